What follows belongs to an exercise in optimizing a design on an open flow for small area, a short achievable clock period and few clock cycles; a production flow would make more cautious choices.
At most, simulation tests tie the RTL to the original design; equivalence was not proved.
Runs are listed by start time; runs that overlapped did not see each other's results, and the first one shown may already differ from the original design.
Some runs may be left out. An edit can pass the tests and still lose a function that they never use.
For runs 3 and 8, only the layout was checked, not whether the RTL still works.

==> design/flow/design.v <==
module dcache_line_nway #(
  parameter int unsigned DATABITS      = 32,
  parameter int unsigned ADDRBITS      = 32,
  parameter int unsigned CACHEADDRBITS = 4,
  parameter int unsigned LSBITS        = 2,
  parameter int unsigned WAYS          = 4,
  parameter int unsigned WAYBITS       = (WAYS > 1) ? $clog2(WAYS) : 1,
  parameter int unsigned CNTMISSBITS   = 8
) (
  input  logic                     clk,
  input  logic                     reset,
  input  logic [ADDRBITS-1:0]      dcache_addr,
  input  logic [DATABITS-1:0]      dcache_in,
  input  logic [DATABITS/8-1:0]    byteenable,
  input  logic                     dcache_rdreq,
  input  logic                     dcache_wrreq,
  output logic [DATABITS-1:0]      dcache_out,
  output logic                     dcache_valid,
  output logic                     dcache_busy,
  input  logic                     invalidate,
  output logic [ADDRBITS-1:0]      mem_addr,
  output logic [DATABITS-1:0]      mem_out,
  output logic                     mem_wrreq,
  input  logic                     mem_wr_ack,
  output logic                     mem_rdreq,
  input  logic [DATABITS-1:0]      mem_in,
  input  logic                     mem_in_valid,
  output logic [CNTMISSBITS-1:0]   cnt_miss
);
  localparam int unsigned TAGBITS = ADDRBITS - CACHEADDRBITS - LSBITS;
  localparam int unsigned BANKNUM = DATABITS / 8;
  localparam int unsigned WORDS   = 1 << CACHEADDRBITS;
  localparam logic [CACHEADDRBITS-1:0] LastWord = CACHEADDRBITS'(WORDS - 1);
  localparam logic [WAYBITS-1:0]       LastWay  = WAYBITS'(WAYS - 1);
  typedef enum logic [1:0] {StIdle, StWb, StFill, StDone} state_e;
  state_e                   state_q, state_d;
  logic [WAYS-1:0]          valid_q, valid_d;
  logic [WAYS-1:0]          dirty_q, dirty_d;
  logic [WAYBITS-1:0]       ptr_q, ptr_d;
  logic [WAYBITS-1:0]       victim_q, victim_d;
  logic [CACHEADDRBITS-1:0] cnt_q, cnt_d;
  logic [TAGBITS-1:0]       req_tag_q, req_tag_d;
  logic [CACHEADDRBITS-1:0] req_word_q, req_word_d;
  logic [DATABITS-1:0]      wdata_q, wdata_d;
  logic [BANKNUM-1:0]       be_q, be_d;
  logic                     is_wr_q, is_wr_d;
  logic [CNTMISSBITS-1:0]   cnt_miss_q, cnt_miss_d;
  logic [DATABITS-1:0]      out_q, out_d;
  logic                     out_valid_q, out_valid_d;
  logic [TAGBITS-1:0]       tag_q  [WAYS];
  logic [DATABITS-1:0]      data_q [WAYS][WORDS];
  logic                     data_we;
  logic [WAYBITS-1:0]       data_way;
  logic [CACHEADDRBITS-1:0] data_idx;
  logic [DATABITS-1:0]      data_wdata;
  logic                     tag_we;
  logic [TAGBITS-1:0]       in_tag;
  logic [CACHEADDRBITS-1:0] in_word;
  logic                     hit;
  logic [WAYBITS-1:0]       hit_way;
  logic                     inv_found;
  logic [WAYBITS-1:0]       inv_way;
  logic                     unused_lsb;
  assign in_tag     = dcache_addr[ADDRBITS-1 -: TAGBITS];
  assign in_word    = dcache_addr[LSBITS +: CACHEADDRBITS];
  assign unused_lsb = ^dcache_addr[LSBITS-1:0];
  function automatic logic [DATABITS-1:0] merge_bytes(input logic [DATABITS-1:0] old_w,
                                                      input logic [DATABITS-1:0] new_w,
                                                      input logic [BANKNUM-1:0]  be);
    logic [DATABITS-1:0] r;
    r = old_w;
    for (int b = 0; b < BANKNUM; b++) begin
      if (be[b]) r[8*b +: 8] = new_w[8*b +: 8];
    end
    merge_bytes = r;
  endfunction
  always_comb begin
    hit       = 1'b0;
    hit_way   = '0;
    inv_found = 1'b0;
    inv_way   = '0;
    for (int w = WAYS - 1; w >= 0; w--) begin
      if (valid_q[w] && (tag_q[w] == in_tag)) begin
        hit     = 1'b1;
        hit_way = WAYBITS'(w);
      end
      if (!valid_q[w]) begin
        inv_found = 1'b1;
        inv_way   = WAYBITS'(w);
      end
    end
  end
  always_comb begin
    state_d     = state_q;
    valid_d     = valid_q;
    dirty_d     = dirty_q;
    ptr_d       = ptr_q;
    victim_d    = victim_q;
    cnt_d       = cnt_q;
    req_tag_d   = req_tag_q;
    req_word_d  = req_word_q;
    wdata_d     = wdata_q;
    be_d        = be_q;
    is_wr_d     = is_wr_q;
    cnt_miss_d  = cnt_miss_q;
    out_d       = out_q;
    out_valid_d = 1'b0;
    data_we     = 1'b0;
    data_way    = victim_q;
    data_idx    = cnt_q;
    data_wdata  = mem_in;
    tag_we      = 1'b0;
    mem_addr    = '0;
    mem_out     = '0;
    mem_wrreq   = 1'b0;
    mem_rdreq   = 1'b0;
    unique case (state_q)
      StIdle: begin
        if (invalidate) begin
          valid_d = '0;
          dirty_d = '0;
        end else if (dcache_wrreq || dcache_rdreq) begin
          if (hit) begin
            if (dcache_wrreq) begin
              data_we           = 1'b1;
              data_way          = hit_way;
              data_idx          = in_word;
              data_wdata        = merge_bytes(data_q[hit_way][in_word], dcache_in, byteenable);
              dirty_d[hit_way]  = 1'b1;
            end else begin
              out_d = data_q[hit_way][in_word];
            end
            out_valid_d = 1'b1;
          end else begin
            req_tag_d  = in_tag;
            req_word_d = in_word;
            wdata_d    = dcache_in;
            be_d       = byteenable;
            is_wr_d    = dcache_wrreq;
            if (cnt_miss_q != '1) cnt_miss_d = cnt_miss_q + 1'b1;
            victim_d = inv_found ? inv_way : ptr_q;
            cnt_d    = '0;
            state_d  = (valid_q[victim_d] && dirty_q[victim_d]) ? StWb : StFill;
          end
        end
      end
      StWb: begin
        mem_addr  = {tag_q[victim_q], cnt_q, {LSBITS{1'b0}}};
        mem_out   = data_q[victim_q][cnt_q];
        mem_wrreq = 1'b1;
        if (mem_wr_ack) begin
          cnt_d = cnt_q + 1'b1;
          if (cnt_q == LastWord) begin
            cnt_d   = '0;
            state_d = StFill;
          end
        end
      end
      StFill: begin
        mem_addr  = {req_tag_q, cnt_q, {LSBITS{1'b0}}};
        mem_rdreq = 1'b1;
        if (mem_in_valid) begin
          data_we = 1'b1;
          cnt_d   = cnt_q + 1'b1;
          if (cnt_q == LastWord) begin
            tag_we            = 1'b1;
            valid_d[victim_q] = 1'b1;
            dirty_d[victim_q] = 1'b0;
            if (victim_q == ptr_q) ptr_d = (ptr_q == LastWay) ? '0 : ptr_q + 1'b1;
            cnt_d   = '0;
            state_d = StDone;
          end
        end
      end
      StDone: begin
        if (is_wr_q) begin
          data_we           = 1'b1;
          data_idx          = req_word_q;
          data_wdata        = merge_bytes(data_q[victim_q][req_word_q], wdata_q, be_q);
          dirty_d[victim_q] = 1'b1;
        end else begin
          out_d = data_q[victim_q][req_word_q];
        end
        out_valid_d = 1'b1;
        state_d     = StIdle;
      end
      default: state_d = StIdle;
    endcase
  end
  always_ff @(posedge clk or posedge reset) begin
    if (reset) begin
      state_q     <= StIdle;
      valid_q     <= '0;
      dirty_q     <= '0;
      ptr_q       <= '0;
      victim_q    <= '0;
      cnt_q       <= '0;
      req_tag_q   <= '0;
      req_word_q  <= '0;
      wdata_q     <= '0;
      be_q        <= '0;
      is_wr_q     <= 1'b0;
      cnt_miss_q  <= '0;
      out_q       <= '0;
      out_valid_q <= 1'b0;
    end else begin
      state_q     <= state_d;
      valid_q     <= valid_d;
      dirty_q     <= dirty_d;
      ptr_q       <= ptr_d;
      victim_q    <= victim_d;
      cnt_q       <= cnt_d;
      req_tag_q   <= req_tag_d;
      req_word_q  <= req_word_d;
      wdata_q     <= wdata_d;
      be_q        <= be_d;
      is_wr_q     <= is_wr_d;
      cnt_miss_q  <= cnt_miss_d;
      out_q       <= out_d;
      out_valid_q <= out_valid_d;
    end
  end
  always_ff @(posedge clk) begin
    if (data_we) data_q[data_way][data_idx] <= data_wdata;
    if (tag_we)  tag_q[victim_q] <= req_tag_q;
  end
  assign dcache_out   = out_q;
  assign dcache_valid = out_valid_q;
  assign dcache_busy  = (state_q != StIdle);
  assign cnt_miss     = cnt_miss_q;
endmodule
==> design/flow/run.sh <==
#!/bin/bash
# synth_recipe.tcl (not shown) runs the flow's synth.tcl, then flattens the netlist and writes it again
# the make line also repeats each setting of config.mk as NAME=value (left out here)
make -C /OpenROAD-flow-scripts/flow DESIGN_CONFIG=/design/flow/config.mk WORK_HOME=/design/flow/orfs CLKGATE_MAP_FILE= SYNTH_SCRIPT=/design/flow/synth_recipe.tcl finish
==> design/flow/config.mk <==
export PLATFORM = sky130hd
export DESIGN_NAME = dcache_line_nway
export DESIGN_NICKNAME = dcache_line_nway
export VERILOG_FILES = /design/flow/design.v
export SDC_FILE = /design/flow/constraint.sdc
export NUM_CORES = 4
export LEC_CHECK = 0
export CAP_MARGIN = 20
export CORE_MARGIN = 2
export CORE_UTILIZATION = 30
export PLACE_DENSITY = 0.45
export SLEW_MARGIN = 20
==> design/flow/constraint.sdc <==
create_clock -name core_clock -period 10.0 [get_ports {clk}]
set_input_delay 2.0000 -clock core_clock [delete_from_list [all_inputs] [get_ports {clk}]]
set_output_delay 2.0000 -clock core_clock [all_outputs]
set_load 0.01 [all_outputs]
==> run summary, run 1 <==
number of antenna-violating nets in the routed design=0; top cell type by total area after synthesis=edfxtp_1; CP delay by family, top=multiplexers; Cell variety after synth=76; FILL cells=38100; dpl hpwl=318000 um; worst min path class=register to register; critical path cell sequence=buf_4 > buf_4 > mux4_2 > mux4_2 > mux4_2 > and2_1 > clkdlybuf4s50_1; synth warn=1; fin area=141000 um^2; Mapped Cells=6584; final slew viol count=0; Startpoint Class=register; top area cells in the synthesized netlist=edfxtp_1 53%, mux4_2 31%, dfrtp_1 2.6%; final WL=528000 um; H-tree levels=5; placed cell area=132000 um^2; fin crit share=76.9%; count of final setup violators=0; Hold Buf Count CTS=0; total of max-cap violations=0; Required @ worst endpoint=8.00 ns; Clock transition at path regs=0.06 ns; wire length per cell=42.5 um; synthesized area per cell=18.5 um^2; die extent in y=642 um; Fin Clk Skew=0.0617 ns; top-area cell type share of the netlist area=52.9%; global route overflow=0; CP most frequent cell=mux4_2; post_cts resized=0; Rel. slew slack=13.9%; status=timing/DRC/antenna clean; vias in the first global route=78700; critical path arrival=5.69 ns; Post-CTS Repair Setup Buffers=0; FF+latch count, synth=2278; Top Ports=215; synth-to-layout area growth=15.6%; DR pass1 iterations=6; unrepaired setup endpoints after global routing=no; fmax=130 MHz; share of cells above drive strength 1=38.0%; setup tns final=0 ns; CTS tree=built; Post-synth EDFFs=2152; sequential share of the synthesized area=55.5%; fin nets=6887; Core Rows=234; total core area=406000 um^2; Mapped Area=122000 um^2; Worst-Skew Late Latency=0.94 ns; Die W=642 um; Initial Util=30.1%; number of port buffers=210; top_reg_cell synth=edfxtp_1; Buf/Inv on CP=3; clk sinks=2278; Die Area=412000 um^2; GPL Wtd Cong=0.908; Final Hold Fails=0; Slew @ Worst Pin=1.29 ns; largest net degree at the start of global routing=126; 1st-iter DRT viols=10700; Global Route Usage Sum=25.0%; clock root buffer master=clkbuf_16; Util after Layout=34.8%; most numerous cell in the Yosys netlist=edfxtp_1; DRC=0; max incr delay on CP=1.00 ns; Synth top cells by count=2152 x edfxtp_1, 1659 x mux4_2, 426 x clkbuf_1; CTS max path bufs=4; Via Count=78300; DR vias/cell=6.30; initial antenna violation count=29; ys async rst share=5.53%; fin crit period=7.69 ns; CTS Buf Count=275; Setup CP Type=register to output port; crit path max fanout=34; crit path max-delay cell type=dfrtp_4; global-route wire length before repair=707000 um; Worst Setup End Kind=output port
==> through the flow <==
step | hold slack [ns] | setup WS [ns] | cells
2_1_floorplan | 0.480 | 2.01 | 6585
5_1_grt | 0.513 | 2.15 | 12400
6_report | 0.482 | 2.31 | 12400
4_1_cts | 0.489 | 2.18 | 12400
3_3_place_gp | 0.474 | 1.75 | 11900
3_5_place_dp | 0.477 | 2.01 | 11900
==> final cells by class <==
cell class,count,area [um^2],area share [%]
Clock buffer,351,7400,5.24
Clock inverter,143,1320,0.938
Timing Repair Buffer,547,5230,3.70
Sequential cell,2278,67800,48.0
Inverter,15,66.3,0.0470
Tap cell,5428,6790,4.81
Antenna cell,23,57.6,0.0408
Multi-Input combinational cell,3656,52500,37.2
==> sequential cells by signal, summed over array words and instances, names as in the netlist, 8 cells and up, named ones only <==
| register | cells |
|---|---|
| cnt_miss_q | 8 |
| wdata_q | 32 |
| tag_q | 104 |
| out_q | 32 |
| req_tag_q | 26 |
| data_q | 2048 |
==> cell families after synthesis <==
kind of cell	share of synthesized area, %
and+or+nand+nor	2.27
adders and majority gates	0.0717
muxes	33.0
buffers and inverters	2.14
xor gates and xnor gates	0.845
DFF	55.5
AOI/OAI and AO/OA	6.18
other	0.00307
==> final timing paths <==
| check | slack [ns] | from | endpoint | depth (start not counted) |
|---|---|---|---|---|
| max | 2.31 | cnt_q[0] | mem_out[12] | 7 |
| min | 0.48 | cnt_miss_q[5] | cnt_miss_q[5] | 1 |
| max reg2reg | 3.35 | state_q[1] | data_q[61][16] | 11 |
| min reg2reg | 0.48 | cnt_miss_q[5] | cnt_miss_q[5] | 1 |
| max in group asynchronous | 7.19 | reset | out_q[12] | 3 |
| min in group asynchronous | 1.56 | reset | req_tag_q[8] | 2 |
==> cell usage in the layout, fill, tap and decap left out, drive strengths merged, types with 44 or more instances in the layout <==
cell type      instances
edfxtp              2152
mux4                1659
clkbuf               351
a22oi                345
buf                  341
a21oi                216
clkdlybuf4s50        206
mux2                 147
o21ai                135
dfrtp                126
mux2i                125
nand2                124
clkinv               108
a221oi                99
a22o                  87
xnor2                 83
nor2                  80
nor3                  57
nor4                  51
nand3                 49
nand4                 44
==> layer usage <==
layer	vias up	GRT usage (%)	wire [um]
li1	29600	-	-
met1	43300	32.9	210000
met2	4490	39.4	246000
met3	948	5.73	46000
met4	14	11.2	26800
met5	-	0	86
Testbench counts, summed over its fixed seeds: cycles 92,628.
Power of run 1 is not shown: the default activity estimate is doubtful for this run.
==> inputs of run 2 (changes only) <==
==> design/flow/design.v (replaced) <==
module dcache_line_nway #(
  parameter int unsigned DATABITS      = 32,
  parameter int unsigned ADDRBITS      = 32,
  parameter int unsigned CACHEADDRBITS = 4,
  parameter int unsigned LSBITS        = 2,
  parameter int unsigned WAYS          = 4,
  parameter int unsigned WAYBITS       = (WAYS > 1) ? $clog2(WAYS) : 1,
  parameter int unsigned CNTMISSBITS   = 8
) (
  input  logic                     clk,
  input  logic                     reset,
  input  logic [ADDRBITS-1:0]      dcache_addr,
  input  logic [DATABITS-1:0]      dcache_in,
  input  logic [DATABITS/8-1:0]    byteenable,
  input  logic                     dcache_rdreq,
  input  logic                     dcache_wrreq,
  output logic [DATABITS-1:0]      dcache_out,
  output logic                     dcache_valid,
  output logic                     dcache_busy,
  input  logic                     invalidate,
  output logic [ADDRBITS-1:0]      mem_addr,
  output logic [DATABITS-1:0]      mem_out,
  output logic                     mem_wrreq,
  input  logic                     mem_wr_ack,
  output logic                     mem_rdreq,
  input  logic [DATABITS-1:0]      mem_in,
  input  logic                     mem_in_valid,
  output logic [CNTMISSBITS-1:0]   cnt_miss
);
  localparam int unsigned TAGBITS = ADDRBITS - CACHEADDRBITS - LSBITS;
  localparam int unsigned BANKNUM = DATABITS / 8;
  localparam int unsigned WORDS   = 1 << CACHEADDRBITS;
  localparam logic [CACHEADDRBITS-1:0] LastWord = CACHEADDRBITS'(WORDS - 1);
  logic                     busy_q, wb_q, fill_q, dvalid_q;
  logic [WAYS-1:0]          valid_q, dirty_q;
  logic [WAYBITS-1:0]       ptr_q;
  logic [CACHEADDRBITS-1:0] cnt_q;
  logic [CNTMISSBITS-1:0]   cnt_miss_q;
  logic [CACHEADDRBITS-1:0] req_word_q;
  logic [DATABITS-1:0]      wdata_q;
  logic [BANKNUM-1:0]       be_q;
  logic                     is_wr_q;
  logic [TAGBITS-1:0]       mtag_q;
  logic [DATABITS-1:0]      mout_q;
  logic [DATABITS-1:0]      out_q;
  logic [TAGBITS-1:0]       tag_q  [WAYS];
  logic [DATABITS-1:0]      data_q [WAYS][WORDS];
  logic                     idle, req, miss, vdirty;
  logic [TAGBITS-1:0]       in_tag, vic_tag;
  logic [CACHEADDRBITS-1:0] in_word, rd_word;
  logic [WAYS-1:0]          hit_w, vic, rd_way;
  logic                     hit;
  logic [DATABITS-1:0]      rd_data, w0_data, wbus;
  logic                     fill_beat, wb_beat, last;
  logic                     unused_lsb;
  assign idle       = !busy_q;
  assign req        = dcache_rdreq || dcache_wrreq;
  assign in_tag     = dcache_addr[ADDRBITS-1 -: TAGBITS];
  assign in_word    = dcache_addr[LSBITS +: CACHEADDRBITS];
  assign unused_lsb = ^dcache_addr[LSBITS-1:0];
  assign last       = (cnt_q == LastWord);
  assign fill_beat  = fill_q && mem_in_valid;
  assign wb_beat    = wb_q && mem_wr_ack;
  always_comb begin
    vic = '0;
    vic[ptr_q] = 1'b1;
    for (int w = WAYS - 1; w >= 0; w--) begin
      if (!valid_q[w]) begin
        vic    = '0;
        vic[w] = 1'b1;
      end
    end
  end
  always_comb begin
    vdirty  = 1'b0;
    vic_tag = '0;
    w0_data = '0;
    for (int w = 0; w < WAYS; w++) begin
      vdirty  = vdirty | (vic[w] & valid_q[w] & dirty_q[w]);
      vic_tag = vic_tag | ({TAGBITS{vic[w]}} & tag_q[w]);
      w0_data = w0_data | ({DATABITS{vic[w]}} & data_q[w][0]);
    end
  end
  always_comb begin
    for (int w = 0; w < WAYS; w++) hit_w[w] = valid_q[w] && (tag_q[w] == in_tag);
  end
  assign hit  = |hit_w;
  assign miss = idle && req && !hit;
  assign rd_word = busy_q ? (cnt_q + 1'b1) : in_word;
  always_comb begin
    for (int w = 0; w < WAYS; w++) rd_way[w] = busy_q ? vic[w] : hit_w[w];
  end
  always_comb begin
    rd_data = '0;
    for (int w = 0; w < WAYS; w++)
      rd_data = rd_data | ({DATABITS{rd_way[w]}} & data_q[w][rd_word]);
  end
  always_comb begin
    for (int b = 0; b < BANKNUM; b++) begin
      if (idle)
        wbus[8*b +: 8] = dcache_in[8*b +: 8];
      else if (is_wr_q && (cnt_q == req_word_q) && be_q[b])
        wbus[8*b +: 8] = wdata_q[8*b +: 8];
      else
        wbus[8*b +: 8] = mem_in[8*b +: 8];
    end
  end
  always_ff @(posedge clk) begin
    for (int w = 0; w < WAYS; w++) begin
      for (int k = 0; k < WORDS; k++) begin
        for (int b = 0; b < BANKNUM; b++) begin
          if ((idle && dcache_wrreq && hit_w[w] && (in_word == k) && byteenable[b]) ||
              (fill_beat && vic[w] && (cnt_q == k)))
            data_q[w][k][8*b +: 8] <= wbus[8*b +: 8];
        end
      end
      if (miss && vic[w]) tag_q[w] <= in_tag;
    end
  end
  always_ff @(posedge clk) begin
    if (idle) begin
      req_word_q <= in_word;
      wdata_q    <= dcache_in;
      be_q       <= byteenable;
      is_wr_q    <= dcache_wrreq;
      mtag_q     <= vdirty ? vic_tag : in_tag;
      mout_q     <= w0_data;
    end else if (wb_beat) begin
      mout_q     <= rd_data;
      if (last) mtag_q <= vic_tag;
    end
    if (idle ? dcache_rdreq : (fill_beat && !is_wr_q && (cnt_q == req_word_q)))
      out_q <= idle ? rd_data : mem_in;
  end
  always_ff @(posedge clk or posedge reset) begin
    if (reset) begin
      busy_q     <= 1'b0;
      wb_q       <= 1'b0;
      fill_q     <= 1'b0;
      dvalid_q   <= 1'b0;
      valid_q    <= '0;
      dirty_q    <= '0;
      ptr_q      <= '0;
      cnt_q      <= '0;
      cnt_miss_q <= '0;
    end else begin
      dvalid_q <= 1'b0;
      if (idle) begin
        if (invalidate) begin
          valid_q <= '0;
          dirty_q <= '0;
        end
        if (req) begin
          if (hit) begin
            dvalid_q <= 1'b1;
            if (dcache_wrreq) dirty_q <= dirty_q | hit_w;
          end else begin
            busy_q <= 1'b1;
            wb_q   <= vdirty;
            fill_q <= !vdirty;
            if (cnt_miss_q != '1) cnt_miss_q <= cnt_miss_q + 1'b1;
          end
        end
      end
      if (wb_beat) begin
        cnt_q <= cnt_q + 1'b1;
        if (last) begin
          wb_q   <= 1'b0;
          fill_q <= 1'b1;
        end
      end
      if (fill_beat) begin
        cnt_q <= cnt_q + 1'b1;
        if (last) begin
          fill_q   <= 1'b0;
          busy_q   <= 1'b0;
          dvalid_q <= 1'b1;
          valid_q  <= valid_q | vic;
          dirty_q  <= is_wr_q ? (dirty_q | vic) : (dirty_q & ~vic);
          if (vic[ptr_q]) ptr_q <= ptr_q + 1'b1;
        end
      end
    end
  end
  assign dcache_out   = out_q;
  assign dcache_valid = dvalid_q;
  assign dcache_busy  = busy_q;
  assign mem_wrreq    = wb_q;
  assign mem_rdreq    = fill_q;
  assign mem_addr     = {mtag_q, cnt_q, {LSBITS{1'b0}}};
  assign mem_out      = mout_q;
  assign cnt_miss     = cnt_miss_q;
endmodule
==> run summary, run 2 <==
max incr delay on CP=0.88 ns; initial antenna violation count=39; FILL cells=28800; clk sinks=2309; Setup CP Type=input port to register; Core Rows=202; critical path cell sequence=clkdlybuf4s50_1 > or3b_2 > nand2_4 > buf_12 > a22oi_1 > o22ai_1 > nor4_1 > a31oi_1 > a221o_1 > o2bb2a_1; Final Hold Fails=0; Mapped Area=91400 um^2; Worst Setup End Kind=register; synth warn=3; total of max-cap violations=0; most numerous cell in the Yosys netlist=edfxtp_1; Fin Clk Skew=0.0738 ns; top-area cell type share of the netlist area=75.0%; number of port buffers=210; FF+latch count, synth=2309; DRC=0; Global Route Usage Sum=21.8%; Worst-Skew Late Latency=0.92 ns; GPL Wtd Cong=0.958; area of the multi-input gates=20900 um^2; Util after Layout=35.4%; Storage cell area=69200 um^2; Startpoint Class=input port; synth-to-layout area growth=17.4%; post_cts resized=0; Die W=556 um; top area cells in the synthesized netlist=edfxtp_1 75%, a22oi_1 4.2%, o21ai_0 2.2%; Post-synth EDFFs=2283; Die Area=309000 um^2; Setup crit start=dcache_addr[3]; synthesized area per cell=15.6 um^2; critical path arrival=6.93 ns; global-route wire length before repair=470000 um; top_reg_cell synth=edfxtp_1; ys async rst share=1.13%; Clock transition at path regs=0.06 ns; Biggest register=data_q; WHS Endpoint=cnt_miss_q[4]; unrepaired setup endpoints after global routing=no; largest net degree at the start of global routing=113; hold_ws=0.500 ns; fin crit share=62.7%; reg2reg setup slack=4.41 ns; commonest non-fill, non-tap cells in the layout=2283 x edfxtp_1, 507 x a22oi_1, 436 x nand2_1; top flop regs=data_q (2048), tag_q (104); DR vias/cell=5.64; H-tree levels=4; crit path max fanout=105; global route overflow=0; hold_sp=cnt_miss_q[4]; hold path depth=1; sequential share of the synthesized area=75.8%; 1st-iter DRT viols=8775; Synth top cells by count=2283 x edfxtp_1, 507 x a22oi_1, 446 x nand2_1; die extent in y=556 um; crit path max-delay cell type=clkdlybuf4s50_1; Post-CTS Repair Setup Buffers=0; number of antenna-violating nets in the routed design=0; final WL=346000 um; Rel. slew slack=19.9%; Required @ worst endpoint=10.66 ns; dpl hpwl=231000 um; top cell type by total area after synthesis=edfxtp_1; wire length per cell=33.3 um; vias in the first global route=55300; number of cells on the critical path=10; fin crit period=6.27 ns; max reg flops=2048; setup tns final=0 ns; CTS Buf Count=239; worst min path class=register to register; Cell variety after synth=79; fin nets=6317; final slew viol count=0; share of cells above drive strength 1=12.8%; r2r startpoint=cnt_q[0]; Initial Util=30.2%; FF-to-FF path depth=11; Mapped Cells=5868; FF-to-FF End=mout_q[10]; Buf/Inv on CP=2; Via Count=58600; clock root buffer master=clkbuf_16; total core area=303000 um^2; fmax=159 MHz; Top Ports=215; Slew @ Worst Pin=1.20 ns; commonest non-fill, non-tap cell in the layout=edfxtp_1; DR pass1 iterations=10; CP delay by family, top=simple AND/OR/NAND/NOR gates; count of final setup violators=0; Hold Buf Count CTS=0; CTS tree=built; CTS max path bufs=4; status=timing/DRC/antenna clean
[run 2: final cells by class]
| cell class | instances | area share (%) |
|---|---|---|
| tap | 3978 | 4.64 |
| timing repair buffer | 551 | 4.44 |
| antenna | 26 | 0.0607 |
| multi-input combinational | 3087 | 19.5 |
| inverter | 13 | 0.0478 |
| clock inverter | 138 | 1.03 |
| clock buffer | 293 | 5.80 |
| sequential | 2309 | 64.5 |
[run 2: worst reg2reg max path, cell delays in order (launching register included)]
cell      delay, ns
dfrtp_1        0.32
buf_4          0.32
ha_1           0.68
nor2b_1        0.16
a22oi_2        0.40
and2_4         0.80
buf_4          0.61
o22ai_1        0.13
nor4_1         0.74
a21oi_1        0.25
a221o_1        0.54
o2bb2a_2       0.35
[run 2: metrics by stage]
stage | setup slack (ns) | instances | area (um^2)
6_report | 3.73 | 10400 | 107000
4_1_cts | 3.97 | 10400 | 107000
3_5_place_dp | 3.00 | 9936 | 99800
2_1_floorplan | 5.11 | 5869 | 91400
3_3_place_gp | 2.97 | 9933 | 99700
5_1_grt | 3.76 | 10400 | 107000
[run 2: metal layers]
layer  vias to the layer above  part of all wire, %  routed length (um)  track usage, %
met5                         -                0.049                 169           0.266
met4                        10                  4.4               15100            8.77
met3                       570                  8.8               30600            4.36
met2                      3059                   45              155000            33.5
met1                     30400                   42              145000            30.0
li1                      24600                    -                   -               -
[run 2: logic make-up (layout without fill, tap and decap cells)]
group	after synthesis	after routing	synth area share, %
other cells	1	28	0.00410
compound gates	1944	1944	15.0
xor+xnor	120	120	1.18
flops	2309	2309	75.8
fa+ha+maj	9	9	0.123
mux	117	117	1.34
simple gates	895	895	4.42
buf+inv	473	995	2.22
[run 2: worst max path at each step]
stage	endpoint	slack [ns]
after floorplan	tag_q[0][0]	5.11
after global placement	mout_q[1]	2.97
after detailed placement	mout_q[1]	3.00
after CTS	mout_q[1]	3.97
after global routing	mout_q[6]	3.76
final	mout_q[6]	3.73
Testbench counts for the RTL of run 2, summed over its fixed seeds: cycles 90,735.
Power of run 2 is not shown: the default activity estimate is doubtful for this run.
==> inputs of run 3 (changes only) <==
--- a/design/flow/design.v
+++ b/design/flow/design.v
@@ -42,5 +42,4 @@
   logic                     is_wr_q;
   logic [TAGBITS-1:0]       mtag_q;
-  logic [DATABITS-1:0]      mout_q;
   logic [DATABITS-1:0]      out_q;
   logic [TAGBITS-1:0]       tag_q  [WAYS];
@@ -125,11 +124,13 @@
       is_wr_q    <= dcache_wrreq;
       mtag_q     <= vdirty ? vic_tag : in_tag;
-      mout_q     <= w0_data;
-    end else if (wb_beat) begin
-      mout_q     <= rd_data;
-      if (last) mtag_q <= vic_tag;
+    end else if (wb_beat && last) begin
+      mtag_q     <= vic_tag;
     end
-    if (idle ? dcache_rdreq : (fill_beat && !is_wr_q && (cnt_q == req_word_q)))
-      out_q <= idle ? rd_data : mem_in;
+    if (idle)
+      out_q <= hit ? rd_data : w0_data;
+    else if (wb_beat)
+      out_q <= rd_data;
+    else if (fill_beat && !is_wr_q && (cnt_q == req_word_q))
+      out_q <= mem_in;
   end
   always_ff @(posedge clk or posedge reset) begin
@@ -189,5 +190,5 @@
   assign mem_rdreq    = fill_q;
   assign mem_addr     = {mtag_q, cnt_q, {LSBITS{1'b0}}};
-  assign mem_out      = mout_q;
+  assign mem_out      = out_q;
   assign cnt_miss     = cnt_miss_q;
 endmodule
==> design/flow/flow/run.sh (new file) <==
#!/bin/bash
export SETUP_SLACK_MARGIN=6.5
bash standard.sh > standard_flow.log 2>&1
==> design/flow/standard.sh (new file) <==
#!/bin/bash
# synth_recipe.tcl (not shown) runs the flow's synth.tcl, then flattens the netlist and writes it again
# the make line also repeats each setting of config.mk as NAME=value (left out here)
make -C /OpenROAD-flow-scripts/flow DESIGN_CONFIG=/design/flow/config.mk WORK_HOME=/design/flow/orfs CLKGATE_MAP_FILE= SYNTH_SCRIPT=/design/flow/synth_recipe.tcl "${@:-finish}"
removed: design/flow/run.sh
==> run summary, run 3 <==
status=timing/DRC/antenna clean; hold path depth=1; Startpoint Class=input port; fmax=222 MHz; Global Route Usage Sum=29.0%; Required @ worst endpoint=10.68 ns; top_reg_cell synth=edfxtp_1; synth-to-layout area growth=40.3%; wire length per cell=41.7 um; Die Area=303000 um^2; dpl hpwl=237000 um; clock root buffer master=clkbuf_16; Fin Clk Skew=0.0786 ns; Rel. slew slack=15.5%; fin nets=6898; FF-to-FF path depth=11; synth warn=3; top cell type by total area after synthesis=edfxtp_1; sequential share of the synthesized area=76.1%; Slew @ Worst Pin=1.23 ns; top-area cell type share of the netlist area=75.4%; critical path cell sequence=buf_12 > nand2b_2 > mux2i_1 > buf_4 > a22oi_1 > o21ai_0 > nor3_4 > o22ai_2 > nor4_4 > a311oi_2; 1st-iter DRT viols=11300; top flop regs=data_q (2048), tag_q (104); Via Count=67400; CTS max path bufs=4; max reg flops=2048; DRC=0; DR vias/cell=6.16; Final Hold Fails=0; synthesized area per cell=15.8 um^2; worst min path class=register to register; CTS tree=built; Setup CP Type=input port to register; FF-to-FF End=out_q[17]; Hold Buf Count CTS=0; Die W=551 um; GPL Wtd Cong=0.962; Worst Setup End Kind=register; r2r startpoint=cnt_q[1]; Mapped Cells=5684; hold_sp=ptr_q[1]; number of port buffers=210; Post-synth EDFFs=2251; commonest non-fill, non-tap cells in the layout=2251 x edfxtp_1, 411 x buf_12, 403 x nand2_1; largest net degree at the start of global routing=65; clk sinks=2277; unrepaired setup endpoints after global routing=yes; vias in the first global route=62300; Mapped Area=89700 um^2; critical path arrival=5.19 ns; hold_ws=0.575 ns; count of final setup violators=0; Initial Util=30.2%; WHS Endpoint=ptr_q[1]; ys async rst share=1.14%; commonest non-fill, non-tap cell in the layout=edfxtp_1; share of cells above drive strength 1=34.1%; Setup crit start=dcache_addr[4]; total of max-cap violations=0; Synth top cells by count=2251 x edfxtp_1, 460 x nand2_1, 353 x o21ai_0; Clock transition at path regs=0.06 ns; Util after Layout=42.3%; top area cells in the synthesized netlist=edfxtp_1 75%, a22oi_1 2.9%, a222oi_1 2.4%; global route overflow=0; most numerous cell in the Yosys netlist=edfxtp_1; reg2reg setup slack=5.69 ns; total core area=297000 um^2; final WL=457000 um; Biggest register=data_q; Core Rows=200; Worst-Skew Late Latency=0.97 ns; global-route wire length before repair=589000 um; fin crit share=45.1%; Top Ports=215; Cell variety after synth=98; number of antenna-violating nets in the routed design=0; H-tree levels=4; final slew viol count=0; die extent in y=551 um; max incr delay on CP=0.98 ns; CTS Buf Count=248; initial antenna violation count=28; crit path max-delay cell type=mux2i_1; setup tns final=0 ns; DR pass1 iterations=12; crit path max fanout=11; FF+latch count, synth=2277; fin crit period=4.51 ns
==> run 3: cell count changes in the layout (fill, tap and decap cells not counted), moves of 100 or more <==
cell	before	now
o21ai_0	326	76
buf_12	8	411
a22oi_1	507	325
buf_6	2	174
o22ai_1	188	29
clkdlybuf4s50_1	210	70
o21ai_4	2	259
buf_2	1	101
==> run 3: layer usage <==
metal / wire length, um / GRT usage, % / vias up
met5: 712 / 0.578 / -
met3: 56600 / 9.68 / 1422
met2: 197000 / 43.3 / 5130
met1: 171000 / 37.2 / 35200
met4: 31600 / 15.3 / 25
li1: - / - / 25600
==> run 3: critical path: cells and delay by family <==
family                 cells  cell delay (ns)
buffers and inverters      2             0.45
AOI/OAI and AO/OA          4             1.25
muxes                      1             0.98
and+or+nand+nor            3             0.46
==> run 3: area by class of cell <==
class | instances | area (um^2)
inverters | 12 | 70.1
flip-flops and latches | 2277 | 68300
well taps | 3939 | 4930
fillers | 26100 | 171000
clock buffers | 302 | 6470
diodes | 15 | 37.5
multi-input cells | 2976 | 26700
clock inverters | 152 | 1200
repair buffers | 1267 | 18100
==> run 3: cells by family after synthesis <==
logic type	share of synthesized area [%]
DFF	76.1
buffers and inverters	2.38
other	0.00418
xor gates and xnor gates	1.21
adders and majority gates	0.126
muxes	1.16
and+or+nand+nor	5.39
AOI/OAI and AO/OA	13.6
==> run 3: what timing repair did <==
item | in CTS | in global routing
setup buffers | 632 | 155
pin swaps | 471 | 338
endpoints found under the setup margin | 4389 | 3617
gates cloned | 95 | 7
resized for setup | 1569 | 303
==> run 3: stage by stage <==
step                cells  worst slack [ns]  cell area (um^2)
global route        10900              5.64            126000
detailed placement   9581              2.66             99800
CTS                 10800              5.85            123000
finish              10900              5.49            126000
global placement     9581              2.67             99800
floorplan            5685              5.43             93900
==> run 3: worst max path at each step <==
stage                               end  slack, ns  cells after the start
after floorplan           data_q[8][10]       5.43                      8
after global placement        out_q[22]       2.67                      9
after detailed placement      out_q[14]       2.66                     11
after CTS                     out_q[19]       5.85                     14
after global routing          out_q[20]       5.64                     15
final                         out_q[17]       5.49                     10
Power of run 3 is not shown: the default activity estimate is doubtful for this run.
==> inputs of run 4 (changes only) <==
--- a/design/flow/design.v
+++ b/design/flow/design.v
@@ -37,4 +37,5 @@
   logic [CACHEADDRBITS-1:0] cnt_q;
   logic [CNTMISSBITS-1:0]   cnt_miss_q;
+  logic [TAGBITS-1:0]       req_tag_q;
   logic [CACHEADDRBITS-1:0] req_word_q;
   logic [DATABITS-1:0]      wdata_q;
@@ -42,16 +43,20 @@
   logic                     is_wr_q;
   logic [TAGBITS-1:0]       mtag_q;
+  logic [DATABITS-1:0]      mout_q;
   logic [DATABITS-1:0]      out_q;
   logic [TAGBITS-1:0]       tag_q  [WAYS];
   logic [DATABITS-1:0]      data_q [WAYS][WORDS];
-  logic                     idle, req, miss, vdirty;
+  logic                     idle, req, hit, vdirty;
   logic [TAGBITS-1:0]       in_tag, vic_tag;
-  logic [CACHEADDRBITS-1:0] in_word, rd_word;
+  logic [CACHEADDRBITS-1:0] in_word, nxt_word;
   logic [WAYS-1:0]          hit_w, vic, rd_way;
-  logic                     hit;
+  logic [WORDS-1:0]         rd_sel;
   logic [DATABITS-1:0]      rd_data, w0_data, wbus;
-  logic                     fill_beat, wb_beat, last;
+  logic [DATABITS-1:0]      way_word [WAYS];
+  logic                     fill_beat, wb_beat, last, merge_word;
+  logic [WORDS-1:0]         fill_sel;
+  logic [BANKNUM-1:0]       wr_sel [WORDS];
   logic                     unused_lsb;
-  assign idle       = !busy_q;
+  assign idle       = !(wb_q || fill_q);
   assign req        = dcache_rdreq || dcache_wrreq;
   assign in_tag     = dcache_addr[ADDRBITS-1 -: TAGBITS];
@@ -61,4 +66,6 @@
   assign fill_beat  = fill_q && mem_in_valid;
   assign wb_beat    = wb_q && mem_wr_ack;
+  assign nxt_word   = cnt_q + 1'b1;
+  assign merge_word = is_wr_q && (cnt_q == req_word_q);
   always_comb begin
     vic = '0;
@@ -84,23 +91,29 @@
     for (int w = 0; w < WAYS; w++) hit_w[w] = valid_q[w] && (tag_q[w] == in_tag);
   end
-  assign hit  = |hit_w;
-  assign miss = idle && req && !hit;
-  assign rd_word = busy_q ? (cnt_q + 1'b1) : in_word;
-  always_comb begin
-    for (int w = 0; w < WAYS; w++) rd_way[w] = busy_q ? vic[w] : hit_w[w];
+  assign hit = |hit_w;
+  always_comb begin
+    for (int k = 0; k < WORDS; k++)
+      rd_sel[k] = idle ? (in_word == k) : (nxt_word == k);
+    for (int w = 0; w < WAYS; w++) rd_way[w] = idle ? hit_w[w] : vic[w];
   end
   always_comb begin
     rd_data = '0;
-    for (int w = 0; w < WAYS; w++)
-      rd_data = rd_data | ({DATABITS{rd_way[w]}} & data_q[w][rd_word]);
-  end
-  always_comb begin
-    for (int b = 0; b < BANKNUM; b++) begin
-      if (idle)
-        wbus[8*b +: 8] = dcache_in[8*b +: 8];
-      else if (is_wr_q && (cnt_q == req_word_q) && be_q[b])
-        wbus[8*b +: 8] = wdata_q[8*b +: 8];
-      else
-        wbus[8*b +: 8] = mem_in[8*b +: 8];
+    for (int w = 0; w < WAYS; w++) begin
+      way_word[w] = '0;
+      for (int k = 0; k < WORDS; k++)
+        way_word[w] = way_word[w] | ({DATABITS{rd_sel[k]}} & data_q[w][k]);
+      rd_data = rd_data | ({DATABITS{rd_way[w]}} & way_word[w]);
+    end
+  end
+  always_comb begin
+    for (int b = 0; b < BANKNUM; b++)
+      wbus[8*b +: 8] = idle ? dcache_in[8*b +: 8] :
+                       (merge_word && be_q[b]) ? wdata_q[8*b +: 8] : mem_in[8*b +: 8];
+  end
+  always_comb begin
+    for (int k = 0; k < WORDS; k++) begin
+      fill_sel[k] = fill_beat && (cnt_q == k);
+      for (int b = 0; b < BANKNUM; b++)
+        wr_sel[k][b] = idle && dcache_wrreq && (in_word == k) && byteenable[b];
     end
   end
@@ -109,14 +122,14 @@
       for (int k = 0; k < WORDS; k++) begin
         for (int b = 0; b < BANKNUM; b++) begin
-          if ((idle && dcache_wrreq && hit_w[w] && (in_word == k) && byteenable[b]) ||
-              (fill_beat && vic[w] && (cnt_q == k)))
+          if ((hit_w[w] && wr_sel[k][b]) || (vic[w] && fill_sel[k]))
             data_q[w][k][8*b +: 8] <= wbus[8*b +: 8];
         end
       end
-      if (miss && vic[w]) tag_q[w] <= in_tag;
+      if (fill_beat && last && vic[w]) tag_q[w] <= req_tag_q;
     end
   end
   always_ff @(posedge clk) begin
     if (idle) begin
+      req_tag_q  <= in_tag;
       req_word_q <= in_word;
       wdata_q    <= dcache_in;
@@ -124,13 +137,11 @@
       is_wr_q    <= dcache_wrreq;
       mtag_q     <= vdirty ? vic_tag : in_tag;
-    end else if (wb_beat && last) begin
-      mtag_q     <= vic_tag;
-    end
-    if (idle)
-      out_q <= hit ? rd_data : w0_data;
-    else if (wb_beat)
-      out_q <= rd_data;
-    else if (fill_beat && !is_wr_q && (cnt_q == req_word_q))
-      out_q <= mem_in;
+      mout_q     <= w0_data;
+    end else if (wb_beat) begin
+      mout_q     <= rd_data;
+      if (last) mtag_q <= req_tag_q;
+    end
+    if (idle ? dcache_rdreq : (fill_beat && !is_wr_q && (cnt_q == req_word_q)))
+      out_q <= idle ? rd_data : mem_in;
   end
   always_ff @(posedge clk or posedge reset) begin
@@ -190,5 +201,5 @@
   assign mem_rdreq    = fill_q;
   assign mem_addr     = {mtag_q, cnt_q, {LSBITS{1'b0}}};
-  assign mem_out      = out_q;
+  assign mem_out      = mout_q;
   assign cnt_miss     = cnt_miss_q;
 endmodule
==> design/flow/flow/run.sh (replaced) <==
#!/bin/bash
export SETUP_SLACK_MARGIN=5.8
bash standard.sh > standard_flow.log 2>&1
--- a/design/flow/config.mk
+++ b/design/flow/config.mk
@@ -8,5 +8,6 @@
 export CAP_MARGIN = 20
 export CORE_MARGIN = 2
-export CORE_UTILIZATION = 30
-export PLACE_DENSITY = 0.45
+export CORE_UTILIZATION = 50
+export PLACE_DENSITY = 0.6
 export SLEW_MARGIN = 20
+export TNS_END_PERCENT = 10
==> run summary, run 4 <==
status=timing/DRC/antenna clean; FF-to-FF End=mout_q[13]; CTS max path bufs=3; Fin Clk Skew=0.0570 ns; largest net degree at the start of global routing=111; Die W=430 um; crit path max fanout=11; top-area cell type share of the netlist area=76.6%; Die Area=185000 um^2; reg2reg setup slack=5.68 ns; top flop regs=data_q (2048), tag_q (104); Storage cell area=70000 um^2; FF-to-FF path depth=13; Hold Buf Count CTS=0; clock root buffer master=clkbuf_16; 1st-iter DRT viols=11600; hold_sp=cnt_miss_q[5]; die extent in y=430 um; top area cells in the synthesized netlist=edfxtp_1 77%, a22oi_1 5.5%, o21ai_0 3.1%; critical path arrival=5.07 ns; total core area=180000 um^2; CTS tree=built; Cell variety after synth=68; vias in the first global route=57000; Via Count=61700; Post-synth EDFFs=2309; synthesized area per cell=16.0 um^2; hold path depth=1; Mapped Cells=5653; Core Rows=156; top_reg_cell synth=edfxtp_1; Top Ports=215; global-route wire length before repair=474000 um; commonest non-fill, non-tap cells in the layout=2309 x edfxtp_1, 654 x a22oi_1, 505 x nand2_1; Final Hold Fails=0; Startpoint Class=input port; Setup crit start=dcache_wrreq; final slew viol count=0; Global Route Usage Sum=37.3%; fin nets=6308; top cell type by total area after synthesis=edfxtp_1; DR pass1 iterations=8; fin crit period=4.58 ns; fmax=218 MHz; GPL Wtd Cong=0.973; synth warn=5; most numerous cell in the Yosys netlist=edfxtp_1; max reg flops=2048; share of cells above drive strength 1=18.1%; FF+latch count, synth=2335; Initial Util=50.2%; count of final setup violators=0; global route overflow=0; final WL=349000 um; clk sinks=2335; Mapped Area=90500 um^2; H-tree levels=4; Required @ worst endpoint=10.48 ns; dpl hpwl=195000 um; number of antenna-violating nets in the routed design=0; unrepaired setup endpoints after global routing=yes; Slew @ Worst Pin=1.34 ns; total of max-cap violations=0; Clock transition at path regs=0.06 ns; wire length per cell=39.8 um; DRC=0; commonest non-fill, non-tap cell in the layout=edfxtp_1; FILL cells=13400; Worst Setup End Kind=register; setup tns final=0 ns; r2r startpoint=cnt_q[1]; worst min path class=register to register; area of the multi-input gates=21200 um^2; number of port buffers=210; initial antenna violation count=29; ys async rst share=1.11%; WHS Endpoint=cnt_miss_q[5]; Biggest register=data_q; Rel. slew slack=10.4%; Worst-Skew Late Latency=0.90 ns; sequential share of the synthesized area=77.3%; Setup CP Type=input port to register; fin crit share=45.8%; CTS Buf Count=228; synth-to-layout area growth=20.1%; DR vias/cell=7.03; Synth top cells by count=2309 x edfxtp_1, 663 x a22oi_1, 561 x o21ai_0
-- run 4: how the worst max path moves through the flow --
stage | end | slack [ns] | depth (start not counted)
6_report | data_q[12][20] | 5.42 | 6
4_1_cts | mem_rdreq | 5.57 | 1
5_1_grt | mout_q[29] | 5.58 | 13
2_1_floorplan | data_q[0][10] | 4.70 | 2
3_5_place_dp | mout_q[15] | 2.88 | 10
3_3_place_gp | mout_q[13] | 2.91 | 10
-- run 4: metrics by stage --
stage | area [um^2] | setup slack, ns | hold WS [ns] | util [%] | std cells
2_1_floorplan | 90600 | 4.70 | 0.482 | - | 5654
3_3_place_gp | 97500 | 2.91 | 0.481 | 54.1 | 8183
3_5_place_dp | 97500 | 2.88 | 0.484 | 54.1 | 8184
4_1_cts | 108000 | 5.57 | 0.501 | 60.2 | 8740
5_1_grt | 109000 | 5.58 | 0.526 | 60.2 | 8749
6_report | 109000 | 5.42 | 0.500 | 60.3 | 8768
-- run 4: logic make-up after synthesis --
logic type	synth area share [%]
AOI/OAI and AO/OA	14.3
xor gates and xnor gates	1.14
adders and majority gates	0.138
buffers and inverters	2.05
DFF	77.3
muxes	0.391
other	0.00414
and+or+nand+nor	4.68
-- run 4: layer usage --
| layer | GRT usage [%] | wire, um |
|---|---|---|
| met1 | 49.6 | 125000 |
| met3 | 13.4 | 52000 |
| met5 | 1.28 | 511 |
| met2 | 53.8 | 149000 |
| met4 | 19.3 | 22000 |
-- run 4: final cells by class --
type | instances | area share [%]
Multi-Input combinational cell | 2883 | 19.5
Clock buffer | 278 | 5.50
Timing Repair Buffer | 699 | 6.55
Clock inverter | 134 | 1.11
Tap cell | 2370 | 2.73
Sequential cell | 2335 | 64.4
Antenna cell | 25 | 0.0575
Inverter | 44 | 0.159
-- run 4: critical path: stages --
cell and delay [ns]:
clkdlybuf4s50_1 0.47, buf_4 0.22, nand3_1 0.16, nor2_1 1.03, nand2_1 0.28, o21ai_2 0.87
-- run 4: repair_timing --
item / CTS / global route
setup buffers: 109 / 3
endpoints found under the setup margin: 2537 / 1478
gates resized for setup: 407 / 24
gates cloned: 35 / 0
pin swaps: 68 / 1
Testbench counts for the RTL of run 4, summed over its fixed seeds: cycles 90,735.
Power of run 4 is not shown: the default activity estimate is doubtful for this run.
==> inputs of run 5 (changes only) <==
==> design/flow/flow/run.sh (replaced) <==
#!/bin/bash
export SETUP_SLACK_MARGIN=6.3
bash standard.sh > standard_flow.log 2>&1
==> run summary, run 5 <==
fin crit share=44.0%; Rel. slew slack=22.9%; global route overflow=0; FF-to-FF End=out_q[15]; commonest non-fill, non-tap cell in the layout=edfxtp_1; CP endpoint=mout_q[13]; final WL=360000 um; Via Count=63500; Die W=430 um; most numerous cell in the Yosys netlist=edfxtp_1; largest net degree at the start of global routing=121; reg2reg setup slack=5.77 ns; Startpoint Class=input port; status=timing/DRC/antenna clean; top cell type by total area after synthesis=edfxtp_1; top_reg_cell synth=edfxtp_1; ys async rst share=1.11%; Buf/Inv on CP=3; 1st-iter DRT viols=12800; vias in the first global route=57700; Top Ports=215; placed cell area=97600 um^2; DR vias/cell=7.11; total core area=180000 um^2; top area cells in the synthesized netlist=edfxtp_1 77%, a22oi_1 5.5%, o21ai_0 3.1%; r2r startpoint=cnt_q[1]; fin nets=6468; initial antenna violation count=30; final slew viol count=0; CP most frequent cell=buf_12; commonest non-fill, non-tap cells in the layout=2309 x edfxtp_1, 589 x a22oi_1, 496 x nand2_1; clk sinks=2335; Slew @ Worst Pin=1.16 ns; Mapped Cells=5653; FILL cells=13000; dpl cells=8174; DR pass1 iterations=11; unrepaired setup endpoints after global routing=yes; CP delay by family, top=compound AO/OA/AOI/OAI gates; Global Route Usage Sum=37.8%; H-tree levels=4; synth-to-layout area growth=24.2%; fin area=112000 um^2; CTS tree=built; Non-Filler Instances=8928; Worst Setup End Kind=register; fmax=227 MHz; max reg flops=2048; FF-to-FF path depth=13; final setup margin=5.60 ns; crit path max-delay cell type=a221oi_1; fin crit period=4.40 ns; top-area cell type share of the netlist area=76.6%; Worst-Skew Late Latency=0.90 ns; share of cells above drive strength 1=22.7%; FF+latch count, synth=2335; Initial Util=50.2%; dpl hpwl=193000 um; Biggest register=data_q; setup tns final=0 ns; global-route wire length before repair=480000 um; count of final setup violators=0; Post-synth EDFFs=2309; Mapped Area=90500 um^2; Setup CP Type=input port to register; CTS Buf Count=231; number of cells on the critical path=11; CTS max path bufs=3; top flop regs=data_q (2048), tag_q (104); wire length per cell=40.3 um; die extent in y=430 um; Final Hold Fails=0; critical path arrival=4.99 ns; Core Rows=156; critical path cell sequence=buf_12 > nor4bb_4 > a32oi_2 > o21ai_4 > buf_12 > a22o_1 > a221oi_1 > a31oi_2 > a2111oi_4 > buf_6 > a21oi_2; GPL Wtd Cong=0.976; number of antenna-violating nets in the routed design=0; Synth top cells by count=2309 x edfxtp_1, 663 x a22oi_1, 561 x o21ai_0; number of port buffers=210; synthesized area per cell=16.0 um^2; Die Area=185000 um^2; Clock transition at path regs=0.06 ns; Cell variety after synth=68; crit path max fanout=81; sequential share of the synthesized area=77.3%; Fin Clk Skew=0.0338 ns; DP Worst Slack=3.18 ns; Required @ worst endpoint=10.59 ns; clock root buffer master=clkbuf_16; worst min path class=register to register; max incr delay on CP=0.53 ns; total of max-cap violations=0; synth warn=5; DRC=0; Setup crit start=dcache_addr[4]
-- run 5: cell counts after synthesis --
Identical to the previous run, type by type.
-- run 5: worst min-delay path by stage --
stage	startpoint	end	slack, ns	cells after the start
final	cnt_miss_q[5]	cnt_miss_q[5]	0.50	1
after global routing	cnt_miss_q[5]	cnt_miss_q[5]	0.52	1
after CTS	cnt_miss_q[5]	cnt_miss_q[5]	0.50	1
after detailed placement	cnt_miss_q[5]	cnt_miss_q[5]	0.49	1
after global placement	cnt_miss_q[5]	cnt_miss_q[5]	0.48	1
after floorplan	req_tag_q[0]	tag_q[0][0]	0.48	0
-- run 5: per-layer routing --
metal	wire (um)	GRT usage, %
met5	897	1.12
met4	22400	18.6
met3	55300	13.6
met2	155000	54.8
met1	126000	50.4
-- run 5: per-stage QoR --
stage,util (%),hold slack (ns)
final,62.3,0.500
after detailed placement,54.1,0.489
after CTS,61.4,0.503
after floorplan,-,0.482
after global routing,62.3,0.524
after global placement,54.1,0.481
-- run 5: cell families after synthesis --
group / count (synthesis) / synth area share, %
and+or+nand+nor: 881 / 4.68
muxes: 34 / 0.391
other: 1 / 0.00414
buffers and inverters: 449 / 2.05
adders and majority gates: 10 / 0.138
AOI/OAI and AO/OA: 1825 / 14.3
DFF: 2335 / 77.3
xor gates and xnor gates: 118 / 1.14
-- run 5: layout make-up --
cell class | count | area, um^2 | share of cell area (%)
antenna | 26 | 65.1 | 0.0579
clock buffer | 293 | 6080 | 5.40
clock inverter | 121 | 1020 | 0.910
inverter | 44 | 173 | 0.154
multi-input combinational | 2886 | 22500 | 20.0
sequential | 2335 | 70000 | 62.3
tap | 2370 | 2970 | 2.64
timing repair buffer | 853 | 9680 | 8.61
-- run 5: worst reg2reg max path: cells and delay by family (launching register included) --
family / cells / cell delay [ns]
simple gates: 4 / 1.16
compound gates: 4 / 1.28
flops: 1 / 0.49
buf+inv: 5 / 1.04
-- run 5: timing repair --
item                        CTS  global route
hold buffers                  0             0
gates resized for setup     675           177
pin swaps                   164           132
setup buffers               195            51
setup endpoints to repair  4439          2582
cloned                       55            13
Power of run 5 is not shown: the default activity estimate is doubtful for this run.
==> inputs of run 6 (changes only) <==
==> design/flow/flow/run.sh (replaced) <==
#!/bin/bash
bash standard.sh SETUP_SLACK_MARGIN=6.3 MATCH_CELL_FOOTPRINT=0 \
  "BUFFER_PORTS_ARGS=-buffer_cell sky130_fd_sc_hd__buf_2" finish > standard_flow.log 2>&1
--- a/design/flow/config.mk
+++ b/design/flow/config.mk
@@ -8,6 +8,8 @@
 export CAP_MARGIN = 20
 export CORE_MARGIN = 2
-export CORE_UTILIZATION = 50
-export PLACE_DENSITY = 0.6
+export CORE_UTILIZATION = 60
+export CTS_CLUSTER_DIAMETER = 100
+export CTS_CLUSTER_SIZE = 30
+export PLACE_DENSITY = 0.7
 export SLEW_MARGIN = 20
 export TNS_END_PERCENT = 10
==> run summary, run 6 <==
status=timing/DRC/antenna clean; die extent in y=392 um; final slew viol count=0; Core Rows=142; FF+latch count, synth=2335; Die Area=154000 um^2; dpl hpwl=185000 um; crit path max fanout=32; sequential share of the synthesized area=77.3%; Util after Layout=71.3%; Mapped Area=90500 um^2; Required @ worst endpoint=10.52 ns; synth warn=5; placed cell area=96100 um^2; total of max-cap violations=0; most numerous cell in the Yosys netlist=edfxtp_1; Synth top cells by count=2309 x edfxtp_1, 663 x a22oi_1, 561 x o21ai_0; fin nets=6357; dpl cells=7813; DR pass1 iterations=14; fin crit share=43.8%; top-area cell type share of the netlist area=76.6%; largest net degree at the start of global routing=89; 1st-iter DRT viols=14600; CP most frequent cell=buf_4; ys async rst share=1.11%; Setup CP Type=register to register; fmax=228 MHz; Hold Buf Count CTS=0; max incr delay on CP=0.64 ns; share of cells above drive strength 1=24.3%; clk sinks=2335; Rel. slew slack=16.1%; Fin Clk Skew=0.0450 ns; Mapped Cells=5653; Slew @ Worst Pin=1.25 ns; top area cells in the synthesized netlist=edfxtp_1 77%, a22oi_1 5.5%, o21ai_0 3.1%; commonest non-fill, non-tap cells in the layout=2309 x edfxtp_1, 552 x a22oi_1, 500 x nand2_1; Post-synth EDFFs=2309; commonest non-fill, non-tap cell in the layout=edfxtp_1; Final Hold Fails=0; worst min path class=register to register; CTS tree=built; initial antenna violation count=31; clock root buffer master=clkbuf_16; DRC=0; synth-to-layout area growth=17.9%; number of antenna-violating nets in the routed design=0; top flop regs=data_q (2048), tag_q (104); CTS Buf Count=89; GPL Wtd Cong=1.03; Global Route Usage Sum=46.2%; critical path arrival=4.90 ns; global route overflow=0; count of final setup violators=0; number of port buffers=210; Top Ports=215; fin crit period=4.38 ns; global-route wire length before repair=477000 um; FILL cells=9218; max reg flops=2048; CTS max path bufs=3; setup tns final=0 ns; Initial Util=60.5%; Worst Setup End Kind=register; crit path max-delay cell type=dfrtp_1; synthesized area per cell=16.0 um^2; final WL=367000 um; Via Count=64600; Non-Filler Instances=8315; Startpoint Class=register; vias in the first global route=57500; fin area=107000 um^2; Worst-Skew Late Latency=0.80 ns; Cell variety after synth=68; DR vias/cell=7.77; Die W=392 um; unrepaired setup endpoints after global routing=yes; H-tree levels=3; wire length per cell=44.1 um; Biggest register=data_q; top cell type by total area after synthesis=edfxtp_1; total core area=150000 um^2; critical path cell sequence=a21boi_2 > nor3_2 > buf_4 > or2_4 > buf_16 > a22oi_1 > nand2_1 > or4_4 > a2111oi_4 > buf_4 > o21ai_1; top_reg_cell synth=edfxtp_1; Clock transition at path regs=0.11 ns
## run 6: metal layers
layer  part of all wire (%)  vias to the layer above  track usage (%)
li1                       -                    24000                -
met1                     30                    31300             57.0
met2                     40                     7255             63.7
met3                     20                     1932             23.1
met4                    9.4                       60             30.3
met5                   0.27                        -             3.13
## run 6: critical path: cells and delay by family (launching register included)
kind            cells  cell delay (ns)
compound gates      4             1.39
simple gates        4             1.19
buf+inv             3             0.75
flops               1             0.64
## run 6: path summary, 6_finish.rpt
path	to	cells after the start	slack, ns	start
hold / removal	cnt_miss_q[5]	1	0.49	cnt_miss_q[5]
hold reg to reg	cnt_miss_q[5]	1	0.49	cnt_miss_q[5]
max in group asynchronous	cnt_q[2]	3	8.33	reset
setup reg to reg	out_q[29]	11	5.62	cnt_q[3]
setup / recovery	out_q[29]	11	5.62	cnt_q[3]
min in group asynchronous	cnt_miss_q[7]	3	1.30	reset
## run 6: through the flow
| step | setup WS [ns] | hold slack (ns) |
|---|---|---|
| after detailed placement | 3.71 | 0.475 |
| after CTS | 5.79 | 0.493 |
| final | 5.62 | 0.491 |
| after floorplan | 5.60 | 0.482 |
| after global placement | 3.76 | 0.471 |
| after global routing | 5.61 | 0.522 |
## run 6: kinds of logic (layout without fill, tap and decap cells)
logic type / after synthesis / in the layout / synth area share, %
multiplexers: 34 / 34 / 0.391
flip-flops: 2335 / 2335 / 77.3
AO/OA/AOI/OAI: 1825 / 1825 / 14.3
XOR/XNOR: 118 / 118 / 1.14
adder cells (fa/ha/maj): 10 / 10 / 0.138
other: 1 / 35 / 0.00414
buffers and inverters: 449 / 1041 / 2.05
AND/OR/NAND/NOR: 881 / 901 / 4.68
## run 6: final cells by class
type | instances | area [um^2] | area share [%]
clock inverter | 9 | 160 | 0.150
antenna | 33 | 82.6 | 0.0774
inverter | 44 | 173 | 0.162
multi-input combinational | 2890 | 22500 | 21.1
clock buffer | 108 | 2340 | 2.19
sequential | 2335 | 70000 | 65.6
tap | 2016 | 2520 | 2.36
timing repair buffer | 880 | 8920 | 8.35
## run 6: timing repair
item,4_1_cts,5_1_grt
pin swaps,176,160
cloned,79,15
setup endpoints to repair,4136,2575
resized for setup,518,263
setup buffers,191,67
Power of run 6 is not shown: the default activity estimate is doubtful for this run.
==> inputs of run 7 (changes only) <==
--- a/design/flow/config.mk
+++ b/design/flow/config.mk
@@ -8,8 +8,6 @@
 export CAP_MARGIN = 20
 export CORE_MARGIN = 2
-export CORE_UTILIZATION = 60
-export CTS_CLUSTER_DIAMETER = 100
-export CTS_CLUSTER_SIZE = 30
-export PLACE_DENSITY = 0.7
+export CORE_UTILIZATION = 50
+export PLACE_DENSITY = 0.6
 export SLEW_MARGIN = 20
 export TNS_END_PERCENT = 10
==> run summary, run 7 <==
setup tns final=0 ns; commonest non-fill, non-tap cells in the layout=2309 x edfxtp_1, 607 x a22oi_1, 497 x nand2_1; critical path cell sequence=buf_12 > nor4b_4 > a32o_2 > buf_12 > or2_4 > buf_12 > buf_12 > buf_12 > a22oi_2 > nand2_1 > or4_4 > a2111oi_4 > a21oi_1; dpl hpwl=193000 um; Required @ worst endpoint=10.60 ns; Worst Setup End Kind=register; DR vias/cell=7.11; share of cells above drive strength 1=23.7%; die extent in y=430 um; H-tree levels=4; max reg flops=2048; commonest non-fill, non-tap cell in the layout=edfxtp_1; GPL Wtd Cong=0.983; Cell variety after synth=68; top area cells in the synthesized netlist=edfxtp_1 77%, a22oi_1 5.5%, o21ai_0 3.1%; wire length per cell=40.3 um; Post-synth EDFFs=2309; reg2reg setup slack=5.67 ns; CP delay by family, top=compound AO/OA/AOI/OAI gates; final slew viol count=0; total of max-cap violations=0; Worst-Skew Late Latency=0.91 ns; final WL=357000 um; Buf/Inv on CP=5; number of port buffers=210; Hold Buf Count CTS=0; Slew @ Worst Pin=1.19 ns; clk sinks=2335; Initial Util=50.2%; Top Ports=215; DRC=0; DR pass1 iterations=13; largest net degree at the start of global routing=78; status=timing/DRC/antenna clean; Rel. slew slack=20.9%; count of final setup violators=0; dpl cells=8165; Fin Clk Skew=0.0448 ns; fmax=230 MHz; CTS Buf Count=227; vias in the first global route=57600; top cell type by total area after synthesis=edfxtp_1; most numerous cell in the Yosys netlist=edfxtp_1; Die Area=185000 um^2; top flop regs=data_q (2048), tag_q (104); CTS tree=built; max incr delay on CP=0.58 ns; CP most frequent cell=buf_12; total core area=180000 um^2; number of antenna-violating nets in the routed design=0; global route overflow=0; Final Hold Fails=0; Biggest register=data_q; CTS max path bufs=3; initial antenna violation count=23; fin crit period=4.35 ns; Core Rows=156; fin crit share=43.5%; Via Count=63000; Clock transition at path regs=0.06 ns; Setup CP Type=input port to register; ys async rst share=1.11%; crit path max-delay cell type=or4_4; worst min path class=register to register; top-area cell type share of the netlist area=76.6%; Mapped Area=90500 um^2; fin nets=6389; crit path max fanout=6; Die W=430 um; 1st-iter DRT viols=12600; synth warn=5; Synth top cells by count=2309 x edfxtp_1, 663 x a22oi_1, 561 x o21ai_0; unrepaired setup endpoints after global routing=yes; top_reg_cell synth=edfxtp_1; synthesized area per cell=16.0 um^2; global-route wire length before repair=475000 um; synth-to-layout area growth=20.8%; sequential share of the synthesized area=77.3%; Mapped Cells=5653; Non-Filler Instances=8858; Global Route Usage Sum=37.5%; critical path arrival=4.95 ns; Startpoint Class=input port; FF+latch count, synth=2335; clock root buffer master=clkbuf_16
-- run 7: cell counts after synthesis --
No cell type changed its count.
-- run 7: metal layers --
| layer | track usage (%) | vias up | wire, um |
|---|---|---|---|
| met2 | 53.6 | 5807 | 152000 |
| met3 | 14.4 | 1284 | 57500 |
| met4 | 19.4 | 26 | 23700 |
| met5 | 0.286 | - | 498 |
| met1 | 49.8 | 31500 | 123000 |
| li1 | - | 24300 | - |
-- run 7: repair_timing --
item	CTS	global route
resized for setup	444	181
gates cloned	45	10
setup buffers	144	48
endpoints found under the setup margin	3686	3530
pin swaps	139	95
-- run 7: final timing paths --
path,to,cells after the start,startpoint
max,mout_q[24],13,dcache_addr[5]
min,cnt_miss_q[5],1,cnt_miss_q[5]
max reg2reg,mout_q[24],13,wb_q
min reg2reg,cnt_miss_q[5],1,cnt_miss_q[5]
max in group asynchronous,cnt_q[0],3,reset
min in group asynchronous,cnt_miss_q[7],3,reset
-- run 7: cells by family (layout without fill, tap and decap cells) --
kind of cell / Yosys count / after routing / synth area share [%]
simple gates: 881 / 896 / 4.68
other cells: 1 / 29 / 0.00414
xor+xnor: 118 / 118 / 1.14
buf+inv: 449 / 1241 / 2.05
fa+ha+maj: 10 / 10 / 0.138
flops: 2335 / 2335 / 77.3
compound gates: 1825 / 1825 / 14.3
mux: 34 / 34 / 0.391
-- run 7: final cells by class --
cell class              instances  area (um^2)
diodes                         27         67.6
clock buffers                 297         5990
clock inverters               121          947
fillers                     13300        71000
inverters                      44          181
multi-input cells            2885        21900
flip-flops and latches       2335        70000
well taps                    2370         2970
repair buffers                779         7320
-- run 7: worst reg2reg max path: stages, from the launching register on --
cell       delay (ns)
dfrtp_2          0.58
buf_4            0.31
o21ba_2          0.37
a32o_2           0.38
buf_12           0.17
or2_4            0.30
buf_12           0.17
buf_12           0.14
buf_12           0.15
a22oi_2          0.18
nand2_1          0.07
or4_4            0.58
a2111oi_4        0.50
a21oi_1          0.13
-- run 7: stage by stage --
step           hold WS, ns  area, um^2  utilization (%)  worst slack (ns)
3_3_place_gp         0.474       96400             53.5              3.60
5_1_grt              0.536      109000             60.6              5.72
3_5_place_dp         0.495       96400             53.5              3.65
6_report             0.498      109000             60.6              5.65
4_1_cts              0.505      108000             59.7              5.73
2_1_floorplan        0.482       90900                -              5.60
Power of run 7 is not shown: the default activity estimate is doubtful for this run.
==> inputs of run 8 (changes only) <==
--- a/design/flow/design.v
+++ b/design/flow/design.v
@@ -36,4 +36,5 @@
   logic [WAYBITS-1:0]       ptr_q;
   logic [CACHEADDRBITS-1:0] cnt_q;
+  logic [CACHEADDRBITS-1:0] nxt_q;       
   logic [CNTMISSBITS-1:0]   cnt_miss_q;
   logic [TAGBITS-1:0]       req_tag_q;
@@ -66,5 +67,5 @@
   assign fill_beat  = fill_q && mem_in_valid;
   assign wb_beat    = wb_q && mem_wr_ack;
-  assign nxt_word   = cnt_q + 1'b1;
+  assign nxt_word   = nxt_q;
   assign merge_word = is_wr_q && (cnt_q == req_word_q);
   always_comb begin
@@ -94,6 +95,6 @@
   always_comb begin
     for (int k = 0; k < WORDS; k++)
-      rd_sel[k] = idle ? (in_word == k) : (nxt_word == k);
-    for (int w = 0; w < WAYS; w++) rd_way[w] = idle ? hit_w[w] : vic[w];
+      rd_sel[k] = ((idle ? in_word : nxt_word) == k);
+    for (int w = 0; w < WAYS; w++) rd_way[w] = (idle && hit_w[w]) || (wb_q && vic[w]);
   end
   always_comb begin
@@ -137,11 +138,11 @@
       is_wr_q    <= dcache_wrreq;
       mtag_q     <= vdirty ? vic_tag : in_tag;
-      mout_q     <= w0_data;
-    end else if (wb_beat) begin
-      mout_q     <= rd_data;
-      if (last) mtag_q <= req_tag_q;
-    end
+    end else if (wb_beat && last) begin
+      mtag_q     <= req_tag_q;
+    end
+    if (idle || wb_beat)
+      mout_q <= rd_data | ({DATABITS{idle}} & w0_data);
     if (idle ? dcache_rdreq : (fill_beat && !is_wr_q && (cnt_q == req_word_q)))
-      out_q <= idle ? rd_data : mem_in;
+      out_q <= rd_data | ({DATABITS{fill_q}} & mem_in);
   end
   always_ff @(posedge clk or posedge reset) begin
@@ -155,4 +156,5 @@
       ptr_q      <= '0;
       cnt_q      <= '0;
+      nxt_q      <= CACHEADDRBITS'(1);
       cnt_miss_q <= '0;
     end else begin
@@ -176,5 +178,6 @@
       end
       if (wb_beat) begin
-        cnt_q <= cnt_q + 1'b1;
+        cnt_q <= nxt_q;
+        nxt_q <= nxt_q + 1'b1;
         if (last) begin
           wb_q   <= 1'b0;
@@ -183,5 +186,6 @@
       end
       if (fill_beat) begin
-        cnt_q <= cnt_q + 1'b1;
+        cnt_q <= nxt_q;
+        nxt_q <= nxt_q + 1'b1;
         if (last) begin
           fill_q   <= 1'b0;
--- a/design/flow/config.mk
+++ b/design/flow/config.mk
@@ -8,6 +8,8 @@
 export CAP_MARGIN = 20
 export CORE_MARGIN = 2
-export CORE_UTILIZATION = 50
-export PLACE_DENSITY = 0.6
+export CORE_UTILIZATION = 60
+export CTS_CLUSTER_DIAMETER = 100
+export CTS_CLUSTER_SIZE = 24
+export PLACE_DENSITY = 0.7
 export SLEW_MARGIN = 20
 export TNS_END_PERCENT = 10
==> run summary, run 8 <==
status=timing/DRC/antenna clean; CTS tree=built; share of cells above drive strength 1=23.9%; clock root buffer master=clkbuf_16; Die W=395 um; fin nets=6531; DR vias/cell=8.07; clk sinks=2339; Top Ports=215; die extent in y=395 um; 1st-iter DRT viols=16800; CTS Buf Count=107; Slew @ Worst Pin=1.25 ns; setup tns final=0 ns; synth-to-layout area growth=18.3%; vias in the first global route=62300; crit path max fanout=7; sequential share of the synthesized area=76.6%; total core area=152000 um^2; worst min path class=register to register; Cell variety after synth=99; wire length per cell=46.9 um; Via Count=68900; synthesized area per cell=15.9 um^2; Setup CP Type=input port to register; Setup crit start=dcache_addr[4]; number of antenna-violating nets in the routed design=0; Synth top cells by count=2309 x edfxtp_1, 489 x nand2_1, 443 x o21ai_0; critical path cell sequence=buf_16 > or4b_4 > o21ai_4 > buf_12 > a222oi_1 > o221ai_2 > nor3_4 > o221a_4 > or3b_4; top flop regs=data_q (2048), tag_q (104); total of max-cap violations=0; routed wl met2=157000 um; H-tree levels=3; max reg flops=2048; top-area cell type share of the netlist area=75.8%; fin crit share=44.8%; FILL cells=9682; ys async rst share=1.28%; initial antenna violation count=44; fmax=223 MHz; commonest non-fill, non-tap cells in the layout=2309 x edfxtp_1, 518 x buf_4, 462 x nand2_1; Biggest register=data_q; max incr delay on CP=0.91 ns; Mapped Area=91500 um^2; Worst-Skew Late Latency=0.80 ns; crit path max-delay cell type=a222oi_1; Rel. slew slack=16.2%; commonest non-fill, non-tap cell in the layout=edfxtp_1; Core Rows=143; number of port buffers=210; top_reg_cell synth=edfxtp_1; global route overflow=0; dpl hpwl=218000 um; placed cell area=97200 um^2; largest net degree at the start of global routing=72; hold_sp=cnt_miss_q[6]; Buf/Inv on CP=2; final WL=401000 um; Worst Setup End Kind=register; most numerous cell in the Yosys netlist=edfxtp_1; met3 WL post-DR=80200 um; unrepaired setup endpoints after global routing=yes; highest routing layer actually used=met5; Final Hold Fails=0; Initial Util=60.3%; synth warn=5; CTS max path bufs=3; wl on met1=123000 um; Mapped Cells=5737; CP delay by family, top=compound AO/OA/AOI/OAI gates; Fin Clk Skew=0.0269 ns; Post-synth EDFFs=2309; top area cells in the synthesized netlist=edfxtp_1 76%, a22oi_1 3.6%, a222oi_1 2.7%; critical path arrival=5.02 ns; Global Route Usage Sum=50.9%; r2r startpoint=fill_q; final slew viol count=0; Clock transition at path regs=0.10 ns; Startpoint Class=input port; DRC=0; fin crit period=4.48 ns; DR pass1 iterations=14; Required @ worst endpoint=10.55 ns; Die Area=156000 um^2; count of final setup violators=0; FF+latch count, synth=2339; Hold Buf Count CTS=0; top cell type by total area after synthesis=edfxtp_1; fin area=108000 um^2; GPL Wtd Cong=1.07; global-route wire length before repair=532000 um
run 8: cell types whose count changed after synthesis, sizes merged, moves of 37 or more:
cell / before / now
a21oi: 46 / 139
a221oi: 113 / 61
a222oi: 58 / 245
a22o: 126 / 89
a22oi: 663 / 437
and3: 70 / 6
and4: 41 / 4
mux2i: 32 / 99
nor2: 26 / 138
o21ai: 590 / 457
o22ai: 0 / 118
run 8: path summary, 6_finish.rpt:
kind / endpoint / slack (ns) / cells past startpoint
setup / recovery: mout_q[31] / 5.52 / 9
hold / removal: cnt_miss_q[6] / 0.50 / 1
setup reg to reg: mout_q[30] / 5.58 / 11
hold reg to reg: cnt_miss_q[6] / 0.50 / 1
max in group asynchronous: fill_q / 8.28 / 3
min in group asynchronous: cnt_miss_q[1] / 1.30 / 3
run 8: logic make-up (layout without fill, tap and decap cells):
| family | after synthesis | in the layout | synth area share, % |
|---|---|---|---|
| multiplexers | 124 | 129 | 1.44 |
| AO/OA/AOI/OAI | 1834 | 1836 | 14.5 |
| AND/OR/NAND/NOR | 884 | 890 | 4.31 |
| adder cells (fa/ha/maj) | 6 | 6 | 0.0820 |
| flip-flops | 2339 | 2339 | 76.6 |
| other | 1 | 55 | 0.00410 |
| XOR/XNOR | 118 | 118 | 1.13 |
| buffers and inverters | 431 | 1136 | 1.97 |
run 8: cell type report:
cell class,count,area (um^2),share of cell area [%]
Inverter,12,61.3,0.0566
Tap cell,2030,2540,2.35
Timing Repair Buffer,977,9650,8.91
Antenna cell,53,133,0.123
Sequential cell,2339,70100,64.7
Clock inverter,7,80.1,0.0740
Multi-Input combinational cell,2981,22900,21.1
Clock buffer,140,2840,2.63
run 8: repair_timing:
| item | 4_1_cts | 5_1_grt |
|---|---|---|
| hold endpoints to repair | 0 | 0 |
| pin swaps | 231 | 19 |
| resized for setup | 755 | 20 |
| setup endpoints to repair | 4297 | 4013 |
| cloned | 65 | 0 |
| setup buffers | 328 | 13 |
run 8: metrics by stage:
| step | util (%) | std cells | worst slack (ns) | hold WS (ns) |
|---|---|---|---|---|
| 5_1_grt | 71.3 | 8491 | 5.70 | 0.517 |
| 2_1_floorplan | - | 5738 | 5.62 | 0.482 |
| 3_3_place_gp | 64.0 | 7932 | 3.34 | 0.487 |
| 4_1_cts | 71.2 | 8473 | 5.86 | 0.498 |
| 6_report | 71.3 | 8539 | 5.52 | 0.498 |
| 3_5_place_dp | 64.0 | 7933 | 3.35 | 0.484 |
run 8: layer usage:
layer | GRT usage (%) | vias up
li1 | - | 24900
met1 | 62.9 | 33300
met2 | 67.6 | 8389
met3 | 27.7 | 2262
met4 | 36.0 | 65
met5 | 2.49 | -
Power of run 8 is not shown: the default activity estimate is doubtful for this run.
==> inputs of run 9 (changes only) <==
--- a/design/flow/design.v
+++ b/design/flow/design.v
@@ -38,5 +38,4 @@
   logic [CACHEADDRBITS-1:0] nxt_q;       
   logic [CNTMISSBITS-1:0]   cnt_miss_q;
-  logic [TAGBITS-1:0]       req_tag_q;
   logic [CACHEADDRBITS-1:0] req_word_q;
   logic [DATABITS-1:0]      wdata_q;
@@ -127,10 +126,9 @@
         end
       end
-      if (fill_beat && last && vic[w]) tag_q[w] <= req_tag_q;
+      if (idle && req && !hit && vic[w]) tag_q[w] <= in_tag;
     end
   end
   always_ff @(posedge clk) begin
     if (idle) begin
-      req_tag_q  <= in_tag;
       req_word_q <= in_word;
       wdata_q    <= dcache_in;
@@ -139,5 +137,5 @@
       mtag_q     <= vdirty ? vic_tag : in_tag;
     end else if (wb_beat && last) begin
-      mtag_q     <= req_tag_q;
+      mtag_q     <= vic_tag;    
     end
     if (idle || wb_beat)
==> run summary, run 9 <==
count of final setup violators=0; wire length per cell=46.5 um; Startpoint Class=input port; Storage cell area=69300 um^2; post-synthesis compound-gate area fraction=14.1%; ys async rst share=1.30%; largest net degree at the start of global routing=67; placed cell area=96800 um^2; vias in the first global route=61800; Rel. slew slack=11.7%; Core Rows=142; global route overflow=0; top cell type by total area after synthesis=edfxtp_1; fin nets=6574; GRT busiest layer=met2; Synth top cells by count=2283 x edfxtp_1, 563 x nand2_1, 372 x o21ai_0; met1 Usage GRT=62.3%; Worst Setup End Kind=register; worst min path class=register to register; Required @ worst endpoint=10.58 ns; Slew @ Worst Pin=1.32 ns; final slew viol count=0; Setup CP Type=input port to register; fmax=225 MHz; fin crit share=44.5%; 1st-iter DRT viols=17900; top flop regs=data_q (2048), tag_q (104); FILL cells=9231; global-route wire length before repair=521000 um; Via Count=69400; commonest non-fill, non-tap cell in the layout=edfxtp_1; adder-cell share of the synthesized area=0.0825%; DR vias/cell=8.10; sequential share of the synthesized area=76.2%; CTS Buf Count=106; Global Route Usage Sum=49.6%; Clock transition at path regs=0.10 ns; GPL Wtd Cong=1.05; Post-synth EDFFs=2283; fin crit period=4.45 ns; synth-to-layout area growth=19.1%; dpl hpwl=217000 um; FF+latch count, synth=2313; Util after Layout=72.2%; Initial Util=60.6%; top area cells in the synthesized netlist=edfxtp_1 75%, a222oi_1 2.9%, a22oi_1 2.7%; Mapped Area=91000 um^2; Simple-Gate Fraction of Synth Area=4.54%; CTS max path bufs=3; clock root buffer master=clkbuf_16; fin area=108000 um^2; Fin Clk Skew=0.0626 ns; synth warn=5; DR pass1 iterations=17; max reg flops=2048; GR Layer Usage met2=65.5%; commonest non-fill, non-tap cells in the layout=2283 x edfxtp_1, 538 x nand2_1, 532 x buf_4; number of antenna-violating nets in the routed design=0; synthesized area per cell=15.9 um^2; Final Hold Fails=0; clk sinks=2313; status=timing/DRC/antenna clean; total of max-cap violations=0; Top Ports=215; Biggest register=data_q; Hold Buf Count CTS=0; proportion of synthesized area in mux cells=1.95%; Die Area=155000 um^2; top-area cell type share of the netlist area=75.4%; M3 GR Usage=27.5%; DRC=0; initial antenna violation count=36; Die W=393 um; unrepaired setup endpoints after global routing=yes; Worst-Skew Late Latency=0.84 ns; most numerous cell in the Yosys netlist=edfxtp_1; top_reg_cell synth=edfxtp_1; Mapped Cells=5738; number of port buffers=210; CTS tree=built; H-tree levels=3; share of cells above drive strength 1=25.2%; area of the multi-input gates=23100 um^2; crit path max fanout=6; Cell variety after synth=94; total core area=150000 um^2; xor/xnor cell area share of the yosys netlist=1.10%; main combinational cell family by area after synthesis=compound AO/OA/AOI/OAI gates; die extent in y=393 um; critical path arrival=5.03 ns; setup tns final=0 ns; final WL=398000 um
[run 9: cell types whose count changed after synthesis, sizes merged, moves of 27 or more]
cell    previous run  this run
a22oi            437       323
o21ai            457       377
nand2            490       564
a21oi            139       208
buf              165       215
clkbuf           254       205
nand3             59        30
a221oi            61        89
mux2              22        49
[run 9: area by class of cell]
cell class,count,area share [%]
repair buffers,1021,9.53
clock buffers,133,2.58
well taps,2016,2.33
flip-flops and latches,2313,63.9
multi-input cells,3002,21.3
inverters,17,0.0831
clock inverters,7,0.0727
diodes,59,0.136
[run 9: metal layers]
| layer | vias to the layer above | share of wire [%] |
|---|---|---|
| met5 | - | 0.19 |
| met4 | 34 | 9.1 |
| met3 | 2236 | 21 |
| met2 | 8712 | 39 |
| met1 | 33500 | 31 |
| li1 | 25000 | - |
[run 9: cell families after synthesis]
logic type / after synthesis
buffers and inverters: 437
flip-flops: 2313
AND/OR/NAND/NOR: 947
multiplexers: 157
XOR/XNOR: 114
adder cells (fa/ha/maj): 6
other: 1
AO/OA/AOI/OAI: 1763
[run 9: repair_timing]
item | CTS | global route
setup buffers | 272 | 73
pin swaps | 171 | 122
gates cloned | 61 | 17
endpoints found under the setup margin | 3278 | 1614
gates resized for setup | 662 | 204
[run 9: worst max-delay path, cell delays in order]
cell and delay, ns:
buf_16 0.13, or3b_4 0.35, buf_6 0.14, a211oi_4 0.08
buf_12 0.17, clkbuf_16 0.18, buf_4 0.18, a22oi_1 0.22
o22ai_2 0.15, o41ai_4 0.61, nand4_1 0.36, buf_6 0.26
a21o_1 0.16
[run 9: stage by stage]
stage,instances,hold slack (ns),worst slack (ns)
finish,8568,0.503,5.56
global route,8526,0.531,5.61
CTS,8419,0.500,5.68
detailed placement,7946,0.484,2.70
global placement,7945,0.470,2.84
floorplan,5739,0.472,5.45
[run 9: path summary, 6_finish.rpt]
path	startpoint	end	slack [ns]	depth (start not counted)
setup / recovery	dcache_addr[4]	out_q[14]	5.56	13
hold / removal	cnt_miss_q[7]	cnt_miss_q[7]	0.50	1
setup reg to reg	wb_q	mout_q[29]	5.77	12
hold reg to reg	cnt_miss_q[7]	cnt_miss_q[7]	0.50	1
max in group asynchronous	reset	nxt_q[0]	8.33	3
min in group asynchronous	reset	nxt_q[1]	1.15	2
Testbench counts for the RTL of run 9, summed over its fixed seeds: cycles 90,735.
Power of run 9 is not shown: the default activity estimate is doubtful for this run.
==> inputs of run 10 (changes only) <==
--- a/design/flow/design.v
+++ b/design/flow/design.v
@@ -39,10 +39,9 @@
   logic [CNTMISSBITS-1:0]   cnt_miss_q;
   logic [CACHEADDRBITS-1:0] req_word_q;
-  logic [DATABITS-1:0]      wdata_q;
   logic [BANKNUM-1:0]       be_q;
   logic                     is_wr_q;
   logic [TAGBITS-1:0]       mtag_q;
   logic [DATABITS-1:0]      mout_q;
-  logic [DATABITS-1:0]      out_q;
+  logic [DATABITS-1:0]      out_q;       
   logic [TAGBITS-1:0]       tag_q  [WAYS];
   logic [DATABITS-1:0]      data_q [WAYS][WORDS];
@@ -95,5 +94,6 @@
     for (int k = 0; k < WORDS; k++)
       rd_sel[k] = ((idle ? in_word : nxt_word) == k);
-    for (int w = 0; w < WAYS; w++) rd_way[w] = (idle && hit_w[w]) || (wb_q && vic[w]);
+    for (int w = 0; w < WAYS; w++)
+      rd_way[w] = (idle && dcache_rdreq && hit_w[w]) || (wb_q && vic[w]);
   end
   always_comb begin
@@ -109,5 +109,5 @@
     for (int b = 0; b < BANKNUM; b++)
       wbus[8*b +: 8] = idle ? dcache_in[8*b +: 8] :
-                       (merge_word && be_q[b]) ? wdata_q[8*b +: 8] : mem_in[8*b +: 8];
+                       (merge_word && be_q[b]) ? out_q[8*b +: 8] : mem_in[8*b +: 8];
   end
   always_comb begin
@@ -132,5 +132,4 @@
     if (idle) begin
       req_word_q <= in_word;
-      wdata_q    <= dcache_in;
       be_q       <= byteenable;
       is_wr_q    <= dcache_wrreq;
@@ -141,6 +140,6 @@
     if (idle || wb_beat)
       mout_q <= rd_data | ({DATABITS{idle}} & w0_data);
-    if (idle ? dcache_rdreq : (fill_beat && !is_wr_q && (cnt_q == req_word_q)))
-      out_q <= rd_data | ({DATABITS{fill_q}} & mem_in);
+    if (idle ? req : (fill_beat && !is_wr_q && (cnt_q == req_word_q)))
+      out_q <= rd_data | ({DATABITS{fill_q}} & mem_in) | ({DATABITS{idle && dcache_wrreq}} & dcache_in);
   end
   always_ff @(posedge clk or posedge reset) begin
==> run summary, run 10 <==
status=timing/DRC/antenna clean; synth-to-layout area growth=19.1%; final slew viol count=0; largest net degree at the start of global routing=106; fmax=234 MHz; number of port buffers=210; Worst-Skew Late Latency=0.83 ns; Top Ports=215; vias in the first global route=59100; FILL cells=8762; Initial Util=60.6%; dpl cells=7422; synth warn=5; Cell variety after synth=80; DR vias/cell=8.12; number of antenna-violating nets in the routed design=0; Final Hold Fails=0; worst min path class=register to register; Core Rows=140; clk sinks=2281; DR pass1 iterations=14; Die Area=150000 um^2; setup tns final=0 ns; top-area cell type share of the netlist area=76.4%; synthesized area per cell=16.4 um^2; total of max-cap violations=0; fin crit period=4.28 ns; Post-synth EDFFs=2251; H-tree levels=3; most numerous cell in the Yosys netlist=edfxtp_1; die extent in y=388 um; top flop regs=data_q (2048), tag_q (104); Biggest register=data_q; commonest non-fill, non-tap cell in the layout=edfxtp_1; CTS max path bufs=3; Via Count=64900; Setup CP Type=register to register; dpl hpwl=187000 um; clock root buffer master=clkbuf_16; Startpoint Class=register; DRC=0; unrepaired setup endpoints after global routing=yes; Hold Buf Count CTS=0; Mapped Cells=5404; commonest non-fill, non-tap cells in the layout=2251 x edfxtp_1, 424 x buf_4, 419 x a22oi_1; FF-to-FF path depth=12; Slew @ Worst Pin=1.14 ns; Required @ worst endpoint=10.60 ns; Fin Clk Skew=0.0374 ns; critical path arrival=4.87 ns; initial antenna violation count=25; share of cells above drive strength 1=24.7%; fin crit share=42.8%; CTS Buf Count=105; max reg flops=2048; r2r startpoint=fill_q; Rel. slew slack=24.1%; Synth top cells by count=2251 x edfxtp_1, 434 x a22oi_1, 374 x a222oi_1; Global Route Usage Sum=47.5%; Worst Setup End Kind=register; crit path max fanout=23; Storage cell area=68400 um^2; area of the multi-input gates=22000 um^2; FF+latch count, synth=2281; FF-to-FF End=out_q[17]; Setup crit start=fill_q; ys async rst share=1.32%; final WL=368000 um; sequential share of the synthesized area=77.3%; CTS tree=built; wire length per cell=46.0 um; GPL Wtd Cong=0.995; fin nets=6128; count of final setup violators=0; Clock transition at path regs=0.10 ns; Non-Filler Instances=7991; global route overflow=0; top cell type by total area after synthesis=edfxtp_1; total core area=146000 um^2; 1st-iter DRT viols=15900; global-route wire length before repair=487000 um; Mapped Area=88400 um^2; Die W=388 um; reg2reg setup slack=5.72 ns; top area cells in the synthesized netlist=edfxtp_1 76%, a222oi_1 4.2%, a22oi_1 3.7%; top_reg_cell synth=edfxtp_1; CP endpoint=out_q[17]
## run 10: cell types whose count changed after synthesis, sizes merged, moves of 32 or more
cell and change:
a21oi -95, a221oi -56, a222oi +110, a22oi +111, buf -76, clkbuf +86
edfxtp -32, mux2 -42, mux2i -60, nand2 -250, nor2 +48
## run 10: stage by stage
stage                     hold slack, ns  utilization, %  setup WS [ns]  instance area, um^2
after floorplan                    0.496               -           5.80                88800
after global placement             0.473            64.2           3.55                93600
after detailed placement           0.487            64.2           3.50                93700
after CTS                          0.499            71.0           5.99               104000
after global routing               0.526            72.2           5.86               105000
final                              0.499            72.2           5.72               105000
## run 10: how the worst min path moves through the flow
stage / startpoint / to / cells past startpoint
floorplan: register / register / 2
global placement: cnt_miss_q[4] / cnt_miss_q[4] / 1
detailed placement: cnt_miss_q[4] / cnt_miss_q[4] / 1
CTS: cnt_miss_q[4] / cnt_miss_q[4] / 1
global route: cnt_miss_q[4] / cnt_miss_q[4] / 1
finish: cnt_miss_q[4] / cnt_miss_q[4] / 1
## run 10: critical path, cell delays in order (launching register included)
cell and delay [ns]:
dfrtp_4 0.43, buf_4 0.11, buf_4 0.51, o22ai_1 0.49, o21ai_4 0.22, buf_12 0.17
nor2_2 0.05, a222oi_1 0.92, nor4b_4 0.49, o21ai_2 0.14, a211oi_2 0.28, buf_4 0.17
nand2_1 0.04
## run 10: per-layer routing
metal  vias up  GRT usage (%)  wire length [um]
met2      7516           64.9            147000
li1      23800              -                 -
met4        58           32.3             35100
met5         -           2.01              1310
met3      1929           23.7             73500
met1     31600           59.1            111000
## run 10: cells by family after synthesis
| family | Yosys count | synth area share, % |
|---|---|---|
| compound gates | 1837 | 15.5 |
| xor+xnor | 117 | 1.16 |
| fa+ha+maj | 6 | 0.0849 |
| buf+inv | 440 | 2.08 |
| flops | 2281 | 77.3 |
| mux | 44 | 0.535 |
| other cells | 1 | 0.00424 |
| simple gates | 678 | 3.41 |
## run 10: layout make-up
cell class | count | area share [%]
diodes | 20 | 0.0475
well taps | 1917 | 2.28
inverters | 10 | 0.0606
clock buffers | 137 | 2.63
repair inverters | 1 | 0.0107
repair buffers | 914 | 9.12
multi-input cells | 2702 | 20.9
clock inverters | 9 | 0.0986
flip-flops and latches | 2281 | 64.9
## run 10: timing repair
action	4_1_cts	5_1_grt
setup buffers	261	54
resized for setup	679	179
endpoints found under the setup margin	4367	3841
cloned	77	11
pin swaps	221	126
Testbench counts for the RTL of run 10, summed over its fixed seeds: cycles 90,735.
Power of run 10 is not shown: the default activity estimate is doubtful for this run.
==> inputs of run 11 (changes only) <==
--- a/design/flow/config.mk
+++ b/design/flow/config.mk
@@ -8,8 +8,6 @@
 export CAP_MARGIN = 20
 export CORE_MARGIN = 2
-export CORE_UTILIZATION = 60
-export CTS_CLUSTER_DIAMETER = 100
-export CTS_CLUSTER_SIZE = 24
-export PLACE_DENSITY = 0.7
+export CORE_UTILIZATION = 50
+export PLACE_DENSITY = 0.6
 export SLEW_MARGIN = 20
 export TNS_END_PERCENT = 10
==> run summary, run 11 <==
fin crit period=4.21 ns; vias in the first global route=59000; DR pass1 iterations=10; Global Route Usage Sum=41.1%; Final Hold Fails=0; top cell type by total area after synthesis=edfxtp_1; total of max-cap violations=0; number of port buffers=210; Hold Buf Count CTS=0; Initial Util=50.3%; top flop regs=data_q (2048), tag_q (104); Via Count=64800; worst min path class=register to register; number of antenna-violating nets in the routed design=0; Non-Filler Instances=8651; synth-to-layout area growth=24.4%; Mapped Cells=5404; Startpoint Class=register; Clock transition at path regs=0.06 ns; Setup CP Type=register to register; total core area=176000 um^2; Post-synth EDFFs=2251; unrepaired setup endpoints after global routing=yes; max reg flops=2048; Biggest register=data_q; dpl hpwl=198000 um; largest net degree at the start of global routing=65; Die W=425 um; Top Ports=215; fin crit share=42.1%; Slew @ Worst Pin=1.12 ns; Worst Setup End Kind=register; status=timing/DRC/antenna clean; Worst-Skew Late Latency=0.92 ns; crit path max fanout=50; fmax=238 MHz; synthesized area per cell=16.4 um^2; GPL Wtd Cong=0.988; Required @ worst endpoint=10.59 ns; share of cells above drive strength 1=26.1%; final WL=382000 um; top area cells in the synthesized netlist=edfxtp_1 76%, a222oi_1 4.2%, a22oi_1 3.7%; Synth top cells by count=2251 x edfxtp_1, 434 x a22oi_1, 374 x a222oi_1; ys async rst share=1.32%; fin nets=6214; H-tree levels=4; critical path arrival=4.80 ns; final slew viol count=0; setup tns final=0 ns; most numerous cell in the Yosys netlist=edfxtp_1; initial antenna violation count=21; sequential share of the synthesized area=77.3%; Rel. slew slack=25.3%; CTS max path bufs=3; FF+latch count, synth=2281; 1st-iter DRT viols=15000; wire length per cell=44.1 um; synth warn=5; global-route wire length before repair=502000 um; Fin Clk Skew=0.0398 ns; clock root buffer master=clkbuf_16; commonest non-fill, non-tap cell in the layout=edfxtp_1; top-area cell type share of the netlist area=76.4%; DRC=0; die extent in y=425 um; CTS Buf Count=224; Core Rows=154; Cell variety after synth=80; dpl cells=7814; global route overflow=0; count of final setup violators=0; commonest non-fill, non-tap cells in the layout=2251 x edfxtp_1, 431 x a22oi_1, 394 x buf_4; Mapped Area=88400 um^2; Die Area=180000 um^2; clk sinks=2281; CTS tree=built; DR vias/cell=7.50; top_reg_cell synth=edfxtp_1
## run 11: logic make-up after synthesis
family / Yosys count / share of synthesized area, %
other: 1 / 0.00424
DFF: 2281 / 77.3
buffers and inverters: 440 / 2.08
muxes: 44 / 0.535
AOI/OAI and AO/OA: 1837 / 15.5
adders and majority gates: 6 / 0.0849
and+or+nand+nor: 678 / 3.41
xor gates and xnor gates: 117 / 1.16
## run 11: worst max-delay path, cell delays in order (launching register included)
cell and delay (ns):
dfrtp_1 0.42, inv_1 0.14, ha_1 0.21, nand3_1 0.14, a21boi_4 0.25, buf_4 0.49, buf_4 0.75, nand2_1 0.71
o21ai_1 0.36, buf_4 0.30
## run 11: timing repair
| item | in CTS | in global routing |
|---|---|---|
| cloned | 83 | 16 |
| gates resized for setup | 698 | 126 |
| endpoints found under the hold margin | 0 | 0 |
| pin swaps | 180 | 80 |
| endpoints found under the setup margin | 4351 | 1875 |
| setup buffers | 253 | 49 |
## run 11: through the flow
step | worst slack (ns) | utilization [%] | hold WS, ns | instance area, um^2
4_1_cts | 6.09 | 61.7 | 0.499 | 109000
3_3_place_gp | 3.46 | 53.4 | 0.476 | 94000
2_1_floorplan | 5.80 | - | 0.496 | 88800
3_5_place_dp | 3.38 | 53.4 | 0.491 | 94000
6_report | 5.79 | 62.6 | 0.502 | 110000
5_1_grt | 5.99 | 62.5 | 0.518 | 110000
## run 11: final timing paths
kind	slack, ns	cells after the start	start	endpoint
setup / recovery	5.79	9	ptr_q[1]	data_q[31][25]
hold / removal	0.50	1	cnt_miss_q[6]	cnt_miss_q[6]
setup reg to reg	5.79	9	ptr_q[1]	data_q[31][25]
hold reg to reg	0.50	1	cnt_miss_q[6]	cnt_miss_q[6]
max in group asynchronous	8.48	3	reset	wb_q
min in group asynchronous	1.18	3	reset	dvalid_q
## run 11: final cells by class
type                       count  area (um^2)
sequential                  2281        68400
fill                       12600        65900
multi-input combinational   2707        22100
timing repair buffer         875         9400
clock buffer                 270         5820
tap                         2340         2930
clock inverter               138         1340
antenna                       28         70.1
inverter                      10         63.8
timing repair inverter         2         22.5
## run 11: metal layers
| metal | part of all wire [%] | vias up | track usage (%) | routed length, um |
|---|---|---|---|---|
| met5 | 0.034 | - | 0 | 131 |
| met4 | 8.4 | 14 | 27.2 | 32100 |
| met3 | 17 | 1556 | 16.0 | 63400 |
| met2 | 42 | 6708 | 57.8 | 159000 |
| met1 | 33 | 32400 | 53.1 | 127000 |
| li1 | - | 24200 | - | - |
Power of run 11 is not shown: the default activity estimate is doubtful for this run.

-- port drivers added, routing unchanged --
No port has a modelled driver above. Below, the same layouts with a new extraction and two added sets of constraints. Step 1: set_driving_cell puts a clkbuf_16 on clk and a buf_2 on each other input, an assumption about the parent block. Step 2, shift: input delay + t, output delay - t, t = (earliest + latest rising clock arrival at the registers) / 2. This alone moves slack from input paths to output paths. Three values: ideal, step 1, step 2; two values: the first two.
| run | shift t [ns] | slack for setup (ns) | clock arrival spread, ns | worst data-port slew with drivers (ns) |
|---|---|---|---|---|
| run 1 | 1.012 | 2.315 / 2.207 / 1.557 | 0.062 / 0.062 | 0.22 |
| run 2 | 0.990 | 3.730 / 3.695 / 2.705 | 0.081 / 0.081 | 0.23 |
| run 3 | 1.032 | 5.486 / 5.541 / 4.509 | 0.088 / 0.088 | 0.23 |
| run 4 | 0.965 | 5.415 / 5.473 / 4.509 | 0.057 / 0.057 | 0.20 |
| run 5 | 0.968 | 5.604 / 5.624 / 4.656 | 0.041 / 0.041 | 0.21 |
| run 6 | 0.859 | 5.621 / 5.621 / 4.793 | 0.047 / 0.047 | 0.16 |
| run 7 | 0.972 | 5.652 / 5.667 / 4.695 | 0.045 / 0.045 | 0.18 |
| run 8 | 0.875 | 5.524 / 5.424 / 4.549 | 0.032 / 0.031 | 0.20 |
| run 9 | 0.887 | 5.555 / 5.414 / 4.527 | 0.065 / 0.065 | 0.23 |
| run 10 | 0.889 | 5.721 / 5.574 / 4.686 | 0.047 / 0.047 | 0.37 |
| run 11 | 0.983 | 5.790 / 5.790 / 4.914 | 0.045 / 0.046 | 0.21 |
After both steps setup and hold are still met in every run listed. The setup slack of run 10, which loses most, moves by -0.147 ns with the drivers and by -1.035 ns with both steps.
